This design comes from an exercise in tuning for small area and a short achievable clock period on the open sky130 flow, not from production work.
At most, simulation tests tie the RTL to the original design; equivalence was not proved.
The runs stand in the order in which they began. Some may have run side by side, so a run need not build on the results above it, and the first need not be the original design.
Not every run is shown, and edits may drop behaviour that the tests do not exercise.
No functional check of the RTL was part of run 2.
Power figures rest on the tool's default switching activity, not on a simulated workload.

[flow/run.sh]
#!/bin/bash
# synth_recipe.tcl (not shown) runs the flow's synth.tcl, then flattens the netlist and writes it again
# the make line also repeats each setting of config.mk as NAME=value (left out here)
make -C /OpenROAD-flow-scripts/flow DESIGN_CONFIG=/design/flow/config.mk WORK_HOME=/design/flow/orfs CLKGATE_MAP_FILE= SYNTH_SCRIPT=/design/flow/synth_recipe.tcl finish
[flow/config.mk]
export PLATFORM = sky130hd
export DESIGN_NAME = imem_loadable
export DESIGN_NICKNAME = imem_loadable
export VERILOG_FILES = /design/flow/design.v
export SDC_FILE = /design/flow/constraint.sdc
export NUM_CORES = 4
export LEC_CHECK = 0
export CAP_MARGIN = 20
export CORE_MARGIN = 2
export CORE_UTILIZATION = 40
export SLEW_MARGIN = 20
[flow/design.v]
module imem_loadable #(
  parameter int                    ADDR_WIDTH = 64,
  parameter int                    DATA_WIDTH = 32,
  parameter int                    DEPTH      = 64,
  parameter int                    IDX_W      = $clog2(DEPTH),
  parameter logic [DATA_WIDTH-1:0] NOP_WORD   = 32'hD503201F
) (
  input  logic                  clk,
  input  logic                  reset,
  input  logic                  load_valid,
  output logic                  load_ready,
  input  logic [DATA_WIDTH-1:0] load_data,
  input  logic                  load_last,
  input  logic                  load_restart,
  output logic [IDX_W:0]        load_count,
  output logic                  loaded,
  input  logic                  fetch_req,
  input  logic [ADDR_WIDTH-1:0] fetch_addr,
  output logic                  fetch_valid,
  output logic [DATA_WIDTH-1:0] fetch_instr,
  output logic [1:0]            fetch_fault
);
  typedef enum logic {S_LOAD, S_RUN} state_t;
  state_t                state_reg;
  logic [IDX_W-1:0]      wptr_reg;
  logic [IDX_W:0]        count_reg;
  logic [DEPTH-1:0]      written_vec;
  logic [DATA_WIDTH-1:0] mem [DEPTH];
  logic [DATA_WIDTH-1:0] rd_data_reg;
  logic                  use_nop_reg;
  logic                  fetch_valid_reg;
  logic [1:0]            fault_reg;
  logic             load_fire;
  logic             restart;
  logic             fetch_fire;
  logic             last_slot;
  logic             misaligned;
  logic             out_of_range;
  logic [IDX_W-1:0] fetch_idx;
  assign load_fire    = (state_reg == S_LOAD) && load_valid;
  assign restart      = (state_reg == S_RUN) && load_restart;
  assign fetch_fire   = (state_reg == S_RUN) && fetch_req && !load_restart;
  assign last_slot    = (wptr_reg == IDX_W'(DEPTH - 1));
  assign fetch_idx    = fetch_addr[IDX_W+1:2];
  assign misaligned   = |fetch_addr[1:0];
  assign out_of_range = |fetch_addr[ADDR_WIDTH-1:IDX_W+2];
  always_ff @(posedge clk) begin
    if (reset) begin
      state_reg <= S_LOAD;
      wptr_reg  <= '0;
      count_reg <= '0;
    end else if (state_reg == S_LOAD) begin
      if (load_fire) begin
        wptr_reg  <= wptr_reg + 1'b1;
        count_reg <= count_reg + 1'b1;
        if (load_last || last_slot) begin
          state_reg <= S_RUN;
        end
      end
    end else if (restart) begin
      state_reg <= S_LOAD;
      wptr_reg  <= '0;
      count_reg <= '0;
    end
  end
  genvar gi;
  generate
    for (gi = 0; gi < DEPTH; gi++) begin : g_written
      logic written_reg;
      always_ff @(posedge clk) begin
        if (reset || restart) begin
          written_reg <= 1'b0;
        end else if (load_fire && (wptr_reg == IDX_W'(gi))) begin
          written_reg <= 1'b1;
        end
      end
      assign written_vec[gi] = written_reg;
    end
  endgenerate
  always_ff @(posedge clk) begin
    if (load_fire) begin
      mem[wptr_reg] <= load_data;
    end
  end
  always_ff @(posedge clk) begin
    if (fetch_fire) begin
      rd_data_reg <= mem[fetch_idx];
    end
  end
  always_ff @(posedge clk) begin
    if (reset) begin
      fetch_valid_reg <= 1'b0;
      use_nop_reg     <= 1'b1;
      fault_reg       <= 2'b00;
    end else begin
      fetch_valid_reg <= fetch_fire;
      if (fetch_fire) begin
        fault_reg   <= {out_of_range, misaligned};
        use_nop_reg <= out_of_range || misaligned || !written_vec[fetch_idx];
      end
    end
  end
  assign load_ready  = (state_reg == S_LOAD);
  assign loaded      = (state_reg == S_RUN);
  assign load_count  = count_reg;
  assign fetch_valid = fetch_valid_reg;
  assign fetch_fault = fault_reg;
  assign fetch_instr = use_nop_reg ? NOP_WORD : rd_data_reg;
endmodule
[flow/constraint.sdc]
create_clock -name core_clock -period 3.4 [get_ports {clk}]
set_input_delay 0.6800 -clock core_clock [delete_from_list [all_inputs] [get_ports {clk}]]
set_output_delay 0.6800 -clock core_clock [all_outputs]
set_load 0.01 [all_outputs]
==> out/results.ini, run 1 <==
[floorplan]
core-area_mm2 = 0.2046
die_y_um = 457.8
initial_core_util_pct = 40.27
die_w_um = 457.8
num_rows = 166
io_pins = 146
die_area_mm2 = 0.2096

[global_routing]
grt_max_degree = 67
grt_pass1_vias = 40070
grtUsageMet2_pct = 34.32
antenna_found_initial = 8
grt_most_used_layer = met2
grt_use_met3_pct = 3.185
grt_pass1_wl_um = 307100
grt_overflow_total = 0
grt_use_total_pct = 20.73
grtUsageMet1_pct = 28.56

[yosys]
synth_area_leaders = edfxtp_1 76%, mux4_2 17%, dfxtp_1 2.0%, a22oi_1 0.73%, nor2_1 0.65%
synth_fp_nets = 3683
avgSynthCellArea_um2 = 23.04
synth_top_flop_cell = edfxtp_1
synth-edff-count = 2080
yosysSeqAreaShare_pct = 77.82
yosysTopAreaCellShare_pct = 75.82
synth_top_area_cell = edfxtp_1
synth_area_mm2 = 0.08238
synthCells = 3576
synthArstFlopShare_pct = 0
synth_cell_types = 40
ys_ff_latch = 2162
yosysWarnings = 1

[clock_network]
postCtsSetupRepairBufs = 0
clock_path_buffers = 3
cts_tree = done
root_buffer = clkbuf_16
cts-hold-fix-buffers = 0
path_clk_slew_ps = 60
numClockSinks = 2162
cts.repair.resized = 0
cts_made_buffers = 210
cts_max_level = 4
clk_latency_ps = 850

[worst_setup_path]
worstSetupPathType = reg2out
cp.arrival_ps = 2420
cp_data_required_time_ps = 2720
worstPathMaxFanout = 25
cp-start-kind = flip-flop
cp-end-kind = primary output

[min_path]
hold_path.class = in2reg

[placed_design]
hpwl_um = 122500
place.port_buffers = 145
dpl_cell_area_mm2 = 0.09019
place_congestion = 0.7978
dp_slack_ps = -475.3
dp_cells = 6496

[sta]
tightest_slew_ps = 1110
setup_slack_ps = 298.1
hold_viol = 0
fin_setup_tns_ps = 0
period_share_pct = 91.23
finalSetupViolCount = 0
grt_setup_unrepaired = false
drv_slew = 0
relSlewSlack_pct = 26.00
fmax_mhz = 322.4
fin_worst_skew_ps = 23.07
fin_crit_ps = 3102

[layout]
fin_area_mm2 = 0.09703
fillers = 16500
syn_to_final_growth_pct = 17.78
largest_register_ffs = 2048
multi_input_area_mm2 = 0.01782
layout.cells.non_filler = 6913
num-nets-final = 4130
fin_util_pct = 47.43
drive_above_1_share_pct = 31.73
register_area_mm2 = 0.06410

[routing]
ant_nets = 0
drt-initial-drc-count = 4482
num_vias = 39870
routedWlPerCell_um = 31.42
drt-total-wl_um = 217200
first_pass_iters = 5
vias_per_cell = 5.768
drcViolationCount = 0

[pwr]
peakVddDrop_v = 0.0004310
power_density_mw_per_mm2 = 563.1
power.leakage_nw = 30.19

[outcome]
status = complete, no violations

[flow_run]
max_cap_violations = 0

==> Yosys cell counts, drive strengths merged (6+ instances only) <==
library cell / count
edfxtp: 2080
mux4: 611
nor2: 143
buf: 110
clkbuf: 102
dfxtp: 82
a22oi: 80
nand2: 52
a31oi: 50
mux2i: 38
a21oi: 32
nor2b: 29
a221oi: 22
a22o: 16
nand3: 16
or2: 16
nor4: 15
nor3: 9
and3: 7
nand4: 7
a32o: 6
and2: 6
nand2b: 6
o21ai: 6
==> routing by layer <==
metal / vias to the layer above / share of wire, %
met5: - / 0.0037
met2: 1718 / 50
met1: 21610 / 40
met3: 279 / 7.2
li1: 16270 / -
met4: 2 / 2.9
==> critical path, stage by stage (launching register included) <==
cell             delay [ps]
dfxtp_2                 590
buf_12                  240
or2_2                   150
clkdlybuf4s50_1         540
==> cell type report <==
cell class	count	share of cell area [%]
Antenna cell	27	0.06964
Clock buffer	264	5.661
Clock inverter	123	1.204
Inverter	5	0.01934
Multi-Input combinational cell	1197	18.37
Sequential cell	2162	66.07
Tap cell	2688	3.466
Timing Repair Buffer	447	5.144
==> cell usage in the layout (no fill, tap or decap), types with 4 or more instances in the layout <==
cell type,instances
buf_2,11
clkdlybuf4s50_1,109
buf_12,109
nor2b_1,25
inv_1,5
mux4_2,611
dfxtp_1,81
nor2_1,83
ha_1,5
buf_4,214
a31oi_1,50
diode_2,27
nand3_1,16
nor2_4,59
clkbuf_1,51
nor4_1,15
nand2b_1,5
clkbuf_16,211
clkinv_1,49
or2_2,16
a22o_1,16
a22oi_1,80
mux2i_1,38
mux2_2,5
edfxtp_1,2080
a21oi_1,32
clkinv_2,39
o22ai_1,5
a221oi_1,22
o21ai_0,6
clkinv_8,8
bufinv_16,17
nand4_1,7
nor3_1,5
a32o_1,6
nand2_1,52
and3_1,6
nor3_4,4
==> per-stage QoR <==
stage                     total power, W  hold slack, ps
final                            0.05463           246.6
after global placement           0.03252           442.9
after CTS                        0.05505           331.3
after global routing             0.05614           215.3
after detailed placement         0.03256           453.5
after floorplan                  0.03123           431.3
==> worst paths after layout <==
| kind | startpoint | to | slack [ps] | cells past startpoint |
|---|---|---|---|---|
| hold / removal | load_data[15] | mem[29][15] | 250 | 1 |
| setup reg to reg | mem[24][22] | rd_data_reg[22] | 730 | 4 |
| hold reg to reg | g_written[14].written_reg | g_written[14].written_reg | 470 | 2 |
| setup / recovery | use_nop_reg | fetch_instr[26] | 300 | 3 |
==> kinds of logic (layout without fill, tap and decap cells) <==
logic type / Yosys count / after routing / share of synthesized area, %
compound gates: 224 / 224 / 1.923
fa+ha+maj: 5 / 5 / 0.07594
buf+inv: 217 / 839 / 1.185
flops: 2162 / 2162 / 77.82
mux: 654 / 654 / 17.23
other cells: 0 / 27 / 0
simple gates: 314 / 314 / 1.766
==> where the power goes <==
group | total [W] | switching (W) | internal [W]
combinational | 0.00267 | 0.00150 | 0.00117
clock | 0.0227 | 0.00993 | 0.0127
sequential | 0.0293 | 0.0000383 | 0.0293
==> run 2, diff against run 1 <==
==> flow/design.v (replaced) <==
module imem_loadable #(
  parameter int                    ADDR_WIDTH = 64,
  parameter int                    DATA_WIDTH = 32,
  parameter int                    DEPTH      = 64,
  parameter int                    IDX_W      = $clog2(DEPTH),
  parameter logic [DATA_WIDTH-1:0] NOP_WORD   = 32'hD503201F
) (
  input  logic                  clk,
  input  logic                  reset,
  input  logic                  load_valid,
  output logic                  load_ready,
  input  logic [DATA_WIDTH-1:0] load_data,
  input  logic                  load_last,
  input  logic                  load_restart,
  output logic [IDX_W:0]        load_count,
  output logic                  loaded,
  input  logic                  fetch_req,
  input  logic [ADDR_WIDTH-1:0] fetch_addr,
  output logic                  fetch_valid,
  output logic [DATA_WIDTH-1:0] fetch_instr,
  output logic [1:0]            fetch_fault
);
  logic                  run_reg;
  logic                  ready_reg;
  logic [IDX_W:0]        count_reg;
  logic [DATA_WIDTH-1:0] mem [DEPTH];
  logic [DATA_WIDTH-1:0] instr_reg;
  logic                  fetch_valid_reg;
  logic [1:0]            fault_reg;
  logic             fetch_fire;
  logic             misaligned;
  logic             out_of_range;
  logic             use_nop;
  logic [IDX_W-1:0] fetch_idx;
  assign fetch_fire   = run_reg && fetch_req && !load_restart;
  assign fetch_idx    = fetch_addr[IDX_W+1:2];
  assign misaligned   = |fetch_addr[1:0];
  assign out_of_range = |fetch_addr[ADDR_WIDTH-1:IDX_W+2];
  assign use_nop      = out_of_range || misaligned || ({1'b0, fetch_idx} >= count_reg);
  always_ff @(posedge clk) begin
    if (reset) begin
      run_reg   <= 1'b0;
      ready_reg <= 1'b1;
      count_reg <= '0;
    end else if (!run_reg) begin
      if (load_valid) begin
        count_reg <= count_reg + 1'b1;
        if (load_last || count_reg[IDX_W-1:0] == IDX_W'(DEPTH - 1)) begin
          run_reg   <= 1'b1;
          ready_reg <= 1'b0;
        end
      end
    end else if (load_restart) begin
      run_reg   <= 1'b0;
      ready_reg <= 1'b1;
      count_reg <= '0;
    end
  end
  genvar gi;
  generate
    for (gi = 0; gi < DEPTH; gi++) begin : g_word
      always_ff @(posedge clk) begin
        if (!run_reg && count_reg[IDX_W-1:0] == IDX_W'(gi)) mem[gi] <= load_data;
      end
    end
  endgenerate
  logic [DATA_WIDTH-1:0] rd_word;
  always_comb begin
    rd_word = '0;
    for (int i = 0; i < DEPTH; i++)
      rd_word = rd_word | (mem[i] & {DATA_WIDTH{fetch_idx == IDX_W'(i)}});
  end
  always_ff @(posedge clk) begin
    if (reset) begin
      fetch_valid_reg <= 1'b0;
    end else begin
      fetch_valid_reg <= fetch_fire;
    end
    fault_reg <= {out_of_range, misaligned};
    instr_reg <= use_nop ? NOP_WORD : rd_word;
  end
  assign load_ready  = ready_reg;
  assign loaded      = run_reg;
  assign load_count  = count_reg;
  assign fetch_valid = fetch_valid_reg;
  assign fetch_fault = fault_reg;
  assign fetch_instr = instr_reg;
endmodule
--- a/flow/config.mk
+++ b/flow/config.mk
@@ -9,3 +9,5 @@
 export CORE_MARGIN = 2
-export CORE_UTILIZATION = 40
+export CORE_UTILIZATION = 65
+export PLACE_DENSITY = 0.75
+export SETUP_SLACK_MARGIN = 1.0
 export SLEW_MARGIN = 20
==> run 2 against run 1 <==
Against the previous run: critical path depth up 5; flip-flop and latch count shrank 70; combinational power is 25% lower; still clean; total power down 5.0%; fmax grew 22%; critical path type is now in2reg; sequential power shrank 3%; largest power group unchanged; cell area is 5.2% lower.
==> out/results.ini, run 2 <==
[outcome]
status = complete, no violations

[global_routing]
grt_use_total_pct = 54.40
grt_most_used_layer = met2
grt_use_met3_pct = 26.81
grtUsageMet1_pct = 66.62
grtUsageMet2_pct = 73.13
grt_overflow_total = 0
grt_pass1_wl_um = 430500
antenna_found_initial = 21
grt_max_degree = 65
grt_pass1_vias = 50370

[yosys]
avgSynthCellArea_um2 = 18.19
ys_ff_latch = 2092
synthArstFlopShare_pct = 0
synth_commonest_cells = 2048 x edfxtp_1, 745 x a22oi_1, 149 x nand4_1, 136 x nor2_1, 128 x clkbuf_1
synthCells = 4218
synth_top_area_cell = edfxtp_1
synth_area_leaders = edfxtp_1 80%, a22oi_1 7.3%, nand4_1 1.2%, dfxtp_1 1.1%, a22o_1 0.75%
synth_cell_types = 82
synth_top_flop_cell = edfxtp_1
synth_most_common_cell = edfxtp_1
synth_area_mm2 = 0.07673
synth-edff-count = 2048
yosysWarnings = 2
yosysTopAreaCellShare_pct = 80.15
synth_fp_nets = 4330
yosysSeqAreaShare_pct = 81.30

[worst_setup_path]
cp.arrival_ps = 3230
cp-end-kind = flip-flop
cpPeakStageDelay_ps = 580
critPathSlowestCell = a32oi_1
cp_data_required_time_ps = 4100
cp_top_family = buffers and inverters
worstSetupPathType = in2reg
cp-start-kind = input port
worstPathMaxFanout = 17
crit_path_frequent_cell = buf_4
crit_chain = buf_2 -> buf_4 -> buf_4 -> mux2_2 -> a32oi_1 -> nand4_1 -> nor4_4 -> nand3_1
cp.buffers_inverters = 3

[floorplan]
num_rows = 126
die_y_um = 347.6
core-area_mm2 = 0.1176
die_w_um = 347.6
die_area_mm2 = 0.1208
initial_core_util_pct = 65.24
io_pins = 146

[layout]
drive_above_1_share_pct = 21.27
fillers = 6176
syn_to_final_growth_pct = 19.87
layout_commonest_cell = edfxtp_1
layout_common_cells = 2048 x edfxtp_1, 741 x a22oi_1, 357 x buf_4
num-nets-final = 4923
fin_util_pct = 78.20
largest_register_ffs = 2048

[routing]
routedWlPerCell_um = 50.26
drcViolationCount = 0
drt-initial-drc-count = 13030
num_vias = 54230
ant_nets = 0
drt-total-wl_um = 327800
vias_per_cell = 8.316
first_pass_iters = 15

[sta]
fmax_mhz = 394.8
period_share_pct = 74.50
finalSetupViolCount = 0
relSlewSlack_pct = 19.18
fin_crit_ps = 2533
grt_setup_unrepaired = true
fin_worst_skew_ps = 43.53
hold_viol = 0
drv_slew = 0
tightest_slew_ps = 1212

[pwr]
power_density_mw_per_mm2 = 564.5
peakVddDrop_v = 0.0005691
power.leakage_nw = 29.80
total_power_w = 0.05192

[clock_network]
cts_made_buffers = 194
cts-hold-fix-buffers = 0
path_clk_slew_ps = 60
numClockSinks = 2092
cts_tree = done
clk_latency_ps = 870
cts_max_level = 4
root_buffer = clkbuf_16
clock_path_buffers = 3

[placed_design]
place.port_buffers = 145
place_congestion = 1.007
hpwl_um = 185700

[flow_run]
max_cap_violations = 0

[min_path]
hold_path.class = in2reg

[run 2: cells by family (layout without fill, tap and decap cells)]
| group | count (synthesis) | in the layout | synth area share (%) |
|---|---|---|---|
| and+or+nand+nor | 759 | 759 | 5.487 |
| DFF | 2092 | 2092 | 81.30 |
| other | 0 | 16 | 0 |
| AOI/OAI and AO/OA | 1009 | 1009 | 10.13 |
| buffers and inverters | 251 | 1002 | 1.561 |
| muxes | 92 | 92 | 1.298 |
| adders and majority gates | 10 | 10 | 0.1631 |
| xor gates and xnor gates | 5 | 5 | 0.05707 |
[run 2: cell type report]
| cell class | count | area (µm²) | share of cell area, % |
|---|---|---|---|
| clock inverters | 90 | 904.6 | 0.9836 |
| multi-input cells | 1875 | 14610 | 15.89 |
| well taps | 1536 | 1922 | 2.090 |
| diodes | 16 | 40.04 | 0.04353 |
| flip-flops and latches | 2092 | 62410 | 67.85 |
| repair buffers | 638 | 6803 | 7.396 |
| inverters | 10 | 45.04 | 0.04897 |
| clock buffers | 264 | 5240 | 5.697 |
[run 2: report_power, final]
part | leakage, nW | internal, W | switching [W]
combinational | 8.04 | 0.000556 | 0.00145
clock | 2.95 | 0.0118 | 0.00965
sequential | 18.8 | 0.0284 | 0.0000396
[run 2: per-stage QoR]
stage	cells	setup WS, ps	TNS, ps	area, µm²	hold slack [ps]
after floorplan	4218	510.2	0	77230	450.6
after global placement	6102	-87.56	-210.4	84830	458.8
final	6521	867.1	0	91970	180.6
after global routing	6506	890.2	0	91940	165.4
after detailed placement	6102	-112.6	-516.9	84840	477.5
after CTS	6486	817.6	0	91470	134.9
[run 2: metal layers]
layer / vias up / routed length (µm) / share of wire (%)
li1: 18910 / - / -
met4: 31 / 36780 / 11
met3: 2256 / 69650 / 21
met5: - / 316 / 0.096
met2: 7443 / 128600 / 39
met1: 25600 / 92450 / 28
[run 2: timing repair]
action | in CTS | in global routing
pin swaps | 19 | 10
endpoints found under the setup margin | 914 | 237
setup buffers | 29 | 16
hold endpoints to repair | 0 | 0
gates cloned | 1 | 0
resized for setup | 95 | 40
[run 2: final timing paths]
path | cells after the start | slack (ps) | to | startpoint
worst max-delay path | 8 | 870 | instr_reg[28] | fetch_addr[7]
worst min-delay path | 1 | 180 | mem[32][5] | load_data[5]
worst max register to register | 5 | 960 | mem[55][9] | count_reg[2]
worst min register to register | 2 | 480 | ready_reg | ready_reg
==> run 3, diff against run 2 <==
--- a/flow/design.v
+++ b/flow/design.v
@@ -34,7 +34,11 @@
   logic [IDX_W-1:0] fetch_idx;
+  logic [DEPTH-1:0] sel;
+  logic [DEPTH-1:0] wr;
   assign fetch_fire   = run_reg && fetch_req && !load_restart;
   assign fetch_idx    = fetch_addr[IDX_W+1:2];
-  assign misaligned   = |fetch_addr[1:0];
-  assign out_of_range = |fetch_addr[ADDR_WIDTH-1:IDX_W+2];
-  assign use_nop      = out_of_range || misaligned || ({1'b0, fetch_idx} >= count_reg);
+  imem_fault #(.ADDR_WIDTH(ADDR_WIDTH), .IDX_W(IDX_W)) u_fault (
+    .addr(fetch_addr), .count(count_reg),
+    .misaligned(misaligned), .out_of_range(out_of_range), .use_nop(use_nop)
+  );
+  imem_decode #(.IDX_W(IDX_W), .DEPTH(DEPTH)) u_decode (.idx(fetch_idx), .sel(sel));
   always_ff @(posedge clk) begin
@@ -58,7 +62,12 @@
   end
-  genvar gi;
+  genvar gi, gb;
   generate
     for (gi = 0; gi < DEPTH; gi++) begin : g_word
-      always_ff @(posedge clk) begin
-        if (!run_reg && count_reg[IDX_W-1:0] == IDX_W'(gi)) mem[gi] <= load_data;
+      assign wr[gi]  = !run_reg && (count_reg[IDX_W-1:0] == IDX_W'(gi));
+      for (gb = 0; gb < DATA_WIDTH; gb++) begin : g_bit
+        logic nxt;
+        imem_hold_mux u_hold (
+          .q(mem[gi][gb]), .d(load_data[gb]), .we(wr[gi]), .hold(!wr[gi]), .y(nxt)
+        );
+        always_ff @(posedge clk) mem[gi][gb] <= nxt;
       end
@@ -67,7 +76,28 @@
   logic [DATA_WIDTH-1:0] rd_word;
-  always_comb begin
-    rd_word = '0;
-    for (int i = 0; i < DEPTH; i++)
-      rd_word = rd_word | (mem[i] & {DATA_WIDTH{fetch_idx == IDX_W'(i)}});
-  end
+  generate
+    for (gb = 0; gb < DATA_WIDTH; gb++) begin : g_rd
+      logic [DEPTH/8-1:0]  l2;
+      logic [DEPTH/16-1:0] l3_n;
+      for (gi = 0; gi < DEPTH / 8; gi++) begin : g_l2
+        imem_or8 u (
+          .m0(mem[8*gi][gb]),   .m1(mem[8*gi+1][gb]), .m2(mem[8*gi+2][gb]), .m3(mem[8*gi+3][gb]),
+          .m4(mem[8*gi+4][gb]), .m5(mem[8*gi+5][gb]), .m6(mem[8*gi+6][gb]), .m7(mem[8*gi+7][gb]),
+          .s(sel[8*gi+7:8*gi]), .y(l2[gi])
+        );
+      end
+      if (NOP_WORD[gb]) begin : g_one
+        imem_nor3 u0 (.a(l2[0]), .b(l2[1]), .c(use_nop), .y(l3_n[0]));
+        for (gi = 1; gi < DEPTH / 16; gi++) begin : g_l3
+          imem_nor2 u (.a(l2[2*gi]), .b(l2[2*gi+1]), .y(l3_n[gi]));
+        end
+        imem_nand4 u4 (.a(l3_n[0]), .b(l3_n[1]), .c(l3_n[2]), .d(l3_n[3]), .y(rd_word[gb]));
+      end else begin : g_zero
+        for (gi = 0; gi < DEPTH / 16; gi++) begin : g_l3
+          imem_nor2 u (.a(l2[2*gi]), .b(l2[2*gi+1]), .y(l3_n[gi]));
+        end
+        imem_a41oi u4 (.a(l3_n[0]), .b(l3_n[1]), .c(l3_n[2]), .d(l3_n[3]), .e(use_nop),
+                       .y(rd_word[gb]));
+      end
+    end
+  endgenerate
   always_ff @(posedge clk) begin
@@ -79,3 +109,3 @@
     fault_reg <= {out_of_range, misaligned};
-    instr_reg <= use_nop ? NOP_WORD : rd_word;
+    instr_reg <= rd_word;
   end
@@ -88 +118,140 @@
 endmodule
+module imem_hold_mux (
+  input  logic q, d, we, hold,
+  output logic y
+);
+  assign y = (q & hold) | (d & we);
+endmodule
+module imem_aoi22 (
+  input  logic a, b, c, d,
+  output logic y
+);
+  assign y = !((a & b) | (c & d));
+endmodule
+module imem_nand4 (
+  input  logic a, b, c, d,
+  output logic y
+);
+  assign y = !(a & b & c & d);
+endmodule
+module imem_nor2 (
+  input  logic a, b,
+  output logic y
+);
+  assign y = !(a | b);
+endmodule
+module imem_nor3 (
+  input  logic a, b, c,
+  output logic y
+);
+  assign y = !(a | b | c);
+endmodule
+module imem_a41oi (
+  input  logic a, b, c, d, e,
+  output logic y
+);
+  assign y = !((a & b & c & d) | e);
+endmodule
+module imem_or8 (
+  input  logic       m0, m1, m2, m3, m4, m5, m6, m7,
+  input  logic [7:0] s,
+  output logic       y
+);
+  logic [3:0] n;
+  assign n[0] = !((m0 & s[0]) | (m1 & s[1]));
+  assign n[1] = !((m2 & s[2]) | (m3 & s[3]));
+  assign n[2] = !((m4 & s[4]) | (m5 & s[5]));
+  assign n[3] = !((m6 & s[6]) | (m7 & s[7]));
+  assign y = !(&n);
+endmodule
+module imem_fault #(
+  parameter int ADDR_WIDTH = 64,
+  parameter int IDX_W      = 6
+) (
+  input  logic [ADDR_WIDTH-1:0] addr,
+  input  logic [IDX_W:0]        count,
+  output logic                  misaligned,
+  output logic                  out_of_range,
+  output logic                  use_nop
+);
+  localparam int HI_W = ADDR_WIDTH - IDX_W - 2;    
+  localparam int N1   = (HI_W + 3) / 4;            
+  localparam int N2   = (N1 + 3) / 4;              
+  logic [4*N1-1:0] hi;
+  logic [N1-1:0]   l1_n;
+  logic [N2-1:0]   l2;
+  logic            ge;
+  logic [1:0]      l3_n;
+  assign hi = (4*N1)'(addr[ADDR_WIDTH-1:IDX_W+2]);
+  genvar k;
+  generate
+    for (k = 0; k < N1; k++) begin : g_l1
+      imem_nor4 u (.a(hi[4*k]), .b(hi[4*k+1]), .c(hi[4*k+2]), .d(hi[4*k+3]), .y(l1_n[k]));
+    end
+    for (k = 0; k < N2; k++) begin : g_l2
+      if (4*k + 3 < N1) begin : g_4
+        imem_nand4 u (.a(l1_n[4*k]), .b(l1_n[4*k+1]), .c(l1_n[4*k+2]), .d(l1_n[4*k+3]),
+                      .y(l2[k]));
+      end else begin : g_2
+        imem_nand2 u (.a(l1_n[4*k]), .b(l1_n[4*k+1]), .y(l2[k]));
+      end
+    end
+  endgenerate
+  imem_or2 u_mis (.a(addr[0]), .b(addr[1]), .y(misaligned));
+  imem_or4 u_oor (.a(l2[0]), .b(l2[1]), .c(l2[2]), .d(l2[3]), .y(out_of_range));
+  imem_ge #(.IDX_W(IDX_W)) u_ge (.idx(addr[IDX_W+1:2]), .count(count), .ge(ge));
+  imem_nor3 u_n0 (.a(l2[0]), .b(l2[1]), .c(l2[2]), .y(l3_n[0]));
+  imem_nor4 u_n1 (.a(l2[3]), .b(addr[0]), .c(addr[1]), .d(ge), .y(l3_n[1]));
+  imem_nand2 u_nop (.a(l3_n[0]), .b(l3_n[1]), .y(use_nop));
+endmodule
+module imem_ge #(
+  parameter int IDX_W = 6
+) (
+  input  logic [IDX_W-1:0] idx,
+  input  logic [IDX_W:0]   count,
+  output logic             ge
+);
+  logic [IDX_W-1:0] gt_bit, eq_bit;
+  logic             lt;
+  always_comb begin
+    gt_bit = count[IDX_W-1:0] & ~idx;
+    eq_bit = ~(count[IDX_W-1:0] ^ idx);
+    lt = 1'b0;
+    for (int k = 0; k < IDX_W; k++) lt = gt_bit[k] | (eq_bit[k] & lt);
+  end
+  assign ge = !count[IDX_W] && !lt;
+endmodule
+module imem_nor4 (
+  input  logic a, b, c, d,
+  output logic y
+);
+  assign y = !(a | b | c | d);
+endmodule
+module imem_nand2 (
+  input  logic a, b,
+  output logic y
+);
+  assign y = !(a & b);
+endmodule
+module imem_or2 (
+  input  logic a, b,
+  output logic y
+);
+  assign y = a | b;
+endmodule
+module imem_or4 (
+  input  logic a, b, c, d,
+  output logic y
+);
+  assign y = a | b | c | d;
+endmodule
+module imem_decode #(
+  parameter int IDX_W = 6,
+  parameter int DEPTH = 64
+) (
+  input  logic [IDX_W-1:0] idx,
+  output logic [DEPTH-1:0] sel
+);
+  always_comb
+    for (int i = 0; i < DEPTH; i++) sel[i] = (idx == IDX_W'(i));
+endmodule
--- a/flow/config.mk
+++ b/flow/config.mk
@@ -9,5 +9,8 @@
 export CORE_MARGIN = 2
-export CORE_UTILIZATION = 65
-export PLACE_DENSITY = 0.75
-export SETUP_SLACK_MARGIN = 1.0
+export CORE_UTILIZATION = 60
+export CTS_CLUSTER_DIAMETER = 120
+export CTS_CLUSTER_SIZE = 30
+export PLACE_DENSITY = 0.7
+export SETUP_SLACK_MARGIN = 1.3
 export SLEW_MARGIN = 20
+export SYNTH_HIERARCHICAL = 1
==> run 3 against run 2 <==
Against the previous run: still clean on timing, DRC and antenna; non-clock buffer count up 172; clock power shrank 44%; clock-buffer cell count fell by 182; fmax fell by 5.1%; register-to-register slack lost 180 ps; cell count rose by 30%; total power decreased by 21%; cell area shrank 5.0%; via count increased by 22%; largest cell class unchanged.
==> out/results.ini, run 3 <==
[layout]
syn_to_final_growth_pct = 21.40
fillers = 8366
drive_above_1_share_pct = 17.69
layout_common_cells = 2061 x dfxtp_1, 2048 x a22o_1, 1008 x a22oi_1
fin_area_mm2 = 0.08740
largest_register_ffs = 2048
register_area_mm2 = 0.04198
layout_commonest_cell = dfxtp_1
multi_input_area_mm2 = 0.03229
num-nets-final = 6984

[yosys]
synthArstFlopShare_pct = 0
synth_top_area_cell = dfxtp_1
synth_fp_nets = 6061
synthCells = 5950
synth_area_mm2 = 0.07199
yosysTopAreaCellShare_pct = 58.17
avgSynthCellArea_um2 = 12.10
ys_ff_latch = 2092
synth_area_leaders = dfxtp_1 58%, a22o_1 25%, a22oi_1 11%, nand4_1 2.4%, nor2_1 1.3%
synth_commonest_cells = 2092 x dfxtp_1, 2048 x a22o_1, 1024 x a22oi_1, 273 x nand4_1, 245 x nor2_1
yosysSeqAreaShare_pct = 58.17
yosysWarnings = 11
synth_cell_types = 43
synth_most_common_cell = dfxtp_1
synth_top_flop_cell = dfxtp_1
synth-edff-count = 0

[worst_setup_path]
worstPathMaxFanout = 16
cpPeakStageDelay_ps = 610
cp_data_required_time_ps = 4010
cp-start-kind = input port
endpoint = instr_reg[26]
r2r-start = count_reg[2]
reg2reg_to = instr_reg[26]
reg2reg_slack_ps = 780
cp.buffers_inverters = 6
reg2reg_depth = 10
startpoint = fetch_addr[3]
cp_top_family = simple AND/OR/NAND/NOR gates
cp-end-kind = flip-flop
cp.arrival_ps = 3280
crit_cells = 12
worstSetupPathType = in2reg
critPathSlowestCell = nor3_4
crit_chain = buf_6 -> buf_6 -> buf_4 -> or2_2 -> buf_12 -> buf_12 -> nor2_4 -> bufbuf_16 -> a22oi_1 -> nand4_1 -> nor3_4 -> nand4_1

[floorplan]
initial_core_util_pct = 60.25
num_rows = 127
core-area_mm2 = 0.1195
io_pins = 146
die_y_um = 350.4
die_area_mm2 = 0.1228
die_w_um = 350.4

[clock_network]
root_buffer = clkbuf_16
clock_path_buffers = 3
numClockSinks = 2092
cts_max_level = 3
path_clk_slew_ps = 110
clk_latency_ps = 750
cts-hold-fix-buffers = 0
cts_tree = done
cts_made_buffers = 79

[sta]
period_share_pct = 78.49
setup_slack_ps = 731.5
drv_slew = 0
fin_worst_skew_ps = 41.28
fin_crit_ps = 2669
hold_viol = 0
fmax_mhz = 374.7
grt_setup_unrepaired = true
tightest_slew_ps = 1124
relSlewSlack_pct = 25.04
fin_setup_tns_ps = 0
finalSetupViolCount = 0

[global_routing]
grt_pass1_wl_um = 435000
grt_pass1_vias = 60920
grt_overflow_total = 0
grt_max_degree = 65
grt_use_total_pct = 48.09
antenna_found_initial = 9

[pwr]
power_density_mw_per_mm2 = 467.8
power.leakage_nw = 32.33
peakVddDrop_v = 0.0005362

[placed_design]
place_congestion = 0.9832
hpwl_um = 165000
dpl_cell_area_mm2 = 0.07988
place.port_buffers = 145
dp_slack_ps = -472.3

[routing]
routedWlPerCell_um = 36.34
ant_nets = 0
vias_per_cell = 7.763
drt-initial-drc-count = 10170
first_pass_iters = 7
drcViolationCount = 0
drt-total-wl_um = 308700
num_vias = 65930

[flow_run]
max_cap_violations = 0

[outcome]
status = complete, no violations

[min_path]
hold_path.class = in2reg

-- run 3: final cells by class --
type                            instances  area share, %
Sequential cell                      2092          48.03
Multi-Input combinational cell       3877          36.95
Timing Repair Buffer                  810          10.23
Clock buffer                           82          2.348
Tap cell                             1612          2.308
Inverter                               12        0.06871
Clock inverter                          4        0.04867
Timing Repair inverter                  1       0.008589
Antenna cell                            3       0.008589
-- run 3: logic make-up (layout without fill, tap and decap cells) --
logic type               after synthesis  in the layout  share of synthesized area (%)
AO/OA/AOI/OAI                       3113           3113                          36.21
XOR/XNOR                               1              1                        0.01217
adder cells (fa/ha/maj)                9              9                         0.1564
buffers and inverters                 40            909                         0.2485
flip-flops                          2092           2092                          58.17
multiplexers                           2              2                        0.02781
other                                  0              3                              0
AND/OR/NAND/NOR                      693            752                          5.169
-- run 3: worst min path at each step --
stage                        from           to  slack (ps)  cells past startpoint
global route        load_data[17]   mem[5][17]         320                      2
global placement      mem[28][24]  mem[28][24]         470                      1
finish              load_data[17]   mem[1][17]         310                      2
floorplan             mem[29][11]  mem[29][11]         460                      1
CTS                  load_data[2]    mem[3][2]         290                      2
detailed placement    mem[58][19]  mem[58][19]         470                      1
-- run 3: Yosys stat by module, one instance, submodules excluded, a selection --
module         flip-flops and latches  cell area [µm²]  cells inside  times used
imem_loadable                    2092            42990          2328           1
imem_or8                            0            36.28             5         256
imem_a41oi                          0            16.27             1          19
imem_nor4                           0            12.51             1          15
imem_nor3                           0            10.01             1          14
imem_hold_mux                       0            8.758             1        2048
imem_or4                            0            7.507             1           1
imem_nand4                          0            6.256             1          16
imem_or2                            0            6.256             1           1
imem_nand2                          0            3.754             1           2
imem_nor2                           0            3.754             1         115
-- run 3: power by group --
| group | internal, W | total [W] | leakage [nW] | switching [W] |
|---|---|---|---|---|
| sequential | 0.0255 | 0.0260 | 16.9 | 0.000554 |
| combinational | 0.00125 | 0.00283 | 14.4 | 0.00158 |
| clock | 0.00439 | 0.0120 | 1.03 | 0.00765 |
| total | 0.0311 | 0.0409 | 32.3 | 0.00978 |
-- run 3: per-layer routing --
layer | global-route usage [%] | routed length (µm) | vias to the layer above
met5 | 1.491 | 329 | -
met4 | 29.44 | 22790 | 12
met3 | 18.16 | 48630 | 1206
met2 | 66.08 | 123300 | 5432
met1 | 63.55 | 113600 | 32480
li1 | - | - | 26800
-- run 3: stage by stage --
stage | cells | total power [W] | utilization, % | hold slack (ps)
3_5_place_dp | 8070 | 0.02889 | 66.84 | 470.5
6_report | 8493 | 0.04089 | 73.14 | 309.0
3_3_place_gp | 8070 | 0.02880 | 66.84 | 466.2
5_1_grt | 8492 | 0.04170 | 73.14 | 323.2
2_1_floorplan | 5950 | 0.02757 | - | 456.0
4_1_cts | 8434 | 0.04052 | 72.19 | 293.9
-- run 3: timing repair --
| action | 4_1_cts | 5_1_grt |
|---|---|---|
| gates cloned | 70 | 5 |
| resized for setup | 491 | 129 |
| setup buffers | 208 | 51 |
| endpoints found under the setup margin | 2126 | 1702 |
| pin swaps | 144 | 58 |
==> run 4, diff against run 3 <==
--- a/flow/design.v
+++ b/flow/design.v
@@ -23,4 +23,6 @@
   logic                  run_reg;
-  logic                  ready_reg;
   logic [IDX_W:0]        count_reg;
+  logic                  run_o_reg;
+  logic                  ready_o_reg;
+  logic [IDX_W:0]        count_o_reg;
   logic [DATA_WIDTH-1:0] mem [DEPTH];
@@ -34,3 +36,2 @@
   logic [IDX_W-1:0] fetch_idx;
-  logic [DEPTH-1:0] sel;
   logic [DEPTH-1:0] wr;
@@ -42,3 +43,11 @@
   );
-  imem_decode #(.IDX_W(IDX_W), .DEPTH(DEPTH)) u_decode (.idx(fetch_idx), .sel(sel));
+  localparam int SLICE_W = 8;
+  localparam int NSLICE  = DATA_WIDTH / SLICE_W;
+  logic [DEPTH-1:0] sel [NSLICE];
+  genvar gs;
+  generate
+    for (gs = 0; gs < NSLICE; gs++) begin : g_dec
+      imem_decode #(.IDX_W(IDX_W), .DEPTH(DEPTH)) u_decode (.idx(fetch_idx), .sel(sel[gs]));
+    end
+  endgenerate
   always_ff @(posedge clk) begin
@@ -46,3 +55,2 @@
       run_reg   <= 1'b0;
-      ready_reg <= 1'b1;
       count_reg <= '0;
@@ -51,6 +59,3 @@
         count_reg <= count_reg + 1'b1;
-        if (load_last || count_reg[IDX_W-1:0] == IDX_W'(DEPTH - 1)) begin
-          run_reg   <= 1'b1;
-          ready_reg <= 1'b0;
-        end
+        if (load_last || count_reg[IDX_W-1:0] == IDX_W'(DEPTH - 1)) run_reg <= 1'b1;
       end
@@ -58,4 +63,22 @@
       run_reg   <= 1'b0;
-      ready_reg <= 1'b1;
       count_reg <= '0;
+    end
+  end
+  always_ff @(posedge clk) begin
+    if (reset) begin
+      run_o_reg   <= 1'b0;
+      ready_o_reg <= 1'b1;
+      count_o_reg <= '0;
+    end else if (ready_o_reg) begin
+      if (load_valid) begin
+        count_o_reg <= count_o_reg + 1'b1;
+        if (load_last || count_o_reg[IDX_W-1:0] == IDX_W'(DEPTH - 1)) begin
+          run_o_reg   <= 1'b1;
+          ready_o_reg <= 1'b0;
+        end
+      end
+    end else if (load_restart) begin
+      run_o_reg   <= 1'b0;
+      ready_o_reg <= 1'b1;
+      count_o_reg <= '0;
     end
@@ -69,3 +92,4 @@
         imem_hold_mux u_hold (
-          .q(mem[gi][gb]), .d(load_data[gb]), .we(wr[gi]), .hold(!wr[gi]), .y(nxt)
+          .q(mem[gi][gb]), .d(load_data[gb] ^ NOP_WORD[gb]), .we(wr[gi]), .hold(!wr[gi]),
+          .y(nxt)
         );
@@ -84,15 +108,12 @@
           .m4(mem[8*gi+4][gb]), .m5(mem[8*gi+5][gb]), .m6(mem[8*gi+6][gb]), .m7(mem[8*gi+7][gb]),
-          .s(sel[8*gi+7:8*gi]), .y(l2[gi])
+          .s(sel[gb/SLICE_W][8*gi+7:8*gi]), .y(l2[gi])
         );
       end
+      for (gi = 0; gi < DEPTH / 16; gi++) begin : g_l3
+        imem_nor2 u (.a(l2[2*gi]), .b(l2[2*gi+1]), .y(l3_n[gi]));
+      end
       if (NOP_WORD[gb]) begin : g_one
-        imem_nor3 u0 (.a(l2[0]), .b(l2[1]), .c(use_nop), .y(l3_n[0]));
-        for (gi = 1; gi < DEPTH / 16; gi++) begin : g_l3
-          imem_nor2 u (.a(l2[2*gi]), .b(l2[2*gi+1]), .y(l3_n[gi]));
-        end
-        imem_nand4 u4 (.a(l3_n[0]), .b(l3_n[1]), .c(l3_n[2]), .d(l3_n[3]), .y(rd_word[gb]));
+        imem_a41o u4 (.a(l3_n[0]), .b(l3_n[1]), .c(l3_n[2]), .d(l3_n[3]), .e(use_nop),
+                      .y(rd_word[gb]));
       end else begin : g_zero
-        for (gi = 0; gi < DEPTH / 16; gi++) begin : g_l3
-          imem_nor2 u (.a(l2[2*gi]), .b(l2[2*gi+1]), .y(l3_n[gi]));
-        end
         imem_a41oi u4 (.a(l3_n[0]), .b(l3_n[1]), .c(l3_n[2]), .d(l3_n[3]), .e(use_nop),
@@ -111,5 +132,5 @@
   end
-  assign load_ready  = ready_reg;
-  assign loaded      = run_reg;
-  assign load_count  = count_reg;
+  assign load_ready  = ready_o_reg;
+  assign loaded      = run_o_reg;
+  assign load_count  = count_o_reg;
   assign fetch_valid = fetch_valid_reg;
@@ -257 +278,7 @@
 endmodule
+module imem_a41o (
+  input  logic a, b, c, d, e,
+  output logic y
+);
+  assign y = (a & b & c & d) | e;
+endmodule
--- a/flow/config.mk
+++ b/flow/config.mk
@@ -10,6 +10,6 @@
 export CORE_UTILIZATION = 60
-export CTS_CLUSTER_DIAMETER = 120
-export CTS_CLUSTER_SIZE = 30
+export CTS_CLUSTER_DIAMETER = 100
+export CTS_CLUSTER_SIZE = 25
 export PLACE_DENSITY = 0.7
-export SETUP_SLACK_MARGIN = 1.3
+export SETUP_SLACK_MARGIN = 1.4
 export SLEW_MARGIN = 20
==> run 4 against run 3 <==
Against the previous run: still clean; cell count increased by 0.26%; critical path depth decreased by 3; flip-flop and latch count increased by 8; total power increased by 0.43%; core utilization decreased by 2.7 points; clock-buffer cell count increased by 15; critical path type is now reg2reg; largest cell class unchanged; largest power group unchanged; highest routed layer unchanged.
==> out/results.ini, run 4 <==
[layout]
layout.cells.non_filler = 8515
layout_common_cells = 2054 x dfxtp_1, 2048 x a22o_1, 1003 x a22oi_1
num-nets-final = 6998
largest_register_ffs = 2048
syn_to_final_growth_pct = 16.39
layout_commonest_cell = dfxtp_1
drive_above_1_share_pct = 15.90
fin_area_mm2 = 0.08588

[min_path]
whs_path_depth = 2
hold_path.class = in2reg

[placed_design]
dp_cells = 8346
place_congestion = 1.049
place.port_buffers = 145
dpl_cell_area_mm2 = 0.08112
hpwl_um = 179300

[worst_setup_path]
cp-start-kind = flip-flop
cp-end-kind = flip-flop
cp_data_required_time_ps = 4060
worstPathMaxFanout = 16
worstSetupPathType = reg2reg
reg2reg_depth = 9
cp.arrival_ps = 3020
reg2reg_slack_ps = 1040

[yosys]
avgSynthCellArea_um2 = 11.73
synth_cell_types = 47
synth_commonest_cells = 2100 x dfxtp_1, 2048 x a22o_1, 1025 x a22oi_1, 451 x nor2_1, 264 x nand4_1
synth_top_flop_cell = dfxtp_1
ys_ff_latch = 2100
synth_top_area_cell = dfxtp_1
yosysSeqAreaShare_pct = 56.98
synth_most_common_cell = dfxtp_1
synth_area_leaders = dfxtp_1 57%, a22o_1 24%, a22oi_1 10%, nor2_1 2.3%, nand4_1 2.2%
synth_area_mm2 = 0.07378
synth_fp_nets = 6402
yosysWarnings = 12
synthArstFlopShare_pct = 0
synthCells = 6290
synth-edff-count = 0
yosysTopAreaCellShare_pct = 56.98

[floorplan]
die_w_um = 354.7
initial_core_util_pct = 60.54
io_pins = 146
num_rows = 128
core-area_mm2 = 0.1219
die_y_um = 354.7
die_area_mm2 = 0.1258

[sta]
drv_slew = 0
fin_worst_skew_ps = 33.34
period_share_pct = 69.44
tightest_slew_ps = 1158
relSlewSlack_pct = 22.77
finalSetupViolCount = 0
fin_setup_tns_ps = 0
hold_viol = 0
fmax_mhz = 423.5
fin_crit_ps = 2361
grt_setup_unrepaired = true

[routing]
num_vias = 64640
drcViolationCount = 0
first_pass_iters = 6
drt-total-wl_um = 285000
ant_nets = 0
vias_per_cell = 7.591
drt-initial-drc-count = 10470
routedWlPerCell_um = 33.47

[global_routing]
antenna_found_initial = 10
grt_use_total_pct = 43.34
grt_use_met3_pct = 13.53
grt_overflow_total = 0
grt_max_degree = 65
grt_pass1_wl_um = 411700
grt_most_used_layer = met2
grtUsageMet2_pct = 61.11
grt_pass1_vias = 61100
grtUsageMet1_pct = 59.98

[clock_network]
clock_path_buffers = 3
numClockSinks = 2100
root_buffer = clkbuf_16
cts_made_buffers = 93
cts_tree = done
path_clk_slew_ps = 110
clk_latency_ps = 740
cts_max_level = 3

[pwr]
power_density_mw_per_mm2 = 478.2
total_power_w = 0.04107
power.leakage_nw = 31.28
peakVddDrop_v = 0.0004811

[flow_run]
max_cap_violations = 0

[outcome]
status = complete, no violations

==> run 4: changes by cell type in the layout (fill, tap and decap cells not counted), moves of 14 or more <==
cell       change
nor2_2        +94
nand2_1       +15
clkbuf_16     +16
buf_12       -104
inv_2         +14
nor2_1        +60
nand4bb_1     +23
buf_2         -24
buf_4        -101
==> run 4: path summary, 6_finish.rpt <==
kind | from | endpoint
max | count_reg[3] | instr_reg[17]
min reg2reg | count_o_reg[6] | count_o_reg[6]
max reg2reg | count_reg[3] | instr_reg[17]
min | load_data[9] | mem[59][9]
==> run 4: metrics by stage <==
step / util (%) / setup slack (ps) / hold slack (ps)
after global placement: 66.56 / -242.0 / 466.3
after detailed placement: 66.56 / -255.3 / 471.0
after CTS: 69.81 / 1042 / 433.5
after global routing: 70.46 / 1064 / 458.4
final: 70.46 / 1039 / 459.7
after floorplan: - / 1072 / 451.5
==> run 4: cell families (layout without fill, tap and decap cells) <==
kind of cell	after synthesis	count (layout)	synth area share, %
multiplexers	4	4	0.06104
AO/OA/AOI/OAI	3138	3138	35.60
other	0	2	0
adder cells (fa/ha/maj)	10	10	0.1696
buffers and inverters	94	691	0.5172
flip-flops	2100	2100	56.98
AND/OR/NAND/NOR	943	944	6.668
XOR/XNOR	1	1	0.01187
==> run 4: power by group <==
| group | total, W | internal [W] | switching (W) |
|---|---|---|---|
| clock network | 0.0128 | 0.00510 | 0.00766 |
| registers | 0.0258 | 0.0254 | 0.000446 |
| logic | 0.00251 | 0.00103 | 0.00148 |
==> run 4: area by class of cell <==
cell class	instances	area, µm²
timing repair buffer	562	5673
timing repair inverter	1	7.507
tap	1625	2033
antenna	2	5.005
fill	8968	36000
inverter	31	141.4
multi-input combinational	4097	33410
clock buffer	97	2427
sequential	2100	42180
==> run 4: per-layer routing <==
layer  vias up  wire length (µm)
li1      27180                 -
met1     32160            112500
met2      4576            117100
met3       700             39840
met4        18             15370
met5         -               192
==> run 4: timing repair <==
item | in CTS | in global routing
pin swaps | 29 | 33
setup buffers | 45 | 13
hold buffers | 0 | 0
cloned | 6 | 6
setup endpoints to repair | 2126 | 1600
resized for setup | 524 | 162
==> run 4: modules after synthesis, one instance, submodules excluded, a selection <==
module         cells  area [µm²]  times used  flops+latches
imem_a41o          1       10.01          13              0
imem_a41oi         1       16.27          19              0
imem_nor4          1       12.51          15              0
imem_nor3          1       10.01           1              0
imem_nand2         1       3.754           2              0
imem_nor2          1       3.754         128              0
imem_or2           1       6.256           1              0
imem_or8           5       36.28         256              0
imem_or4           1       7.507           1              0
imem_nand4         1       6.256           3              0
imem_loadable   2383       43420           1           2100
imem_hold_mux      1       8.758        2048              0
==> run 4: worst max-delay path, stage by stage, from the launching register on <==
cell      delay, ps
dfxtp_4         500
ha_1            270
nand3_1         110
a21oi_2          60
a311oi_4        570
nor4_4           70
nand2_4         260
buf_12          160
buf_12          150
a41o_1          120
==> run 5, diff against run 4 <==
--- a/flow/design.v
+++ b/flow/design.v
@@ -40,3 +40,3 @@
   imem_fault #(.ADDR_WIDTH(ADDR_WIDTH), .IDX_W(IDX_W)) u_fault (
-    .addr(fetch_addr), .count(count_reg),
+    .addr(fetch_addr),
     .misaligned(misaligned), .out_of_range(out_of_range), .use_nop(use_nop)
@@ -45,3 +45,5 @@
   localparam int NSLICE  = DATA_WIDTH / SLICE_W;
-  logic [DEPTH-1:0] sel [NSLICE];
+  localparam int NGRP    = DEPTH / 8;
+  logic [7:0]      sel_lo [NSLICE];
+  logic [NGRP-1:0] sel_hi;
   genvar gs;
@@ -49,5 +51,6 @@
     for (gs = 0; gs < NSLICE; gs++) begin : g_dec
-      imem_decode #(.IDX_W(IDX_W), .DEPTH(DEPTH)) u_decode (.idx(fetch_idx), .sel(sel[gs]));
-    end
-  endgenerate
+      imem_decode #(.IDX_W(3), .DEPTH(8)) u_lo (.idx(fetch_idx[2:0]), .sel(sel_lo[gs]));
+    end
+  endgenerate
+  imem_decode #(.IDX_W(IDX_W - 3), .DEPTH(NGRP)) u_hi (.idx(fetch_idx[IDX_W-1:3]), .sel(sel_hi));
   always_ff @(posedge clk) begin
@@ -85,2 +88,5 @@
   end
+  logic             clear;
+  logic [DEPTH-1:0] keep;
+  assign clear = reset || (run_reg && load_restart);
   genvar gi, gb;
@@ -88,3 +94,4 @@
     for (gi = 0; gi < DEPTH; gi++) begin : g_word
-      assign wr[gi]  = !run_reg && (count_reg[IDX_W-1:0] == IDX_W'(gi));
+      assign wr[gi]   = !run_reg && !reset && (count_reg[IDX_W-1:0] == IDX_W'(gi));
+      assign keep[gi] = !wr[gi] && !clear;
       for (gb = 0; gb < DATA_WIDTH; gb++) begin : g_bit
@@ -92,3 +99,3 @@
         imem_hold_mux u_hold (
-          .q(mem[gi][gb]), .d(load_data[gb] ^ NOP_WORD[gb]), .we(wr[gi]), .hold(!wr[gi]),
+          .q(mem[gi][gb]), .d(load_data[gb] ^ NOP_WORD[gb]), .we(wr[gi]), .hold(keep[gi]),
           .y(nxt)
@@ -102,5 +109,5 @@
     for (gb = 0; gb < DATA_WIDTH; gb++) begin : g_rd
-      logic [DEPTH/8-1:0]  l2;
-      logic [DEPTH/16-1:0] l3_n;
-      for (gi = 0; gi < DEPTH / 8; gi++) begin : g_l2
+      logic [NGRP-1:0]   l2;
+      logic [NGRP/2-1:0] l3_n;
+      for (gi = 0; gi < NGRP; gi++) begin : g_l2
         imem_or8 u (
@@ -108,7 +115,8 @@
           .m4(mem[8*gi+4][gb]), .m5(mem[8*gi+5][gb]), .m6(mem[8*gi+6][gb]), .m7(mem[8*gi+7][gb]),
-          .s(sel[gb/SLICE_W][8*gi+7:8*gi]), .y(l2[gi])
+          .s(sel_lo[gb/SLICE_W]), .y(l2[gi])
         );
       end
-      for (gi = 0; gi < DEPTH / 16; gi++) begin : g_l3
-        imem_nor2 u (.a(l2[2*gi]), .b(l2[2*gi+1]), .y(l3_n[gi]));
+      for (gi = 0; gi < NGRP / 2; gi++) begin : g_l3
+        imem_aoi22 u (.a(l2[2*gi]), .b(sel_hi[2*gi]), .c(l2[2*gi+1]), .d(sel_hi[2*gi+1]),
+                      .y(l3_n[gi]));
       end
@@ -192,3 +200,2 @@
   input  logic [ADDR_WIDTH-1:0] addr,
-  input  logic [IDX_W:0]        count,
   output logic                  misaligned,
@@ -203,3 +210,2 @@
   logic [N2-1:0]   l2;
-  logic            ge;
   logic [1:0]      l3_n;
@@ -222,23 +228,5 @@
   imem_or4 u_oor (.a(l2[0]), .b(l2[1]), .c(l2[2]), .d(l2[3]), .y(out_of_range));
-  imem_ge #(.IDX_W(IDX_W)) u_ge (.idx(addr[IDX_W+1:2]), .count(count), .ge(ge));
   imem_nor3 u_n0 (.a(l2[0]), .b(l2[1]), .c(l2[2]), .y(l3_n[0]));
-  imem_nor4 u_n1 (.a(l2[3]), .b(addr[0]), .c(addr[1]), .d(ge), .y(l3_n[1]));
+  imem_nor3 u_n1 (.a(l2[3]), .b(addr[0]), .c(addr[1]), .y(l3_n[1]));
   imem_nand2 u_nop (.a(l3_n[0]), .b(l3_n[1]), .y(use_nop));
-endmodule
-module imem_ge #(
-  parameter int IDX_W = 6
-) (
-  input  logic [IDX_W-1:0] idx,
-  input  logic [IDX_W:0]   count,
-  output logic             ge
-);
-  logic [IDX_W-1:0] gt_bit, eq_bit;
-  logic             lt;
-  always_comb begin
-    gt_bit = count[IDX_W-1:0] & ~idx;
-    eq_bit = ~(count[IDX_W-1:0] ^ idx);
-    lt = 1'b0;
-    for (int k = 0; k < IDX_W; k++) lt = gt_bit[k] | (eq_bit[k] & lt);
-  end
-  assign ge = !count[IDX_W] && !lt;
 endmodule
==> run 5 against run 4 <==
Against the previous run: hold slack improved by 32 ps; fmax increased by 6.1%; total power rose by 1.1%; clock skew down 5.6 ps; first-iteration DRC count grew 3.1%; cell count down 0.53%; sequential share of layout area fell by 2.3 points; synthesized cell count down 6.0%; via count up 1.6%; sequential power fell by 4%; critical endpoint is now instr_reg[19]; clock power about the same.
==> out/results.ini, run 5 <==
[layout]
num-nets-final = 6940
largest_register_ffs = 2048
fin_area_mm2 = 0.09000
layout_commonest_cell = dfxtp_1
layout_common_cells = 2070 x dfxtp_1, 2048 x a22o_1, 974 x a22oi_1
drive_above_1_share_pct = 19.27
syn_to_final_growth_pct = 22.70

[clock_network]
path_clk_slew_ps = 100
cts_tree = done
numClockSinks = 2099
clk_latency_ps = 760
root_buffer = clkbuf_16
clock_path_buffers = 3
cts_max_level = 3
cts-hold-fix-buffers = 0
cts_made_buffers = 94

[placed_design]
place_congestion = 0.9540
place.port_buffers = 145
dpl_cell_area_mm2 = 0.08168
hpwl_um = 170900

[flow_run]
max_cap_violations = 0

[sta]
fin_crit_ps = 2225
period_share_pct = 65.45
finalSetupViolCount = 0
hold_viol = 0
grt_setup_unrepaired = true
fin_setup_tns_ps = 0
fmax_mhz = 449.4
tightest_slew_ps = 1108
whs_ps = 491.9
relSlewSlack_pct = 26.14
fin_worst_skew_ps = 27.76
drv_slew = 0

[global_routing]
antenna_found_initial = 8
grt_pass1_vias = 60560
grt_use_total_pct = 44.30
grt_max_degree = 65
grt_overflow_total = 0
grt_pass1_wl_um = 416400

[routing]
vias_per_cell = 7.753
drt-total-wl_um = 304800
ant_nets = 0
first_pass_iters = 8
num_vias = 65670
routedWlPerCell_um = 35.99
drt-initial-drc-count = 10790
drcViolationCount = 0

[pwr]
power_density_mw_per_mm2 = 461.1
peakVddDrop_v = 0.0005040
total_power_w = 0.04150
power.leakage_nw = 32.97

[floorplan]
num_rows = 128
core-area_mm2 = 0.1216
die_y_um = 353.6
die_area_mm2 = 0.1251
die_w_um = 353.6
initial_core_util_pct = 60.34
io_pins = 146

[yosys]
synth_top_area_cell = dfxtp_1
synth-edff-count = 0
synth_area_leaders = dfxtp_1 57%, a22o_1 24%, a22oi_1 10%, nand4_1 2.2%, a22oi_2 2.2%
synth_commonest_cells = 2099 x dfxtp_1, 2048 x a22o_1, 1024 x a22oi_1, 259 x nand4_1, 128 x a22oi_2
synth_fp_nets = 6019
yosysSeqAreaShare_pct = 57.29
yosysWarnings = 11
ys_ff_latch = 2099
synth_most_common_cell = dfxtp_1
yosysTopAreaCellShare_pct = 57.29
synth_area_mm2 = 0.07335
synthCells = 5912
avgSynthCellArea_um2 = 12.41
synth_cell_types = 55
synth_top_flop_cell = dfxtp_1
synthArstFlopShare_pct = 0

[worst_setup_path]
cp-end-kind = flip-flop
cp.arrival_ps = 2830
worstPathMaxFanout = 7
reg2reg_slack_ps = 1220
worstSetupPathType = in2reg
cp-start-kind = input port
cp_data_required_time_ps = 4010

[min_path]
hold_path.class = reg2reg

[outcome]
status = complete, no violations

run 5: changes by cell type in the layout (fill, tap and decap cells not counted), moves of 20 or more:
cell       before  now
a22oi_2        22  178
buf_12         56  207
nor2_1        153    7
nor2_2        129   16
nand2_1        62    5
clkbuf_16     101  135
a22oi_1      1003  974
nor2_4        169  141
nand4bb_1      23    0
buf_2          25   45
run 5: cell type report:
type,instances,area (µm²)
multi-input combinational,3804,32840
timing repair buffer,816,10450
inverter,18,72.57
tap,1625,2033
clock inverter,6,63.81
sequential,2099,42100
clock buffer,97,2427
fill,8356,31550
antenna,5,12.51
run 5: timing repair:
item,in CTS,in global routing
gates resized for setup,402,213
pin swaps,103,151
gates cloned,43,60
endpoints found under the hold margin,0,0
setup buffers,128,105
endpoints found under the setup margin,2126,1687
run 5: where the power goes:
part | switching [W] | total [W] | internal, W
Sequential | 0.0000624 | 0.0247 | 0.0247
Combinational | 0.00255 | 0.00376 | 0.00121
Clock | 0.00787 | 0.0130 | 0.00515
run 5: through the flow:
stage / worst slack (ps) / util, % / std cells
global placement: 52.31 / 67.18 / 8026
floorplan: 645.5 / - / 5912
finish: 1175 / 74.04 / 8470
CTS: 1290 / 71.62 / 8300
global route: 1202 / 74.03 / 8465
detailed placement: 85.52 / 67.19 / 8026
run 5: layer usage:
metal	part of all wire (%)	GRT usage [%]
met1	38	61.76
met2	40	60.83
met3	16	14.68
met4	6.4	22.86
met5	0.056	0
run 5: final timing paths:
check | from | endpoint | cells after the start
worst min register to register | mem[12][3] | mem[12][3] | 1
worst min-delay path | mem[12][3] | mem[12][3] | 1
worst max-delay path | fetch_addr[2] | instr_reg[19] | 9
worst max register to register | count_reg[4] | mem[9][1] | 8
run 5: logic make-up (layout without fill, tap and decap cells):
family                   after synthesis  in the layout  synth area share (%)
AO/OA/AOI/OAI                       3261           3261                 37.95
XOR/XNOR                               2              2               0.02388
adder cells (fa/ha/maj)                5              5               0.08529
buffers and inverters                 42            937                0.3070
flip-flops                          2099           2099                 57.29
multiplexers                           2              2               0.02900
other                                  0              5                     0
AND/OR/NAND/NOR                      501            534                 4.321
run 5: critical path: stages:
cell,delay [ps]
buf_16,130
buf_8,130
nor3b_4,160
buf_12,170
buf_16,180
a22oi_1,190
nand4_1,390
a22oi_2,630
a41oi_2,170
run 5: Yosys stat by module, one instance, submodules excluded, a selection:
module | cells | cell area [µm²] | flip-flops and latches
imem_nand4 | 1 | 6.256 | 0
imem_nand2 | 1 | 3.754 | 0
imem_hold_mux | 1 | 8.758 | 0
imem_a41oi | 1 | 16.27 | 0
imem_nor4 | 1 | 12.51 | 0
imem_or2 | 1 | 6.256 | 0
imem_a41o | 1 | 10.01 | 0
imem_or8 | 5 | 36.28 | 0
==> run 6, diff against run 5 <==
--- a/flow/design.v
+++ b/flow/design.v
@@ -91,2 +91,6 @@
   assign clear = reset || (run_reg && load_restart);
+  imem_wdec #(.IDX_W(IDX_W), .DEPTH(DEPTH)) u_wdec (
+    .ptr(count_reg[IDX_W-1:0]), .load_mode(!run_reg && !reset), .clear(clear),
+    .wr(wr), .keep(keep)
+  );
   genvar gi, gb;
@@ -94,4 +98,2 @@
     for (gi = 0; gi < DEPTH; gi++) begin : g_word
-      assign wr[gi]   = !run_reg && !reset && (count_reg[IDX_W-1:0] == IDX_W'(gi));
-      assign keep[gi] = !wr[gi] && !clear;
       for (gb = 0; gb < DATA_WIDTH; gb++) begin : g_bit
@@ -272 +274,24 @@
 endmodule
+module imem_wdec #(
+  parameter int IDX_W = 6,
+  parameter int DEPTH = 64
+) (
+  input  logic [IDX_W-1:0] ptr,
+  input  logic             load_mode,
+  input  logic             clear,
+  output logic [DEPTH-1:0] wr,
+  output logic [DEPTH-1:0] keep
+);
+  localparam int LO_W = IDX_W / 2;
+  localparam int HI_W = IDX_W - LO_W;
+  logic [(1<<LO_W)-1:0] lo;
+  logic [(1<<HI_W)-1:0] hi;
+  always_comb begin
+    for (int j = 0; j < (1 << LO_W); j++) lo[j] = load_mode && (ptr[LO_W-1:0] == LO_W'(j));
+    for (int k = 0; k < (1 << HI_W); k++) hi[k] = (ptr[IDX_W-1:LO_W] == HI_W'(k));
+    for (int i = 0; i < DEPTH; i++) begin
+      wr[i]   = lo[i % (1 << LO_W)] && hi[i >> LO_W];
+      keep[i] = !wr[i] && !clear;
+    end
+  end
+endmodule
==> run 6 against run 5 <==
Against the previous run: non-clock buffer count grew 60; combinational power increased by 5.9%; die area hardly changed; global-route usage rose by 3.3 points; synthesized cell count rose by 0.44%; register-to-register slack gained 100 ps; cell area rose by 1.2%; via count up 4.3%; critical path depth shrank 1; sequential share of layout area fell by 0.58 points.
==> out/results.ini, run 6 <==
[yosys]
synth_commonest_cells = 2099 x dfxtp_1, 2048 x a22o_1, 1024 x a22oi_1, 263 x nand4_1, 128 x a22oi_2
synthCells = 5938
yosysSeqAreaShare_pct = 57.23
yosysTopAreaCellShare_pct = 57.23
synth_area_mm2 = 0.07342
yosysWarnings = 12
synth_area_leaders = dfxtp_1 57%, a22o_1 24%, a22oi_1 10%, nand4_1 2.2%, a22oi_2 2.2%
synth_fp_nets = 6042
avgSynthCellArea_um2 = 12.36
synth-edff-count = 0
synthArstFlopShare_pct = 0
ys_ff_latch = 2099
synth_top_flop_cell = dfxtp_1
synth_cell_types = 50
synth_most_common_cell = dfxtp_1
synth_top_area_cell = dfxtp_1

[layout]
drive_above_1_share_pct = 19.76
multi_input_area_mm2 = 0.03328
largest_register_ffs = 2048
layout.cells.non_filler = 8538
fillers = 8022
num-nets-final = 7003
layout_common_cells = 2075 x dfxtp_1, 2048 x a22o_1, 969 x a22oi_1
layout_commonest_cell = dfxtp_1
syn_to_final_growth_pct = 24.09
register_area_mm2 = 0.04208

[sta]
fin_crit_ps = 2421
tightest_slew_ps = 1270
period_share_pct = 71.19
hold_viol = 0
relSlewSlack_pct = 15.33
grt_setup_unrepaired = true
drv_slew = 0
fmax_mhz = 413.1
fin_setup_tns_ps = 0
setup_slack_ps = 979.5
fin_worst_skew_ps = 24.85
finalSetupViolCount = 0

[floorplan]
die_w_um = 353.8
initial_core_util_pct = 60.40
die_y_um = 353.8
core-area_mm2 = 0.1216
die_area_mm2 = 0.1252
num_rows = 128
io_pins = 146

[placed_design]
place.port_buffers = 145
place_congestion = 0.9222
dp_slack_ps = 105.2
dp_cells = 8088
hpwl_um = 175600

[worst_setup_path]
cp_data_required_time_ps = 3970
reg2reg_slack_ps = 1320
startpoint = fetch_addr[4]
cp-end-kind = flip-flop
cp.arrival_ps = 2990
cp-start-kind = input port
worstSetupPathType = in2reg
r2r-start = run_reg
reg2reg_depth = 8
worstPathMaxFanout = 15

[routing]
vias_per_cell = 8.024
drcViolationCount = 0
num_vias = 68510
drt-total-wl_um = 332900
drt-initial-drc-count = 12150
first_pass_iters = 7
ant_nets = 0
routedWlPerCell_um = 38.99

[global_routing]
grt_use_total_pct = 47.64
grt_pass1_vias = 62790
grt_max_degree = 65
grt_overflow_total = 0
grt_pass1_wl_um = 442600
antenna_found_initial = 20

[clock_network]
path_clk_slew_ps = 100
clk_latency_ps = 750
cts_made_buffers = 93
clock_path_buffers = 3
root_buffer = clkbuf_16
cts-hold-fix-buffers = 0
cts_tree = done
cts_max_level = 3
numClockSinks = 2099

[outcome]
status = complete, no violations

[pwr]
peakVddDrop_v = 0.0004596
power.leakage_nw = 33.17
power_density_mw_per_mm2 = 456.3

[min_path]
hold_path.class = in2reg
hp-start = load_data[23]
whs_path_depth = 2

[flow_run]
max_cap_violations = 0

[run 6: changes by cell type after synthesis, sizes merged, moves of 4 or more]
cell / delta
nor3b: +4
a21oi: +65
nor2: -63
clkbuf: +5
nand4: +4
buf: +8
nand3b: -7
[run 6: worst paths after layout]
path / end
max: instr_reg[10]
min: mem[51][23]
max reg2reg: mem[31][20]
min reg2reg: mem[41][17]
[run 6: stage by stage]
| stage | power (W) | hold WS (ps) | cell area [µm²] | util (%) |
|---|---|---|---|---|
| 4_1_cts | 0.04081 | 300.6 | 88510 | 72.82 |
| 6_report | 0.04157 | 321.0 | 91100 | 74.95 |
| 3_3_place_gp | 0.02816 | 461.6 | 83150 | 68.41 |
| 5_1_grt | 0.04211 | 342.8 | 91080 | 74.93 |
| 2_1_floorplan | 0.02626 | 450.2 | 74240 | - |
| 3_5_place_dp | 0.02820 | 464.3 | 83210 | 68.45 |
[run 6: timing repair]
item                                     CTS  global route
gates cloned                              30            41
setup buffers                            170           100
pin swaps                                 79           123
gates resized for setup                  279           151
endpoints found under the setup margin  2115          1064
[run 6: layout make-up]
cell class	instances	share of cell area, %
Clock buffer	96	2.614
Tap cell	1625	2.232
Inverter	18	0.1030
Clock inverter	4	0.05494
Timing Repair inverter	1	0.009614
Antenna cell	9	0.02472
Multi-Input combinational cell	3810	36.53
Sequential cell	2099	46.19
Timing Repair Buffer	876	12.25
[run 6: modules after synthesis, one instance, submodules excluded, a selection]
module / cells / copies in the design
imem_aoi22: 1 / 128
imem_or2: 1 / 1
imem_a41oi: 1 / 19
imem_nor4: 1 / 14
imem_hold_mux: 1 / 2048
imem_nand2: 1 / 2
imem_loadable: 2194 / 1
imem_a41o: 1 / 13
imem_or8: 5 / 256
imem_nor3: 1 / 2
imem_or4: 1 / 1
imem_nand4: 1 / 3
[run 6: kinds of logic after synthesis]
family | after synthesis | synth area share (%)
compound gates | 3322 | 38.31
mux | 4 | 0.05624
simple gates | 455 | 3.991
fa+ha+maj | 2 | 0.03408
xor+xnor | 1 | 0.01193
flops | 2099 | 57.23
buf+inv | 55 | 0.3579
[run 6: worst max-delay path, stage by stage]
cell,delay (ps)
buf_16,120
buf_4,170
and3_4,260
buf_12,210
a22oi_2,140
nand4_1,430
a22oi_2,650
a41oi_2,270
[run 6: routing by layer]
metal	global-route usage [%]	vias to the layer above	wire, µm
met3	17.04	1485	55710
met2	65.74	6304	129900
met4	31.48	22	31170
met5	0	-	182
met1	62.60	33480	115900
li1	-	27230	-
[run 6: power by group]
| group | switching [W] | internal, W |
|---|---|---|
| clock network | 0.00781 | 0.00504 |
| logic | 0.00276 | 0.00122 |
| registers | 0.0000692 | 0.0247 |
| total | 0.0106 | 0.0309 |
==> run 7, diff against run 6 <==
--- a/flow/config.mk
+++ b/flow/config.mk
@@ -13,3 +13,3 @@
 export PLACE_DENSITY = 0.7
-export SETUP_SLACK_MARGIN = 1.4
+export SETUP_SLACK_MARGIN = 1.2
 export SLEW_MARGIN = 20
==> run 7 against run 6 <==
Against the previous run: still clean; total power down 1.4%; core utilization decreased by 3.3 points; register-to-register slack got worse by 140 ps; critical path type unchanged; largest power group unchanged.
==> out/results.ini, run 7 <==
[layout]
fillers = 8705
num-nets-final = 6771
layout_commonest_cell = dfxtp_1
layout.cells.non_filler = 8302
largest_register_ffs = 2048
layout_common_cells = 2072 x dfxtp_1, 2048 x a22o_1, 1022 x a22oi_1
syn_to_final_growth_pct = 18.69
drive_above_1_share_pct = 15.68
fin_util_pct = 71.69

[yosys]
synthMuxAreaShare_pct = 0.05624
synthSimpleGateAreaFrac_pct = 3.991
avgSynthCellArea_um2 = 12.36
synth_area_leaders = dfxtp_1 57%, a22o_1 24%, a22oi_1 10%, nand4_1 2.2%, a22oi_2 2.2%
synth-edff-count = 0
synth-compound-area-share_pct = 38.31
synth_top_area_cell = dfxtp_1
yosysSeqAreaShare_pct = 57.23
synth_top_flop_cell = dfxtp_1
synthAdderAreaFrac_pct = 0.03408
synth_commonest_cells = 2099 x dfxtp_1, 2048 x a22o_1, 1024 x a22oi_1, 263 x nand4_1, 128 x a22oi_2
synth_comb_area_leader = compound AO/OA/AOI/OAI gates
synth_cell_types = 50
synthArstFlopShare_pct = 0
synth_area_mm2 = 0.07342
yosysWarnings = 12
synth_fp_nets = 6042
synth_most_common_cell = dfxtp_1
yosysTopAreaCellShare_pct = 57.23
synthXorXnorAreaFrac_pct = 0.01193
ys_ff_latch = 2099
synthCells = 5938

[sta]
whs_ps = 477.6
drv_slew = 0
period_share_pct = 66.69
fin_setup_tns_ps = 0
fmax_mhz = 441.0
fin_worst_skew_ps = 39.78
finalSetupViolCount = 0
setup_slack_ps = 1132
fin_crit_ps = 2268
relSlewSlack_pct = 19.30
hold_viol = 0
tightest_slew_ps = 1211
grt_setup_unrepaired = true

[global_routing]
grt_use_total_pct = 47.90
grt_overflow_total = 0
grt_pass1_wl_um = 444700
grt_pass1_vias = 62580
antenna_found_initial = 13
grt_max_degree = 65

[routing]
num_vias = 66000
vias_per_cell = 7.950
first_pass_iters = 7
routedWlPerCell_um = 37.55
ant_nets = 0
drt-total-wl_um = 311800
drt-initial-drc-count = 10150
drcViolationCount = 0

[placed_design]
dp_cells = 8083
dp_slack_ps = 17.58
place.port_buffers = 145
hpwl_um = 179900
place_congestion = 0.9779

[pwr]
power.leakage_nw = 31.48
peakVddDrop_v = 0.0004744
power_density_mw_per_mm2 = 470.4

[flow_run]
max_cap_violations = 0

[worst_setup_path]
critPathSlowestCell = nor3_4
worstPathMaxFanout = 35
cp-end-kind = flip-flop
cp-start-kind = input port
cp_data_required_time_ps = 4030
crit_path_frequent_cell = buf_12
reg2reg_slack_ps = 1180
crit_chain = buf_12 -> buf_12 -> buf_4 -> nor3_4 -> buf_12 -> a22oi_1 -> nand4_1 -> a22oi_2 -> a41o_1
cp.buffers_inverters = 4
cpPeakStageDelay_ps = 420
cp_top_family = buffers and inverters
worstSetupPathType = in2reg
cp.arrival_ps = 2900

[clock_network]
cts-hold-fix-buffers = 0
numClockSinks = 2099
cts_max_level = 3
clock_path_buffers = 3
root_buffer = clkbuf_16
cts_made_buffers = 93
path_clk_slew_ps = 100
cts_tree = done
clk_latency_ps = 770

[floorplan]
core-area_mm2 = 0.1216
die_w_um = 353.8
die_y_um = 353.8
io_pins = 146
num_rows = 128
initial_core_util_pct = 60.40
die_area_mm2 = 0.1252

[min_path]
hold_path.class = in2reg

[outcome]
status = complete, no violations

==> run 7: kinds of logic (layout without fill, tap and decap cells) <==
| family | Yosys count | after routing |
|---|---|---|
| other cells | 0 | 4 |
| compound gates | 3322 | 3347 |
| simple gates | 455 | 459 |
| mux | 4 | 4 |
| fa+ha+maj | 2 | 2 |
| flops | 2099 | 2099 |
| buf+inv | 55 | 761 |
| xor+xnor | 1 | 1 |
==> run 7: path summary, 6_finish.rpt <==
path	from	to	cells past startpoint
worst max-delay path	fetch_addr[3]	instr_reg[1]	9
worst min-delay path	load_data[22]	mem[29][22]	3
worst max register to register	count_reg[1]	mem[3][20]	6
worst min register to register	mem[13][21]	mem[13][21]	1
==> run 7: layout make-up <==
cell class                 instances  area (µm²)  area share, %
antenna                            4       10.01        0.01149
inverter                          18       75.07        0.08615
sequential                      2099       42080          48.29
clock inverter                     4       42.54        0.04882
multi-input combinational       3813       33030          37.91
tap                             1625        2033          2.333
timing repair buffer             642        7460          8.561
clock buffer                      97        2406          2.761
==> run 7: modules after synthesis (local to each module, per instance), excerpt <==
module         flip-flops and latches  times used  cells inside  cell area, µm²
imem_nor3                           0           2             1           10.01
imem_a41oi                          0          19             1           16.27
imem_nand2                          0           2             1           3.754
imem_aoi22                          0         128             1           12.51
imem_hold_mux                       0        2048             1           8.758
imem_nand4                          0           3             1           6.256
imem_or4                            0           1             1           7.507
imem_a41o                           0          13             1           10.01
==> run 7: metal layers <==
| metal | global-route usage, % | vias to the layer above | part of all wire [%] |
|---|---|---|---|
| li1 | - | 26750 | - |
| met5 | 0 | - | 0.029 |
| met2 | 68.66 | 5349 | 41 |
| met1 | 60.99 | 32610 | 36 |
| met3 | 17.15 | 1271 | 15 |
| met4 | 31.03 | 16 | 7.5 |
==> run 7: report_power, final <==
part	internal, W	switching (W)
Clock	0.00508	0.00780
Combinational	0.000874	0.00250
Sequential	0.0247	0.0000744
==> run 7: stage by stage <==
step	total power, W	area (µm²)
global placement	0.02809	82710
CTS	0.04065	86800
detailed placement	0.02814	82770
finish	0.04099	87140
global route	0.04171	87130
floorplan	0.02625	74080
==> run 7: worst min-delay path, cell delays in order <==
cell    delay [ps]
buf_2          110
buf_12         170
a22o_1         210
==> run 7: what timing repair did <==
item	4_1_cts	5_1_grt
setup buffers	71	12
pin swaps	34	20
gates resized for setup	160	40
setup endpoints to repair	2071	618
gates cloned	31	0
==> run 8, diff against run 7 <==
--- a/flow/config.mk
+++ b/flow/config.mk
@@ -13,4 +13,5 @@
 export PLACE_DENSITY = 0.7
-export SETUP_SLACK_MARGIN = 1.2
+export SETUP_SLACK_MARGIN = 1.4
 export SLEW_MARGIN = 20
 export SYNTH_HIERARCHICAL = 1
+export TNS_END_PERCENT = 5
==> run 8 against run 7 <==
Against the previous run: global-route usage shrank 0.88 points; via count fell by 0.30%; core utilization up 0.34 points; critical endpoint is now instr_reg[8]; flip-flop and latch count unchanged; clock skew decreased by 17 ps; hold slack worse by 280 ps; clock-buffer cell count unchanged; critical path depth decreased by 1; register-to-register slack worse by 70 ps; total power grew 0.13%; clock power about the same.
==> out/results.ini, run 8 <==
[layout]
register_area_mm2 = 0.04208
drive_above_1_share_pct = 16.47
layout_common_cells = 2075 x dfxtp_1, 2048 x a22o_1, 999 x a22oi_1
largest_register_ffs = 2048
fin_area_mm2 = 0.08756
fillers = 8618
num-nets-final = 6810
layout_commonest_cell = dfxtp_1
multi_input_area_mm2 = 0.03314
syn_to_final_growth_pct = 19.26

[global_routing]
grt_use_total_pct = 47.02
grt_overflow_total = 0
grtUsageMet1_pct = 60.66
grtUsageMet2_pct = 66.48
grt_pass1_vias = 62140
antenna_found_initial = 16
grt_use_met3_pct = 15.65
grt_pass1_wl_um = 437100
grt_most_used_layer = met2
grt_max_degree = 65

[yosys]
synth-compound-area-share_pct = 38.31
synth_cell_types = 50
synth_area_leaders = dfxtp_1 57%, a22o_1 24%, a22oi_1 10%, nand4_1 2.2%, a22oi_2 2.2%
avgSynthCellArea_um2 = 12.36
yosysSeqAreaShare_pct = 57.23
synthCells = 5938
synthAdderAreaFrac_pct = 0.03408
synthXorXnorAreaFrac_pct = 0.01193
synthSimpleGateAreaFrac_pct = 3.991
ys_ff_latch = 2099
synth_top_area_cell = dfxtp_1
synth_comb_area_leader = compound AO/OA/AOI/OAI gates
synth_commonest_cells = 2099 x dfxtp_1, 2048 x a22o_1, 1024 x a22oi_1, 263 x nand4_1, 128 x a22oi_2
yosysTopAreaCellShare_pct = 57.23
yosysWarnings = 12
synth_most_common_cell = dfxtp_1
synth_top_flop_cell = dfxtp_1
synth_fp_nets = 6042
synth-edff-count = 0
synthArstFlopShare_pct = 0
synth_area_mm2 = 0.07342
synthMuxAreaShare_pct = 0.05624

[sta]
relSlewSlack_pct = 20.26
grt_setup_unrepaired = true
fin_crit_ps = 2386
drv_slew = 0
period_share_pct = 70.19
fin_worst_skew_ps = 22.38
fmax_mhz = 419.0
setup_slack_ps = 1014
fin_setup_tns_ps = 0
finalSetupViolCount = 0
hold_viol = 0
tightest_slew_ps = 1196

[placed_design]
place_congestion = 0.9820
dp_slack_ps = -46.37
dpl_cell_area_mm2 = 0.08219
place.port_buffers = 145
hpwl_um = 181500

[worst_setup_path]
r2r-start = count_reg[1]
cp-end-kind = flip-flop
reg2reg_slack_ps = 1110
reg2reg_depth = 3
cp_data_required_time_ps = 3930
cp.arrival_ps = 2920
reg2reg_to = mem[61][29]
worstPathMaxFanout = 8
cp-start-kind = input port
worstSetupPathType = in2reg

[flow_run]
max_cap_violations = 0

[routing]
drcViolationCount = 0
drt-initial-drc-count = 10140
routedWlPerCell_um = 37.42
ant_nets = 0
num_vias = 65800
drt-total-wl_um = 312200
first_pass_iters = 7
vias_per_cell = 7.888

[floorplan]
die_y_um = 353.8
core-area_mm2 = 0.1216
die_w_um = 353.8
die_area_mm2 = 0.1252
initial_core_util_pct = 60.40
num_rows = 128
io_pins = 146

[clock_network]
clk_latency_ps = 750
cts-hold-fix-buffers = 0
root_buffer = clkbuf_16
clock_path_buffers = 3
cts_max_level = 3
path_clk_slew_ps = 100
cts_made_buffers = 93
cts_tree = done
numClockSinks = 2099

[pwr]
power.leakage_nw = 31.69
power_density_mw_per_mm2 = 468.7
peakVddDrop_v = 0.0005179

[min_path]
holdPathEnd = mem[29][12]
whs_path_depth = 2
hp-start = load_data[12]
hold_path.class = in2reg

[outcome]
status = complete, no violations

[run 8: cell counts after synthesis]
Identical to the previous run, type by type.
[run 8: where the power goes]
part,total [W],switching [W],internal (W)
sequential,0.0247,0.0000677,0.0247
combinational,0.00339,0.00249,0.000899
clock,0.0129,0.00784,0.00509
[run 8: per-layer routing]
layer | share of wire [%] | wire length, µm | vias up
met2 | 41 | 127000 | 5180
li1 | - | - | 26810
met1 | 36 | 113100 | 32650
met5 | 0.026 | 81 | -
met4 | 8.1 | 25150 | 12
met3 | 15 | 46830 | 1147
[run 8: modules after synthesis (local to each module, per instance), a selection]
module / copies in the design / cells
imem_a41oi: 19 / 1
imem_aoi22: 128 / 1
imem_nor3: 2 / 1
imem_hold_mux: 2048 / 1
imem_or4: 1 / 1
imem_or2: 1 / 1
[run 8: per-stage QoR]
step,total power [W],hold WS (ps),utilization (%),instances
2_1_floorplan,0.02625,450.2,-,5938
3_3_place_gp,0.02795,461.7,67.45,8051
3_5_place_dp,0.02801,464.5,67.61,8059
4_1_cts,0.04063,187.3,71.20,8281
5_1_grt,0.04172,227.6,72.02,8338
6_report,0.04104,198.3,72.03,8342
[run 8: cells by family after synthesis]
kind of cell / count (synthesis)
XOR/XNOR: 1
multiplexers: 4
AND/OR/NAND/NOR: 455
buffers and inverters: 55
flip-flops: 2099
adder cells (fa/ha/maj): 2
AO/OA/AOI/OAI: 3322
[run 8: cell type report]
cell class	count	share of cell area, %
Tap cell	1625	2.322
Clock inverter	3	0.05145
Multi-Input combinational cell	3812	37.85
Clock buffer	97	2.748
Sequential cell	2099	48.06
Timing Repair inverter	1	0.01000
Inverter	18	0.1072
Timing Repair Buffer	681	8.833
Antenna cell	6	0.01715
[run 8: repair_timing]
action | in CTS | in global routing
pin swaps | 45 | 55
endpoints found under the setup margin | 2124 | 1946
gates resized for setup | 158 | 69
setup buffers | 89 | 44
gates cloned | 33 | 11
[run 8: worst max path at each step]
stage,end,from,slack [ps]
after floorplan,instr_reg[0],fetch_addr[3],650
after global placement,instr_reg[16],fetch_addr[3],-40
after detailed placement,mem[25][26],reset,-50
after CTS,instr_reg[8],fetch_addr[4],1140
after global routing,instr_reg[15],fetch_addr[4],1100
final,instr_reg[8],fetch_addr[4],1010
[run 8: critical path, cell delays in order]
cell	delay, ps
buf_12	120
buf_8	140
and3b_2	310
clkbuf_16	200
a22oi_2	160
nand4_1	310
a22oi_2	600
a41oi_2	370
==> run 9, diff against run 8 <==
--- a/flow/design.v
+++ b/flow/design.v
@@ -48,9 +48,31 @@
   logic [NGRP-1:0] sel_hi;
-  genvar gs;
+  genvar gs, gd;
+  logic [IDX_W-1:0] fetch_idx_n;
+  logic [7:0]       sel_lo_n [NSLICE];
+  logic [NGRP-1:0]  sel_hi_n;
   generate
+    for (gd = 0; gd < IDX_W; gd++) begin : g_idx_n
+      imem_inv u (.a(fetch_idx[gd]), .y(fetch_idx_n[gd]));
+    end
     for (gs = 0; gs < NSLICE; gs++) begin : g_dec
-      imem_decode #(.IDX_W(3), .DEPTH(8)) u_lo (.idx(fetch_idx[2:0]), .sel(sel_lo[gs]));
+      for (gd = 0; gd < 8; gd++) begin : g_lo
+        imem_nand3 u_n (
+          .a(gd[0] ? fetch_idx[0] : fetch_idx_n[0]),
+          .b(gd[1] ? fetch_idx[1] : fetch_idx_n[1]),
+          .c(gd[2] ? fetch_idx[2] : fetch_idx_n[2]),
+          .y(sel_lo_n[gs][gd])
+        );
+        imem_inv u_d (.a(sel_lo_n[gs][gd]), .y(sel_lo[gs][gd]));
+      end
+    end
+    for (gd = 0; gd < NGRP; gd++) begin : g_hi
+      imem_nand3 u_n (
+        .a(gd[0] ? fetch_idx[3] : fetch_idx_n[3]),
+        .b(gd[1] ? fetch_idx[4] : fetch_idx_n[4]),
+        .c(gd[2] ? fetch_idx[5] : fetch_idx_n[5]),
+        .y(sel_hi_n[gd])
+      );
+      imem_inv u_d (.a(sel_hi_n[gd]), .y(sel_hi[gd]));
     end
   endgenerate
-  imem_decode #(.IDX_W(IDX_W - 3), .DEPTH(NGRP)) u_hi (.idx(fetch_idx[IDX_W-1:3]), .sel(sel_hi));
   always_ff @(posedge clk) begin
@@ -258,11 +280,13 @@
 endmodule
-module imem_decode #(
-  parameter int IDX_W = 6,
-  parameter int DEPTH = 64
-) (
-  input  logic [IDX_W-1:0] idx,
-  output logic [DEPTH-1:0] sel
+module imem_nand3 (
+  input  logic a, b, c,
+  output logic y
+);
+  assign y = !(a & b & c);
+endmodule
+module imem_inv (
+  input  logic a,
+  output logic y
 );
-  always_comb
-    for (int i = 0; i < DEPTH; i++) sel[i] = (idx == IDX_W'(i));
+  assign y = !a;
 endmodule
--- a/flow/config.mk
+++ b/flow/config.mk
@@ -16,2 +16 @@
 export SYNTH_HIERARCHICAL = 1
-export TNS_END_PERCENT = 5
==> run 9 against run 8 <==
Against the previous run: critical path depth grew 3; global-route usage grew 6.8 points; register-to-register slack gained 20 ps; critical endpoint is now instr_reg[28]; combinational power grew 32%; non-clock buffer count grew 447; hold slack gained 230 ps; critical path type unchanged; total power grew 3.1%; clock power is essentially flat; highest routed layer unchanged; die area is essentially flat; worst setup slack lost 110 ps; fmax shrank 4.4%; clock-buffer cell count grew 1.
==> out/results.ini, run 9 <==
[outcome]
status = complete, no violations

[sta]
relSlewSlack_pct = 20.56
drv_slew = 0
finalSetupViolCount = 0
fin_worst_skew_ps = 32.24
tightest_slew_ps = 1192
period_share_pct = 73.43
hold_viol = 0
fin_crit_ps = 2497
fmax_mhz = 400.5
grt_setup_unrepaired = true

[global_routing]
antenna_found_initial = 26
grt_use_total_pct = 53.82
grt_max_degree = 65
grt_pass1_vias = 66490
grt_pass1_wl_um = 491100
grt_overflow_total = 0

[worst_setup_path]
worstSetupPathType = in2reg
startpoint = fetch_addr[4]
cp-end-kind = flip-flop
reg2reg_slack_ps = 1130
cp.arrival_ps = 3200
critPathSlowestCell = nand4_1
crit_cells = 11
cp.buffers_inverters = 6
reg2reg_depth = 13
r2r-start = run_reg
crit_chain = buf_4 -> clkinvlp_4 -> buf_12 -> nand3_2 -> clkinvlp_4 -> buf_4 -> buf_12 -> a22oi_1 -> nand4_1 -> a22oi_2 -> a41o_1
cp-start-kind = input port
cpPeakStageDelay_ps = 630
endpoint = instr_reg[28]
cp_data_required_time_ps = 4110
worstPathMaxFanout = 40
reg2reg_to = mem[15][21]
cp_top_family = buffers and inverters

[routing]
vias_per_cell = 8.282
ant_nets = 0
num_vias = 73330
drt-initial-drc-count = 14750
drt-total-wl_um = 378400
drcViolationCount = 0
routedWlPerCell_um = 42.74
first_pass_iters = 11

[layout]
syn_to_final_growth_pct = 30.86
num-nets-final = 7311
layout_common_cells = 2052 x dfxtp_1, 2048 x a22o_1, 892 x a22oi_1
layout_commonest_cell = dfxtp_1
fillers = 7367
layout.cells.non_filler = 8854
drive_above_1_share_pct = 24.31
largest_register_ffs = 2048

[yosys]
ys_ff_latch = 2099
synth_cell_types = 52
synthArstFlopShare_pct = 0
synth_area_mm2 = 0.07348
yosysTopAreaCellShare_pct = 57.18
synth_top_area_cell = dfxtp_1
yosysWarnings = 12
avgSynthCellArea_um2 = 12.28
synth_commonest_cells = 2099 x dfxtp_1, 2048 x a22o_1, 1024 x a22oi_1, 261 x nand4_1, 128 x a22oi_2
synthCells = 5986
yosysSeqAreaShare_pct = 57.18
synth_most_common_cell = dfxtp_1
synth_area_leaders = dfxtp_1 57%, a22o_1 24%, a22oi_1 10%, nand4_1 2.2%, a22oi_2 2.2%
synth_top_flop_cell = dfxtp_1
synth-edff-count = 0
synth_fp_nets = 6090

[min_path]
hold_path.class = in2reg

[floorplan]
die_y_um = 354.0
die_area_mm2 = 0.1253
die_w_um = 354.0
num_rows = 128
core-area_mm2 = 0.1217
io_pins = 146
initial_core_util_pct = 60.37

[placed_design]
place_congestion = 0.9536
hpwl_um = 189200
place.port_buffers = 145
dp_cells = 8165

[clock_network]
clk_latency_ps = 780
numClockSinks = 2099
cts_max_level = 3
cts_tree = done
cts_made_buffers = 93
clock_path_buffers = 3
path_clk_slew_ps = 110
root_buffer = clkbuf_16
cts-hold-fix-buffers = 0

[flow_run]
max_cap_violations = 0

[pwr]
power.leakage_nw = 35.31
power_density_mw_per_mm2 = 439.9
total_power_w = 0.04230
peakVddDrop_v = 0.0004800

run 9: cell count changes after synthesis, sizes merged, moves of 3 or more:
cell and delta:
buf -3, nor3b -16, nor3 -4, and3b -14, clkbuf +4, nand3 +40, inv +46, and3 -7
run 9: Yosys stat by module, one instance, submodules excluded, a selection:
module         area [µm²]  cells
imem_nand3          5.005      1
imem_aoi22          12.51      1
imem_inv            3.754      1
imem_nand2          3.754      1
imem_a41o           10.01      1
imem_a41oi          16.27      1
imem_loadable       42570   2196
imem_nor3           10.01      1
imem_or8            36.28      5
imem_or2            6.256      1
run 9: cell type report:
cell class | count | area, µm² | area share, %
Tap cell | 1625 | 2033 | 2.114
Inverter | 64 | 382.9 | 0.3982
Multi-Input combinational cell | 3821 | 33570 | 34.91
Clock buffer | 98 | 2431 | 2.528
Antenna cell | 19 | 47.55 | 0.04945
Sequential cell | 2099 | 42150 | 43.84
Timing Repair Buffer | 1128 | 15540 | 16.16
run 9: repair_timing:
item | CTS | global route
resized for setup | 574 | 321
cloned | 65 | 76
pin swaps | 205 | 165
setup buffers | 269 | 162
endpoints found under the setup margin | 2124 | 1626
run 9: where the power goes:
| group | leakage [nW] | internal, W | switching [W] |
|---|---|---|---|
| combinational | 17.2 | 0.00145 | 0.00301 |
| clock | 1.20 | 0.00511 | 0.00800 |
| sequential | 16.9 | 0.0246 | 0.0000731 |
run 9: layer usage:
layer	GRT usage, %	vias to the layer above	share of wire, %
li1	-	27900	-
met1	65.14	35520	33
met2	71.37	7521	37
met3	28.09	2344	19
met4	41.06	44	11
met5	1.736	-	0.33
run 9: logic make-up after synthesis:
family / after synthesis / synth area share [%]
compound gates: 3325 / 38.32
mux: 2 / 0.02895
fa+ha+maj: 2 / 0.03405
flops: 2099 / 57.18
buf+inv: 102 / 0.5942
simple gates: 455 / 3.829
xor+xnor: 1 / 0.01192
run 9: metrics by stage:
step                      instance area, µm²  setup slack (ps)  hold WS, ps  utilization [%]  setup TNS, ps
after floorplan                        74510             737.3        450.2                -              0
after global placement                 83050            -174.3        458.2            68.23         -785.0
after detailed placement               83450            -139.1        465.7            68.56         -569.6
after CTS                              91590              1260        480.6            75.25              0
after global routing                   96120             975.7        445.4            78.97              0
final                                  96160             903.4        429.8            79.00              0
run 9: tightest hold or removal path, stage by stage:
cell      delay, ps
clkbuf_2        190
buf_4           240
a21oi_1          50
run 9: worst min-delay path by stage:
stage,from,to,cells past startpoint
CTS,load_data[5],mem[22][5],2
detailed placement,mem[25][24],mem[25][24],1
floorplan,mem[1][10],mem[1][10],1
global placement,count_o_reg[6],count_o_reg[6],2
global route,reset,count_o_reg[1],3
finish,reset,run_reg,3
==> run 10, diff against run 9 <==
--- a/flow/config.mk
+++ b/flow/config.mk
@@ -13,3 +13,3 @@
 export PLACE_DENSITY = 0.7
-export SETUP_SLACK_MARGIN = 1.4
+export SETUP_SLACK_MARGIN = 1.2
 export SLEW_MARGIN = 20
==> run 10 against run 9 <==
Against the previous run: critical endpoint is now instr_reg[19]; clock-buffer cell count fell by 2; register-to-register slack improved by 40 ps; worst setup slack improved by 58 ps; sequential power barely moved; combinational power fell by 21%; cell area fell by 7.5%.
==> out/results.ini, run 10 <==
[worst_setup_path]
critPathSlowestCell = a22oi_2
worstSetupPathType = in2reg
cpPeakStageDelay_ps = 670
cp.buffers_inverters = 5
crit_chain = buf_2 -> inv_4 -> buf_12 -> nand3_1 -> clkinvlp_4 -> buf_6 -> a22oi_1 -> nand4_1 -> a22oi_2 -> a41oi_2
cp_data_required_time_ps = 3980
cp-start-kind = input port
cp_top_family = compound AO/OA/AOI/OAI gates
cp.arrival_ps = 3010
worstPathMaxFanout = 38
cp-end-kind = flip-flop

[global_routing]
grtUsageMet1_pct = 63.00
grt_pass1_wl_um = 452100
grt_max_degree = 65
grt_pass1_vias = 63270
grt_use_met3_pct = 17.91
grt_use_total_pct = 48.86
grtUsageMet2_pct = 67.75
antenna_found_initial = 18
grt_most_used_layer = met2
grt_overflow_total = 0

[yosys]
synth_commonest_cells = 2099 x dfxtp_1, 2048 x a22o_1, 1024 x a22oi_1, 261 x nand4_1, 128 x a22oi_2
synth_area_mm2 = 0.07348
synth_cell_types = 52
synth_top_flop_cell = dfxtp_1
synth-edff-count = 0
yosysWarnings = 12
synth_area_leaders = dfxtp_1 57%, a22o_1 24%, a22oi_1 10%, nand4_1 2.2%, a22oi_2 2.2%
synthCells = 5986
synth_most_common_cell = dfxtp_1
yosysTopAreaCellShare_pct = 57.18
yosysSeqAreaShare_pct = 57.18
synthArstFlopShare_pct = 0
synth_fp_nets = 6090
avgSynthCellArea_um2 = 12.28
synth_top_area_cell = dfxtp_1
ys_ff_latch = 2099

[layout]
drive_above_1_share_pct = 17.96
layout_common_cells = 2072 x dfxtp_1, 2048 x a22o_1, 957 x a22oi_1
syn_to_final_growth_pct = 20.98
fillers = 8568
register_area_mm2 = 0.04207
layout_commonest_cell = dfxtp_1
multi_input_area_mm2 = 0.03290
layout.cells.non_filler = 8455
largest_register_ffs = 2048
num-nets-final = 6918

[routing]
num_vias = 67630
drt-total-wl_um = 324200
vias_per_cell = 7.998
routedWlPerCell_um = 38.35
ant_nets = 0
drcViolationCount = 0
drt-initial-drc-count = 11320
first_pass_iters = 8

[clock_network]
cts_max_level = 3
cts_made_buffers = 93
root_buffer = clkbuf_16
cts_tree = done
clk_latency_ps = 760
numClockSinks = 2099
clock_path_buffers = 3
cts-hold-fix-buffers = 0
path_clk_slew_ps = 110

[sta]
fin_worst_skew_ps = 31.58
tightest_slew_ps = 1153
relSlewSlack_pct = 23.11
fmax_mhz = 410.0
period_share_pct = 71.74
fin_crit_ps = 2439
drv_slew = 0
finalSetupViolCount = 0
grt_setup_unrepaired = true
hold_viol = 0
whs_ps = 329.6

[pwr]
p_int_w = 0.03061
peakVddDrop_v = 0.0004819
switchingPower_w = 0.01047
power_density_mw_per_mm2 = 462.1
p_seq_share_pct = 60.2
power.share.clock_pct = 31.3
pwr-share-comb_pct = 8.5
power.leakage_nw = 32.21
sw_frac_of_total_pct = 25.48

[floorplan]
num_rows = 128
die_w_um = 354.0
core-area_mm2 = 0.1217
die_area_mm2 = 0.1253
die_y_um = 354.0
initial_core_util_pct = 60.37
io_pins = 146

[placed_design]
place_congestion = 0.9277
hpwl_um = 178000
dp_cells = 8156
place.port_buffers = 145

[min_path]
hold_path.class = in2reg

[flow_run]
max_cap_violations = 0

[outcome]
status = complete, no violations

## run 10: cell counts after synthesis
Identical to the previous run, type by type.
## run 10: final timing paths
path	start	endpoint	slack, ps	cells after the start
setup / recovery	fetch_addr[3]	instr_reg[19]	960	10
hold / removal	load_data[29]	mem[62][29]	330	2
setup reg to reg	run_reg	mem[29][28]	1170	6
hold reg to reg	count_o_reg[6]	count_o_reg[6]	490	2
## run 10: power groups by stage
stage	combinational [W]	clock, W	sequential (W)
6_report	0.00351	0.0128	0.0247
5_1_grt	0.00343	0.0135	0.0247
4_1_cts	0.00314	0.0127	0.0247
3_5_place_dp	0.00281	0	0.0253
3_3_place_gp	0.00278	0	0.0253
2_1_floorplan	0.000988	0	0.0253
## run 10: cell families after synthesis
kind of cell             Yosys count  synth area share [%]
multiplexers                       2               0.02895
flip-flops                      2099                 57.18
AND/OR/NAND/NOR                  455                 3.829
XOR/XNOR                           1               0.01192
adder cells (fa/ha/maj)            2               0.03405
buffers and inverters            102                0.5942
AO/OA/AOI/OAI                   3325                 38.32
## run 10: area by class of cell
| class | count | share of cell area, % |
|---|---|---|
| Inverter | 64 | 0.3997 |
| Antenna cell | 10 | 0.02815 |
| Multi-Input combinational cell | 3807 | 37.00 |
| Clock inverter | 5 | 0.04926 |
| Sequential cell | 2099 | 47.33 |
| Tap cell | 1625 | 2.287 |
| Timing Repair Buffer | 749 | 10.23 |
| Clock buffer | 96 | 2.678 |
## run 10: timing repair
| action | in CTS | in global routing |
|---|---|---|
| cloned | 35 | 11 |
| setup buffers | 99 | 43 |
| setup endpoints to repair | 1937 | 1285 |
| resized for setup | 165 | 139 |
| pin swaps | 65 | 100 |
## run 10: stage by stage
step	setup WS (ps)	utilization [%]	total power, W	setup TNS, ps	area (µm²)
5_1_grt	1024	73.02	0.04168	0	88880
3_3_place_gp	-180.1	68.41	0.02807	-579.7	83260
4_1_cts	992.8	71.97	0.04058	0	87590
6_report	961.0	73.04	0.04108	0	88900
3_5_place_dp	-154.3	68.43	0.02811	-445.3	83290
2_1_floorplan	736.9	-	0.02627	0	74320
## run 10: modules after synthesis, one instance, submodules excluded, excerpt
module,copies in the design,cell area [µm²],cells,flops+latches
imem_inv,46,3.754,1,0
imem_a41o,13,10.01,1,0
imem_nand3,40,5.005,1,0
imem_or2,1,6.256,1,0
imem_nor4,14,12.51,1,0
imem_nand2,2,3.754,1,0
imem_aoi22,128,12.51,1,0
## run 10: per-layer routing
layer | wire length [µm] | share of wire (%) | up-vias
met5 | 317 | 0.098 | -
met4 | 27670 | 8.5 | 22
met3 | 50790 | 16 | 1399
met2 | 129000 | 40 | 5842
met1 | 116400 | 36 | 33300
li1 | - | - | 27070
==> run 11, diff against run 10 <==
--- a/flow/design.v
+++ b/flow/design.v
@@ -48,31 +48,9 @@
   logic [NGRP-1:0] sel_hi;
-  genvar gs, gd;
-  logic [IDX_W-1:0] fetch_idx_n;
-  logic [7:0]       sel_lo_n [NSLICE];
-  logic [NGRP-1:0]  sel_hi_n;
+  genvar gs;
   generate
-    for (gd = 0; gd < IDX_W; gd++) begin : g_idx_n
-      imem_inv u (.a(fetch_idx[gd]), .y(fetch_idx_n[gd]));
-    end
     for (gs = 0; gs < NSLICE; gs++) begin : g_dec
-      for (gd = 0; gd < 8; gd++) begin : g_lo
-        imem_nand3 u_n (
-          .a(gd[0] ? fetch_idx[0] : fetch_idx_n[0]),
-          .b(gd[1] ? fetch_idx[1] : fetch_idx_n[1]),
-          .c(gd[2] ? fetch_idx[2] : fetch_idx_n[2]),
-          .y(sel_lo_n[gs][gd])
-        );
-        imem_inv u_d (.a(sel_lo_n[gs][gd]), .y(sel_lo[gs][gd]));
-      end
-    end
-    for (gd = 0; gd < NGRP; gd++) begin : g_hi
-      imem_nand3 u_n (
-        .a(gd[0] ? fetch_idx[3] : fetch_idx_n[3]),
-        .b(gd[1] ? fetch_idx[4] : fetch_idx_n[4]),
-        .c(gd[2] ? fetch_idx[5] : fetch_idx_n[5]),
-        .y(sel_hi_n[gd])
-      );
-      imem_inv u_d (.a(sel_hi_n[gd]), .y(sel_hi[gd]));
+      imem_decode #(.IDX_W(3), .DEPTH(8)) u_lo (.idx(fetch_idx[2:0]), .sel(sel_lo[gs]));
     end
   endgenerate
+  imem_decode #(.IDX_W(IDX_W - 3), .DEPTH(NGRP)) u_hi (.idx(fetch_idx[IDX_W-1:3]), .sel(sel_hi));
   always_ff @(posedge clk) begin
@@ -280,13 +258,11 @@
 endmodule
-module imem_nand3 (
-  input  logic a, b, c,
-  output logic y
-);
-  assign y = !(a & b & c);
-endmodule
-module imem_inv (
-  input  logic a,
-  output logic y
+module imem_decode #(
+  parameter int IDX_W = 6,
+  parameter int DEPTH = 64
+) (
+  input  logic [IDX_W-1:0] idx,
+  output logic [DEPTH-1:0] sel
 );
-  assign y = !a;
+  always_comb
+    for (int i = 0; i < DEPTH; i++) sel[i] = (idx == IDX_W'(i));
 endmodule
--- a/flow/config.mk
+++ b/flow/config.mk
@@ -9,7 +9,7 @@
 export CORE_MARGIN = 2
-export CORE_UTILIZATION = 60
+export CORE_UTILIZATION = 55
 export CTS_CLUSTER_DIAMETER = 100
 export CTS_CLUSTER_SIZE = 25
-export PLACE_DENSITY = 0.7
-export SETUP_SLACK_MARGIN = 1.2
+export PLACE_DENSITY = 0.65
+export SETUP_SLACK_MARGIN = 1.25
 export SLEW_MARGIN = 20
==> run 11 against run 10 <==
Against the previous run: still clean on timing, DRC and antenna; total power up 0.31%; clock power barely moved; first-iteration DRC count down 16%; global-route usage fell by 4.6 points; core utilization down 6.6 points; cell area shrank 0.60%; critical path type unchanged; largest power group unchanged.
==> out/results.ini, run 11 <==
[global_routing]
grt_overflow_total = 0
antenna_found_initial = 10
grt_use_total_pct = 44.29
grt_pass1_vias = 61310
grt_pass1_wl_um = 444500
grt_max_degree = 65

[routing]
num_vias = 65210
drt-initial-drc-count = 9499
drcViolationCount = 0
first_pass_iters = 8
ant_nets = 0
vias_per_cell = 7.682
routedWlPerCell_um = 37.18
drt-total-wl_um = 315600

[clock_network]
cts_max_level = 3
cts_tree = done
numClockSinks = 2099
clock_path_buffers = 3
path_clk_slew_ps = 90
root_buffer = clkbuf_16
cts_made_buffers = 93
clk_latency_ps = 760

[flow_run]
max_cap_violations = 0

[yosys]
synth_top_flop_cell = dfxtp_1
synth_top_area_cell = dfxtp_1
synth_fp_nets = 6042
avgSynthCellArea_um2 = 12.36
synth_most_common_cell = dfxtp_1
synth_commonest_cells = 2099 x dfxtp_1, 2048 x a22o_1, 1024 x a22oi_1, 263 x nand4_1, 128 x a22oi_2
synth_area_leaders = dfxtp_1 57%, a22o_1 24%, a22oi_1 10%, nand4_1 2.2%, a22oi_2 2.2%
synth_area_mm2 = 0.07342
synth_cell_types = 50
synthCells = 5938
yosysTopAreaCellShare_pct = 57.23
yosysSeqAreaShare_pct = 57.23
synthArstFlopShare_pct = 0
ys_ff_latch = 2099
yosysWarnings = 12
synth-edff-count = 0

[pwr]
total_power_w = 0.04121
power_density_mw_per_mm2 = 466.4
power.leakage_nw = 31.90
peakVddDrop_v = 0.0004230

[floorplan]
die_area_mm2 = 0.1364
die_y_um = 369.4
die_w_um = 369.4
initial_core_util_pct = 55.22
io_pins = 146
num_rows = 134
core-area_mm2 = 0.1330

[layout]
drive_above_1_share_pct = 16.43
largest_register_ffs = 2048
layout_common_cells = 2074 x dfxtp_1, 2048 x a22o_1, 1011 x a22oi_1
multi_input_area_mm2 = 0.03314
fillers = 10120
layout_commonest_cell = dfxtp_1
num-nets-final = 6817
syn_to_final_growth_pct = 20.36
register_area_mm2 = 0.04208

[worst_setup_path]
cp-end-kind = flip-flop
cpPeakStageDelay_ps = 680
critPathSlowestCell = a22oi_2
cp_data_required_time_ps = 3960
cp_top_family = compound AO/OA/AOI/OAI gates
cp.buffers_inverters = 4
crit_chain = buf_8 -> buf_8 -> nor3b_4 -> buf_12 -> clkbuf_16 -> a22oi_2 -> nand4_1 -> a22oi_2 -> a41oi_4
worstPathMaxFanout = 15
worstSetupPathType = in2reg
cp.arrival_ps = 2760
cp-start-kind = input port

[placed_design]
place_congestion = 0.9408
dp_slack_ps = -14.16
hpwl_um = 183600
place.port_buffers = 145

[sta]
finalSetupViolCount = 0
hold_viol = 0
period_share_pct = 64.76
setup_slack_ps = 1198
tightest_slew_ps = 1077
fmax_mhz = 454.2
grt_setup_unrepaired = true
relSlewSlack_pct = 28.19
drv_slew = 0
fin_crit_ps = 2202
fin_worst_skew_ps = 28.51

[outcome]
status = complete, no violations

[min_path]
hold_path.class = in2reg

## run 11: changes by cell type after synthesis, moves of 4 or more
| cell | previous run | this run |
|---|---|---|
| nor3_1 | 2 | 6 |
| clkbuf_1 | 17 | 13 |
| nor3b_1 | 2 | 18 |
| and3_2 | 0 | 5 |
| nand3_1 | 44 | 4 |
| inv_1 | 64 | 18 |
| and3b_2 | 0 | 15 |
## run 11: final timing paths
check                startpoint            end  slack [ps]  cells after the start
setup / recovery  fetch_addr[2]  instr_reg[27]        1200                      9
hold / removal    load_data[22]    mem[25][22]         280                      2
hold reg to reg     mem[13][21]    mem[13][21]         490                      1
setup reg to reg   count_reg[4]     mem[7][10]        1230                      5
## run 11: logic make-up (layout without fill, tap and decap cells)
group	count (synthesis)	in the layout	synth area share [%]
adders and majority gates	2	2	0.03408
muxes	4	4	0.05624
buffers and inverters	55	805	0.3579
and+or+nand+nor	455	456	3.991
DFF	2099	2099	57.23
other	0	2	0
AOI/OAI and AO/OA	3322	3351	38.31
xor gates and xnor gates	1	1	0.01193
## run 11: power by group
| part | total, W | switching, W | leakage [nW] | internal (W) |
|---|---|---|---|---|
| combinational | 0.00352 | 0.00253 | 13.8 | 0.000990 |
| sequential | 0.0247 | 0.0000682 | 16.9 | 0.0247 |
| clock | 0.0130 | 0.00788 | 1.20 | 0.00508 |
## run 11: metrics by stage
stage                     instance area [µm²]  TNS (ps)  hold slack (ps)  instances  util [%]
after floorplan                         74090         0            450.6       5938         -
after global placement                  83190         0            463.7       8227     62.57
after detailed placement                83210    -114.0            470.5       8228     62.59
after CTS                               87910         0            244.7       8469     66.12
after global routing                    88360         0            290.2       8486     66.46
final                                   88370         0            277.1       8488     66.46
## run 11: layer usage
metal  share of wire (%)  wire length, µm  up-vias  GRT usage [%]
met4                 7.3            23110       10          28.43
met5               0.018               56        -              0
met1                  38           119100    32660          58.24
met2                  41           130900     4710          63.36
met3                  13            42400     1006          13.04
li1                    -                -    26820              -
## run 11: area by class of cell
cell class | instances | share of cell area, %
Sequential cell | 2099 | 47.62
Multi-Input combinational cell | 3814 | 37.50
Timing Repair Buffer | 687 | 9.498
Clock buffer | 97 | 2.723
Tap cell | 1768 | 2.503
Inverter | 18 | 0.09345
Clock inverter | 3 | 0.05522
Antenna cell | 2 | 0.005664
## run 11: what timing repair did
action / in CTS / in global routing
hold buffers: 0 / 0
gates resized for setup: 170 / 53
pin swaps: 43 / 29
cloned: 34 / 4
setup buffers: 107 / 13
hold endpoints to repair: 0 / 0
setup endpoints to repair: 2115 / 589
## run 11: Yosys stat by module, one instance, submodules excluded, a selection
module	area, µm²	cells	copies in the design	flops+latches
imem_a41oi	16.27	1	19	0
imem_or4	7.507	1	1	0
imem_nor3	10.01	1	2	0
imem_or8	36.28	5	256	0
imem_aoi22	12.51	1	128	0
imem_nand2	3.754	1	2	0
imem_hold_mux	8.758	1	2048	0
imem_a41o	10.01	1	13	0
imem_nor4	12.51	1	14	0
imem_loadable	42560	2194	1	2099
imem_or2	6.256	1	1	0
imem_nand4	6.256	1	3	0

[afterwards: timing with drivers on the ports]
The flow's constraints put no driver on any port. The routed layouts listed below were extracted and timed again, unchanged, in two steps.
Step 1 assumes that a clkbuf_16 drives the clock port and a buf_2 every other input.
Step 2 also shifts input and output timing later by t, the mid clock arrival at the registers, as if the neighbouring blocks saw the same clock.
Three values: ideal, step 1, step 2; two values: the first two.
run	t, ns	slack for setup (ns)	latest minus earliest clock arrival (ns)
run 1	0.922	0.298 / 0.213 / -0.486	0.028 / 0.028
run 2	0.926	0.867 / 0.916 / -0.010	0.046 / 0.046
run 3	0.816	0.731 / 0.758 / -0.057	0.042 / 0.043
run 4	0.809	1.039 / 0.917 / 0.108	0.034 / 0.034
run 5	0.822	1.175 / 1.106 / 0.284	0.035 / 0.036
run 6	0.825	0.979 / 0.886 / 0.061	0.027 / 0.028
run 7	0.837	1.132 / 1.096 / 0.307	0.042 / 0.041
run 8	0.816	1.014 / 1.012 / 0.196	0.028 / 0.028
run 9	0.850	0.903 / 0.939 / 0.089	0.040 / 0.040
run 10	0.828	0.961 / 0.996 / 0.168	0.035 / 0.035
run 11	0.837	1.198 / 1.178 / 0.385	0.033 / 0.034
With both steps, setup timing fails in run 1, run 2 and run 3, where it was met with ideal ports. For run 4, which loses most, drivers alone change the setup slack by -0.122 ns; drivers and shift together by -0.931 ns.
